This is an optimization exercise on Yosys and OpenROAD, whose aim is small area, not a production implementation.
Only simulation tests tie the RTL to the original design; equivalence was not proved.
Runs are listed by start time; runs that overlapped did not see each other's results, and the first one shown may already differ from the original design.
Not every run is shown, and edits may drop behaviour that the tests do not exercise.
Power and IR drop assume default switching activity.

==> flow/design.v <==
`default_nettype none
package tlb_addr_pkg;
    typedef logic [20+12-1:0] linear_addr_t;
    typedef logic [20+12-1:0] phys_addr_t;
    typedef logic [20-1:0] page_num_t;
    typedef logic [12-1:0] page_offset_t;
endpackage
`default_nettype wire
`default_nettype none
package tlb_entry_pkg;
    typedef logic [43:0] tlb_entry_t;
    typedef logic [5-1:0] entry_idx_t;
    typedef logic [32-1:0] entry_mask_t;
    typedef logic [32-2:0] plru_tree_t;
endpackage
`default_nettype wire
`timescale 1ns/1ps
`default_nettype none
module tlb_entry_array (
    input  wire                         clk,
    input  wire                         rst_n,
    input  wire tlb_entry_pkg::entry_mask_t  write_mask,
    input  wire tlb_addr_pkg::linear_addr_t  write_linear,
    input  wire tlb_addr_pkg::phys_addr_t    write_physical,
    input  wire logic                   write_combined_rw,
    input  wire logic                   write_combined_su,
    input  wire logic                   rw,
    input  wire logic                   flush_single_do,
    input  wire tlb_addr_pkg::linear_addr_t  flush_single_linear,
    input  wire logic                   flush_all_do,
    input  wire tlb_entry_pkg::entry_mask_t  stale_mask,
    output tlb_entry_pkg::tlb_entry_t [32-1:0] entries,
    output tlb_entry_pkg::entry_mask_t  valid_vec
);
    tlb_entry_pkg::tlb_entry_t  new_entry;
    tlb_addr_pkg::page_num_t    flush_page;
    assign flush_page = flush_single_linear[12 +: 20];
    always_comb begin
        new_entry = '0;
        new_entry[0 +: 20] =
            write_linear[12 +: 20];
        new_entry[20 +: 20] =
            write_physical[12 +: 20];
        new_entry[40] = 1'b1;
        new_entry[41]    = write_combined_rw;
        new_entry[42]    = write_combined_su;
        new_entry[43] = rw;
    end
    for (genvar i = 0; i < 32; i++) begin : g_entry
        logic flush_hit;
        assign flush_hit = flush_single_do && entries[i][40] &&
            (entries[i][0 +: 20] == flush_page);
        always_ff @(posedge clk) begin
            if (!rst_n) begin
                entries[i] <= '0;
            end else if (flush_all_do || flush_hit || stale_mask[i]) begin
                entries[i] <= '0;
            end else if (write_mask[i]) begin
                entries[i] <= new_entry;
            end
        end
        assign valid_vec[i] = entries[i][40];
    end
endmodule
`default_nettype wire
`timescale 1ns/1ps
`default_nettype none
module tlb_lookup (
    input  wire logic                   translate_do,
    input  wire logic                   rw,
    input  wire tlb_addr_pkg::linear_addr_t  translate_linear,
    input  wire tlb_entry_pkg::tlb_entry_t [32-1:0] entries,
    output tlb_entry_pkg::entry_mask_t  hit_mask,
    output tlb_entry_pkg::entry_mask_t  stale_mask,
    output logic                        translate_valid,
    output logic                        translate_combined_rw,
    output logic                        translate_combined_su,
    output tlb_addr_pkg::phys_addr_t    translate_physical
);
    tlb_addr_pkg::page_num_t    page;
    tlb_addr_pkg::page_offset_t offset;
    tlb_entry_pkg::tlb_entry_t  selected;
    logic                       hit_any;
    logic                       clean_write;
    assign page   = translate_linear[12 +: 20];
    assign offset = translate_linear[12-1:0];
    always_comb begin
        for (int i = 0; i < 32; i++) begin
            hit_mask[i] = translate_do && entries[i][40] &&
                (entries[i][0 +: 20] == page);
        end
    end
    always_comb begin
        selected = '0;
        for (int i = 0; i < 32; i++) begin
            if (hit_mask[i]) begin
                selected = selected | entries[i];
            end
        end
    end
    assign hit_any = |hit_mask;
    assign clean_write = hit_any && rw && !selected[43];
    assign stale_mask  = clean_write ? hit_mask : '0;
    assign translate_valid = hit_any && (!rw || selected[43]);
    assign translate_physical = translate_valid ?
        {selected[20 +: 20], offset} : translate_linear;
    assign translate_combined_rw = selected[41];
    assign translate_combined_su = selected[42];
endmodule
`default_nettype wire
`timescale 1ns/1ps
`default_nettype none
module tlb_replace (
    input  wire                         clk,
    input  wire                         rst_n,
    input  wire logic                   write_do,
    input  wire logic                   flush_all_do,
    input  wire tlb_entry_pkg::entry_mask_t  valid_vec,
    input  wire tlb_entry_pkg::entry_mask_t  hit_mask,
    output tlb_entry_pkg::entry_mask_t  write_mask
);
    tlb_entry_pkg::plru_tree_t   tree;
    tlb_entry_pkg::plru_tree_t   tree_next;
    tlb_entry_pkg::entry_idx_t   free_idx;
    tlb_entry_pkg::entry_idx_t   victim_idx;
    tlb_entry_pkg::entry_idx_t   write_idx;
    tlb_entry_pkg::entry_idx_t   touch_idx;
    tlb_entry_pkg::entry_mask_t  touch_mask;
    logic                        full;
    logic                        touch_any;
    assign full = &valid_vec;
    always_comb begin
        free_idx = '0;
        for (int i = 32-1; i >= 0; i--) begin
            if (!valid_vec[i]) begin
                free_idx = tlb_entry_pkg::entry_idx_t'(i);
            end
        end
    end
    always_comb begin
        int   node;
        logic go_upper;
        node       = 0;
        victim_idx = '0;
        for (int l = 0; l < 5; l++) begin
            go_upper = ~tree[node];
            victim_idx[5-1-l] = go_upper;
            node = 2*node + (go_upper ? 2 : 1);
        end
    end
    assign write_idx  = full ? victim_idx : free_idx;
    assign write_mask = write_do ?
        (tlb_entry_pkg::entry_mask_t'(1) << write_idx) : '0;
    assign touch_mask = write_mask | hit_mask;
    assign touch_any  = |touch_mask;
    always_comb begin
        touch_idx = '0;
        for (int i = 32-1; i >= 0; i--) begin
            if (touch_mask[i]) begin
                touch_idx = tlb_entry_pkg::entry_idx_t'(i);
            end
        end
    end
    always_comb begin
        int   node;
        logic upper;
        tree_next = tree;
        node      = 0;
        for (int l = 0; l < 5; l++) begin
            upper = touch_idx[5-1-l];
            tree_next[node] = upper;
            node = 2*node + (upper ? 2 : 1);
        end
    end
    always_ff @(posedge clk) begin
        if (!rst_n) begin
            tree <= '0;
        end else if (flush_all_do) begin
            tree <= '0;
        end else if (touch_any) begin
            tree <= tree_next;
        end
    end
endmodule
`default_nettype wire
`timescale 1ns/1ps
`default_nettype none
module tlb_top (
    input  wire                         clk,
    input  wire                         rst_n,
    input  wire logic                   translate_do,
    input  wire tlb_addr_pkg::linear_addr_t  translate_linear,
    input  wire logic                   rw,
    input  wire logic                   write_do,
    input  wire tlb_addr_pkg::linear_addr_t  write_linear,
    input  wire tlb_addr_pkg::phys_addr_t    write_physical,
    input  wire logic                   write_combined_rw,
    input  wire logic                   write_combined_su,
    input  wire logic                   flush_single_do,
    input  wire tlb_addr_pkg::linear_addr_t  flush_single_linear,
    input  wire logic                   flush_all_do,
    output logic                        translate_valid,
    output tlb_addr_pkg::phys_addr_t    translate_physical,
    output logic                        translate_combined_rw,
    output logic                        translate_combined_su
);
    tlb_entry_pkg::tlb_entry_t [32-1:0] entries;
    tlb_entry_pkg::entry_mask_t  valid_vec;
    tlb_entry_pkg::entry_mask_t  hit_mask;
    tlb_entry_pkg::entry_mask_t  stale_mask;
    tlb_entry_pkg::entry_mask_t  write_mask;
    tlb_entry_array u_entry_array (
        .clk                 (clk),
        .rst_n               (rst_n),
        .write_mask          (write_mask),
        .write_linear        (write_linear),
        .write_physical      (write_physical),
        .write_combined_rw   (write_combined_rw),
        .write_combined_su   (write_combined_su),
        .rw                  (rw),
        .flush_single_do     (flush_single_do),
        .flush_single_linear (flush_single_linear),
        .flush_all_do        (flush_all_do),
        .stale_mask          (stale_mask),
        .entries             (entries),
        .valid_vec           (valid_vec)
    );
    tlb_lookup u_lookup (
        .translate_do          (translate_do),
        .rw                    (rw),
        .translate_linear      (translate_linear),
        .entries               (entries),
        .hit_mask              (hit_mask),
        .stale_mask            (stale_mask),
        .translate_valid       (translate_valid),
        .translate_combined_rw (translate_combined_rw),
        .translate_combined_su (translate_combined_su),
        .translate_physical    (translate_physical)
    );
    tlb_replace u_replace (
        .clk          (clk),
        .rst_n        (rst_n),
        .write_do     (write_do),
        .flush_all_do (flush_all_do),
        .valid_vec    (valid_vec),
        .hit_mask     (hit_mask),
        .write_mask   (write_mask)
    );
endmodule
`default_nettype wire
==> flow/run.sh <==
#!/bin/bash
# synth_recipe.tcl (not shown) runs the flow's synth.tcl, then flattens the netlist and writes it again
# the make line also repeats each setting of config.mk as NAME=value (left out here)
make -C /OpenROAD-flow-scripts/flow DESIGN_CONFIG=/design/flow/config.mk WORK_HOME=/design/flow/orfs CLKGATE_MAP_FILE= SYNTH_SCRIPT=/design/flow/synth_recipe.tcl finish
==> flow/config.mk <==
export PLATFORM = sky130hd
export DESIGN_NAME = tlb_top
export DESIGN_NICKNAME = tlb_top
export VERILOG_FILES = /design/flow/design.v
export SDC_FILE = /design/flow/constraint.sdc
export NUM_CORES = 4
export LEC_CHECK = 0
export CAP_MARGIN = 20
export CORE_MARGIN = 2
export CORE_UTILIZATION = 30
export SLEW_MARGIN = 20
==> flow/constraint.sdc <==
create_clock -name core_clock -period 10.0 [get_ports {clk}]
set_input_delay 2.0000 -clock core_clock [delete_from_list [all_inputs] [get_ports {clk}]]
set_output_delay 2.0000 -clock core_clock [all_outputs]
set_load 0.01 [all_outputs]
==> summary.md, run 1 <==
| Metric | Value |
|---|---|
| Status | `timing/DRC/antenna clean` |
| Drt first pass iters | `6` |
| Setup Buffers After CTS | `0` |
| Clock sinks | `1439` |
| Peak supply drop | `0.000199 V` |
| Post-route design area | `85400 sq um` |
| Synth top area cells | `dfxtp_1, nand2_1, a21oi_1` |
| MaxCap Viol Count | `0` |
| IO buf count | `111` |
| TritonCTS clock tree | `built` |
| Post-synth ARST share | `0%` |
| Placed inst area | `80200 sq um` |
| Measured slew at the worst slew-check pin | `1.22 ns` |
| First-pass GRT wire length | `545000 um` |
| Post-synthesis simple-gate area fraction | `24.0%` |
| Xor and xnor area share after synthesis | `15.2%` |
| Setup crit start | `translate_linear[18]` |
| Reg2reg start | `u_replace.tree[0]` |
| Share of cells above drive strength 1 | `8.27%` |
| Hold_sp | `u_entry_array.entries[1252]` |
| Pwr/cell area | `152 nW/um^2` |
| RSZ-0062 raised after global routing | `false` |
| Top FF cell, synth | `dfxtp_1` |
| Main combinational cell family by area after synthesis | `simple AND/OR/NAND/NOR gates` |
| Final period utilization | `93.5%` |
| Io pins | `172` |
| Final setup fails | `0` |
| Die Height | `503 um` |
| Nature of the critical path endpoint | `output port` |
| Sequential fraction of the synthesis area | `38.5%` |
| CP Max Fanout | `32` |
| Vias in the first global route | `71.1k` |
| Clock Tree Root | `clkbuf_16` |
| Via density per instance | `5.93` |
| DRC Markers | `0` |
| Nets | `9867` |
| Critical Path RT | `8.00 ns` |
| Reg-to-reg endpoint | `u_entry_array.entries[32]` |
| Arr. time, crit path | `7.35 ns` |
| Filler cells | `26.2k` |
| Hold buffers post-CTS | `0` |
| Hold Path Class | `flip-flop to flip-flop` |
| Setup slack, reg-to-reg | `1.13 ns` |
| Pin count of the biggest net entering global routing | `45` |
| Syn Std Cell Area | `74700 sq um` |
| Clock Tree Buf Depth | `3` |
| Antenna violations before repair | `26` |
| #FFs+latches synth | `1439` |
| Top cells by count, synth | `nand2_1, a21oi_1, dfxtp_1` |
| # rows | `183` |
| RePlAce Congestion | `1.01` |
| Num CTS Buffers | `158` |
| Clk slew on worst S/H paths | `0.06 ns` |
| Path depth of the worst reg2reg path | `23` |
| Initial core utilization | `30.1%` |
| Die width | `503 um` |
| Global Route Usage Sum | `30.0%` |
| Mean Syn Cell Area | `7.53 sq um` |
| Most frequent cell after synthesis | `nand2_1` |
| P_sw | `3570 uW` |
| Critical path launch point type | `input pin` |
| Area Growth Syn to Fin | `14.3%` |
| H-tree lvl count | `4` |
| Hold EP | `u_entry_array.entries[1252]` |
| Mux cell area share after synthesis | `0.578%` |
| Antenna Nets Post-Route | `0` |
| Clock share of power | `46.4%` |
| Leakage | `0.0269 uW` |
| Minimum clock period | `9.35 ns` |
| Compound-Gate Fraction of Synth Area | `16.6%` |
| F_max | `0.107 GHz` |
| DR vias | `78.1k` |
| Sequential Power Share | `44.4%` |
| WL final | `396000 um` |
| Final Hold Viols | `0` |
| Cells after synthesis | `9931` |
| Mapped Nets | `10.1k` |
| Area leader, netlist | `dfxtp_1` |
| Internal power | `9380 uW` |
| Synth cell types | `102` |
| Final Max Tran Viols | `0` |
| Logic pwr share | `9.2%` |
| Clock latency on the worst-skew pair | `0.88 ns` |
| Number of flops mapped to enable cells by yosys | `0` |
| Hold Crit Depth | `2` |
| 1st-iter DRT viols | `13.4k` |
| Sw Ratio | `27.6%` |
| Core Area | `248000 sq um` |
| Adder-cell share of the synthesized area | `0.368%` |
| DR WL/cell | `30.1 um` |
| Setup tns final | `0 ns` |
| Post_cts resized | `0` |
| Die ar. | `253000 sq um` |
| Top-area cell type share of the netlist area | `38.5%` |
| Grt ovf | `0` |
| Clk_skew | `0.0691 ns` |
| Final HPWL DP | `234000 um` |
| Crit path kind | `input pin to output port` |
| Worst slew margin | `18.3%` |
| Syn. warnings | `3` |
==> state kept, by name, indices dropped and copies added, names as in the netlist <==
| register | cells |
|---|---|
| u_entry_array.entries | 1408 |
| u_replace.tree | 31 |
==> layout by cell type, fill, tap and decap left out, types with 12 or more instances in the layout <==
cell type | netlist | final
nor2_4 | 0 | 24
clkinv_2 | 0 | 18
a22oi_1 | 100 | 100
or4_1 | 12 | 12
nand2b_1 | 27 | 25
xor2_1 | 615 | 615
clkdlybuf4s50_1 | 0 | 49
nor4_4 | 1 | 16
a21oi_1 | 1474 | 1474
mux2i_1 | 36 | 36
buf_4 | 43 | 351
a221oi_1 | 137 | 137
and2_1 | 12 | 12
nor2_1 | 200 | 175
nor2b_1 | 17 | 17
inv_1 | 63 | 63
nor4_2 | 17 | 14
clkbuf_16 | 0 | 161
buf_2 | 62 | 21
nand4b_1 | 14 | 14
nand3_1 | 176 | 170
nor4_1 | 259 | 247
ha_1 | 22 | 22
dfxtp_1 | 1439 | 1439
nand2_1 | 2964 | 2939
o21ai_0 | 77 | 77
or2_2 | 14 | 14
nand2_2 | 2 | 25
xnor2_1 | 673 | 673
nor3_1 | 115 | 104
o211ai_1 | 18 | 18
clkbuf_8 | 0 | 29
buf_12 | 0 | 22
o21ai_4 | 1 | 33
nand4_1 | 236 | 236
clkbuf_1 | 658 | 49
a31oi_1 | 17 | 17
a22o_1 | 134 | 134
==> critical path, stage by stage <==
cell	delay [ns]
buf_4	0.47
buf_4	0.49
xor2_1	0.12
nor4_1	0.34
nand4_1	0.18
nor3_2	0.94
inv_1	0.24
nand2_1	0.35
nor4_1	0.12
nand4_1	0.21
nand2_2	0.25
buf_4	0.34
o21ai_0	0.40
buf_4	0.25
clkdlybuf4s50_1	0.56
==> routing by layer <==
metal	global-route usage, %	routed length [um]
met2	43.1	158000
met1	38.1	143000
met4	20.3	33400
met5	0	151
met3	9.64	61200
==> cells by family after synthesis <==
kind of cell / count (synthesis)
simple gates: 4137
mux: 41
buf+inv: 891
xor+xnor: 1291
compound gates: 2109
fa+ha+maj: 22
flops: 1439
other cells: 1
==> how the worst max path moves through the flow <==
stage	to	slack, ns	cells after the start
global placement	u_replace.tree[27]	0.87	28
finish	translate_physical[15]	0.65	15
global route	u_entry_array.entries[469]	0.72	24
CTS	translate_physical[15]	1.03	15
floorplan	u_replace.tree[27]	2.01	27
detailed placement	u_replace.tree[27]	0.88	28
==> power by group through the flow <==
| stage | combinational [uW] | sequential [uW] | clock, uW |
|---|---|---|---|
| final | 1190 | 5750 | 6010 |
| after global routing | 1180 | 5750 | 6230 |
| after CTS | 1120 | 5750 | 5990 |
| after detailed placement | 1110 | 5880 | 0 |
| after global placement | 1120 | 5880 | 0 |
| after floorplan | 592 | 5880 | 0 |
==> stage by stage <==
| step | hold WS [ns] | cells | worst slack, ns | utilization [%] | total power [uW] |
|---|---|---|---|---|---|
| floorplan | 0.432 | 9931 | 2.01 | - | 6470 |
| global placement | 0.437 | 12876 | 0.872 | 32.3 | 7000 |
| detailed placement | 0.443 | 12877 | 0.884 | 32.3 | 6990 |
| CTS | 0.451 | 13161 | 1.03 | 34.4 | 12900 |
| global route | 0.463 | 13164 | 0.717 | 34.4 | 13200 |
| finish | 0.451 | 13173 | 0.647 | 34.4 | 13000 |
==> cell type report <==
class                           instances  area, sq um  share of cell area, %
Sequential cell                      1439        28800                   33.7
Antenna cell                           11         27.5                 0.0322
Tap cell                             3330         4170                   4.88
Multi-Input combinational cell       7601        43300                   50.7
Timing Repair Buffer                  444         3680                   4.31
Clock inverter                         45          597                  0.699
Inverter                               64          240                  0.281
Clock buffer                          239         4610                   5.40
==> run 2: changes to the inputs <==
--- a/flow/design.v
+++ b/flow/design.v
@@ -29,37 +29,36 @@
     input  wire tlb_addr_pkg::linear_addr_t  flush_single_linear,
     input  wire logic                   flush_all_do,
     input  wire tlb_entry_pkg::entry_mask_t  stale_mask,
-    output tlb_entry_pkg::tlb_entry_t [32-1:0] entries,
+    output logic [32-1:0][20-1:0] vpage,
+    output logic [32-1:0][20-1:0] ppage,
+    output tlb_entry_pkg::entry_mask_t  rw_vec,
+    output tlb_entry_pkg::entry_mask_t  su_vec,
+    output tlb_entry_pkg::entry_mask_t  dirty_vec,
     output tlb_entry_pkg::entry_mask_t  valid_vec
 );
-    tlb_entry_pkg::tlb_entry_t  new_entry;
     tlb_addr_pkg::page_num_t    flush_page;
     assign flush_page = flush_single_linear[12 +: 20];
-    always_comb begin
-        new_entry = '0;
-        new_entry[0 +: 20] =
-            write_linear[12 +: 20];
-        new_entry[20 +: 20] =
-            write_physical[12 +: 20];
-        new_entry[40] = 1'b1;
-        new_entry[41]    = write_combined_rw;
-        new_entry[42]    = write_combined_su;
-        new_entry[43] = rw;
-    end
     for (genvar i = 0; i < 32; i++) begin : g_entry
         logic flush_hit;
-        assign flush_hit = flush_single_do && entries[i][40] &&
-            (entries[i][0 +: 20] == flush_page);
+        assign flush_hit = flush_single_do && valid_vec[i] && (vpage[i] == flush_page);
         always_ff @(posedge clk) begin
             if (!rst_n) begin
-                entries[i] <= '0;
+                valid_vec[i] <= 1'b0;
             end else if (flush_all_do || flush_hit || stale_mask[i]) begin
-                entries[i] <= '0;
+                valid_vec[i] <= 1'b0;
             end else if (write_mask[i]) begin
-                entries[i] <= new_entry;
-            end
-        end
-        assign valid_vec[i] = entries[i][40];
+                valid_vec[i] <= 1'b1;
+            end
+        end
+        always_ff @(posedge clk) begin
+            if (write_mask[i]) begin
+                vpage[i]     <= write_linear[12 +: 20];
+                ppage[i]     <= write_physical[12 +: 20];
+                rw_vec[i]    <= write_combined_rw;
+                su_vec[i]    <= write_combined_su;
+                dirty_vec[i] <= rw;
+            end
+        end
     end
 endmodule
 `default_nettype wire
@@ -69,8 +68,14 @@
     input  wire logic                   translate_do,
     input  wire logic                   rw,
     input  wire tlb_addr_pkg::linear_addr_t  translate_linear,
-    input  wire tlb_entry_pkg::tlb_entry_t [32-1:0] entries,
+    input  wire logic [32-1:0][20-1:0] vpage,
+    input  wire logic [32-1:0][20-1:0] ppage,
+    input  wire tlb_entry_pkg::entry_mask_t  rw_vec,
+    input  wire tlb_entry_pkg::entry_mask_t  su_vec,
+    input  wire tlb_entry_pkg::entry_mask_t  dirty_vec,
+    input  wire tlb_entry_pkg::entry_mask_t  valid_vec,
     output tlb_entry_pkg::entry_mask_t  hit_mask,
+    output logic                        hit_any,
     output tlb_entry_pkg::entry_mask_t  stale_mask,
     output logic                        translate_valid,
     output logic                        translate_combined_rw,
@@ -78,34 +83,33 @@
     output tlb_addr_pkg::phys_addr_t    translate_physical
 );
     tlb_addr_pkg::page_num_t    page;
-    tlb_addr_pkg::page_offset_t offset;
-    tlb_entry_pkg::tlb_entry_t  selected;
-    logic                       hit_any;
-    logic                       clean_write;
-    assign page   = translate_linear[12 +: 20];
-    assign offset = translate_linear[12-1:0];
+    tlb_addr_pkg::page_num_t    sel_ppage;
+    logic                       sel_rw;
+    logic                       sel_su;
+    logic                       sel_dirty;
+    assign page = translate_linear[12 +: 20];
     always_comb begin
         for (int i = 0; i < 32; i++) begin
-            hit_mask[i] = translate_do && entries[i][40] &&
-                (entries[i][0 +: 20] == page);
-        end
-    end
-    always_comb begin
-        selected = '0;
+            hit_mask[i] = translate_do && valid_vec[i] && (vpage[i] == page);
+        end
+    end
+    always_comb begin
+        sel_ppage = '0;
         for (int i = 0; i < 32; i++) begin
-            if (hit_mask[i]) begin
-                selected = selected | entries[i];
-            end
-        end
-    end
-    assign hit_any = |hit_mask;
-    assign clean_write = hit_any && rw && !selected[43];
-    assign stale_mask  = clean_write ? hit_mask : '0;
-    assign translate_valid = hit_any && (!rw || selected[43]);
-    assign translate_physical = translate_valid ?
-        {selected[20 +: 20], offset} : translate_linear;
-    assign translate_combined_rw = selected[41];
-    assign translate_combined_su = selected[42];
+            sel_ppage = sel_ppage | (ppage[i] & {20{hit_mask[i]}});
+        end
+    end
+    assign sel_rw    = |(rw_vec & hit_mask);
+    assign sel_su    = |(su_vec & hit_mask);
+    assign sel_dirty = |(dirty_vec & hit_mask);
+    assign hit_any   = |hit_mask;
+    assign stale_mask = rw ? (hit_mask & ~dirty_vec) : '0;
+    assign translate_valid = hit_any && (!rw || sel_dirty);
+    assign translate_physical[12-1:0] = translate_linear[12-1:0];
+    assign translate_physical[12 +: 20] =
+        translate_valid ? sel_ppage : page;
+    assign translate_combined_rw = sel_rw;
+    assign translate_combined_su = sel_su;
 endmodule
 `default_nettype wire
 `timescale 1ns/1ps
@@ -117,6 +121,7 @@
     input  wire logic                   flush_all_do,
     input  wire tlb_entry_pkg::entry_mask_t  valid_vec,
     input  wire tlb_entry_pkg::entry_mask_t  hit_mask,
+    input  wire logic                   hit_any,
     output tlb_entry_pkg::entry_mask_t  write_mask
 );
     tlb_entry_pkg::plru_tree_t   tree;
@@ -124,10 +129,10 @@
     tlb_entry_pkg::entry_idx_t   free_idx;
     tlb_entry_pkg::entry_idx_t   victim_idx;
     tlb_entry_pkg::entry_idx_t   write_idx;
+    tlb_entry_pkg::entry_idx_t   hit_idx;
     tlb_entry_pkg::entry_idx_t   touch_idx;
-    tlb_entry_pkg::entry_mask_t  touch_mask;
     logic                        full;
-    logic                        touch_any;
+    logic                        touch_write;
     assign full = &valid_vec;
     always_comb begin
         free_idx = '0;
@@ -151,16 +156,16 @@
     assign write_idx  = full ? victim_idx : free_idx;
     assign write_mask = write_do ?
         (tlb_entry_pkg::entry_mask_t'(1) << write_idx) : '0;
-    assign touch_mask = write_mask | hit_mask;
-    assign touch_any  = |touch_mask;
-    always_comb begin
-        touch_idx = '0;
-        for (int i = 32-1; i >= 0; i--) begin
-            if (touch_mask[i]) begin
-                touch_idx = tlb_entry_pkg::entry_idx_t'(i);
-            end
-        end
-    end
+    always_comb begin
+        hit_idx = '0;
+        for (int i = 0; i < 32; i++) begin
+            if (hit_mask[i]) begin
+                hit_idx = hit_idx | tlb_entry_pkg::entry_idx_t'(i);
+            end
+        end
+    end
+    assign touch_write = write_do && (!hit_any || write_idx < hit_idx);
+    assign touch_idx   = touch_write ? write_idx : hit_idx;
     always_comb begin
         int   node;
         logic upper;
@@ -177,7 +182,7 @@
             tree <= '0;
         end else if (flush_all_do) begin
             tree <= '0;
-        end else if (touch_any) begin
+        end else if (write_do || hit_any) begin
             tree <= tree_next;
         end
     end
@@ -204,9 +209,14 @@
     output logic                        translate_combined_rw,
     output logic                        translate_combined_su
 );
-    tlb_entry_pkg::tlb_entry_t [32-1:0] entries;
+    logic [32-1:0][20-1:0] vpage;
+    logic [32-1:0][20-1:0] ppage;
+    tlb_entry_pkg::entry_mask_t  rw_vec;
+    tlb_entry_pkg::entry_mask_t  su_vec;
+    tlb_entry_pkg::entry_mask_t  dirty_vec;
     tlb_entry_pkg::entry_mask_t  valid_vec;
     tlb_entry_pkg::entry_mask_t  hit_mask;
+    logic                        hit_any;
     tlb_entry_pkg::entry_mask_t  stale_mask;
     tlb_entry_pkg::entry_mask_t  write_mask;
     tlb_entry_array u_entry_array (
@@ -222,15 +232,25 @@
         .flush_single_linear (flush_single_linear),
         .flush_all_do        (flush_all_do),
         .stale_mask          (stale_mask),
-        .entries             (entries),
+        .vpage               (vpage),
+        .ppage               (ppage),
+        .rw_vec              (rw_vec),
+        .su_vec              (su_vec),
+        .dirty_vec           (dirty_vec),
         .valid_vec           (valid_vec)
     );
     tlb_lookup u_lookup (
         .translate_do          (translate_do),
         .rw                    (rw),
         .translate_linear      (translate_linear),
-        .entries               (entries),
+        .vpage                 (vpage),
+        .ppage                 (ppage),
+        .rw_vec                (rw_vec),
+        .su_vec                (su_vec),
+        .dirty_vec             (dirty_vec),
+        .valid_vec             (valid_vec),
         .hit_mask              (hit_mask),
+        .hit_any               (hit_any),
         .stale_mask            (stale_mask),
         .translate_valid       (translate_valid),
         .translate_combined_rw (translate_combined_rw),
@@ -244,6 +264,7 @@
         .flush_all_do (flush_all_do),
         .valid_vec    (valid_vec),
         .hit_mask     (hit_mask),
+        .hit_any      (hit_any),
         .write_mask   (write_mask)
     );
 endmodule
--- a/flow/config.mk
+++ b/flow/config.mk
@@ -5,6 +5,7 @@
 export SDC_FILE = /design/flow/constraint.sdc
 export NUM_CORES = 4
 export LEC_CHECK = 0
+export ABC_AREA = 1
 export CAP_MARGIN = 20
 export CORE_MARGIN = 2
 export CORE_UTILIZATION = 30
==> run 2 against run 1 <==
Still clean on timing, DRC and antenna. First-iteration DRC count fell by 5.1%. Global-route usage fell by 3.4 points. Maximum frequency fell by 0.50%. Critical path type unchanged. Largest power group is now registers. Highest routed layer unchanged.
==> summary.md, run 2 <==
| Metric | Value |
|---|---|
| WHS | `0.517 ns (+0.0657 ns)` |
| Die ar. | `229000 sq um (-9.4%)` |
| Top-area cell type share of the netlist area | `61.1% (+23 points)` |
| Final period utilization | `94.0% (+0.47 points)` |
| Nature of the critical path endpoint | `output port` |
| CP Capture Point | `translate_physical[31]` |
| Post-synth ARST share | `0% (unchanged)` |
| Final HPWL DP | `181000 um (-22%)` |
| Top cells by count, synth | `edfxtp_1, nand2_1, inv_1` |
| Syn. warnings | `3 (unchanged)` |
| Antenna violations before repair | `32 (+23%)` |
| Nets | `6194 (-37%)` |
| Status | `timing/DRC/antenna clean` |
| # rows | `174 (-4.9%)` |
| Pin count of the biggest net entering global routing | `45 (unchanged)` |
| Mapped Nets | `6014 (-40%)` |
| RePlAce Congestion | `0.983 (-2.3%)` |
| Arr. time, crit path | `7.40 ns (+0.05 ns)` |
| Critical path launch point type | `input pin` |
| First-pass GRT wire length | `427000 um (-22%)` |
| Area leader, netlist | `edfxtp_1` |
| Commonest non-fill, non-tap cell in the layout | `edfxtp_1` |
| Mean Syn Cell Area | `11.6 sq um (+54%)` |
| Setup crit start | `translate_linear[29]` |
| 1st-iter DRT viols | `12.7k (-5.1%)` |
| TritonCTS clock tree | `built` |
| Final Hold Viols | `0 (unchanged)` |
| Filler cells | `21.9k (-16%)` |
| Peak supply drop | `0.000142 V (-28%)` |
| Most used cell, CP | `buf_4` |
| Number of flops mapped to enable cells by yosys | `1376 (+1376)` |
| Critical path depth | `21 (+6)` |
| Commonest cells after routing, fill and taps aside | `edfxtp_1, nand2_1, inv_1, a22oi_1, o22ai_1` |
| Measured slew at the worst slew-check pin | `1.19 ns (-0.0326 ns)` |
| Grt ovf | `0 (unchanged)` |
| Post-layout util | `34.9% (+0.44 points)` |
| Post_cts resized | `0 (unchanged)` |
| Area Growth Syn to Fin | `15.7%` |
| Final setup fails | `0 (unchanged)` |
| Share of cells above drive strength 1 | `10.4% (+2.2 points)` |
| Clock Tree Root | `clkbuf_16` |
| Io pins | `172 (unchanged)` |
| MaxCap Viol Count | `0 (unchanged)` |
| Reg-to-reg endpoint | `u_replace.tree[15]` |
| Pwr/cell area | `171 nW/um^2 (+13%)` |
| #FFs+latches synth | `1439 (unchanged)` |
| Hold_sp | `u_entry_array.valid_vec[31]` |
| IO buf count | `111 (unchanged)` |
| Vias in the first global route | `52.2k (-27%)` |
| CP top delay family | `buffers and inverters` |
| Setup Buffers After CTS | `0 (unchanged)` |
| Synth cell types | `63 (-38%)` |
| Reg2reg start | `u_replace.tree[0]` |
| WL final | `318000 um (-20%)` |
| Drt first pass iters | `7 (+1)` |
| Antenna Nets Post-Route | `0 (unchanged)` |
| Global Route Usage Sum | `26.6% (-3.4 points)` |
| Crit-path cells | `buf_2 -> clkinv_1 -> buf_4 -> o22ai_1 -> a221oi_1 -> nand3_1 -> a211oi_1 -> nand3_1 -> inv_1 -> nor3_1 -> inv_1 -> nor4_1 -> buf_4 -> nand2_1 -> nand2_2 -> buf_4 -> nand2_1 -> o41ai_1 -> buf_4 -> inv_1 -> clkdlybuf4s50_1` |
| Critical Path RT | `8.00 ns (about the same)` |
| Hold Path Class | `flip-flop to flip-flop` |
| CP Max Fanout | `41 (+28%)` |
| Synth top area cells | `edfxtp_1, nand2_1, a22oi_1` |
| Die Height | `479 um (-4.8%)` |
| DR vias | `57.3k (-27%)` |
| Cells after synthesis | `5852 (-41%)` |
| Clk_skew | `0.0665 ns (-0.00264 ns)` |
| Clock latency on the worst-skew pair | `0.85 ns (-0.03 ns)` |
| Setup slack, reg-to-reg | `1.03 ns (-0.10 ns)` |
| Most frequent cell after synthesis | `edfxtp_1` |
| Clock Tree Buf Depth | `3 (unchanged)` |
| Num CTS Buffers | `149 (-5.7%)` |
| H-tree lvl count | `4 (unchanged)` |
| Setup tns final | `0 ns (unchanged)` |
| Sequential fraction of the synthesis area | `62.9% (+24 points)` |
| Worst slew margin | `20.8% (+2.5 points)` |
| Clk slew on worst S/H paths | `0.06 ns (about the same)` |
| Slowest Stage Delay on Critical Path | `0.61 ns (-0.33 ns)` |
| Initial core utilization | `30.1% (about the same)` |
| DR WL/cell | `34.7 um (+16%)` |
| F_max | `0.106 GHz (-0.50%)` |
| Syn Std Cell Area | `67600 sq um (-9.5%)` |
| Crit path kind | `input pin to output port` |
| DRC Markers | `0 (unchanged)` |
| Slowest CP cell | `buf_4` |
| CP Buf/Inv Count | `10 (+4)` |
| Leakage | `0.0264 uW (-1.7%)` |
| Hold buffers post-CTS | `0 (unchanged)` |
| Top FF cell, synth | `edfxtp_1` |
| Via density per instance | `6.26 (+5.5%)` |
| Die width | `479 um (-4.8%)` |
| Path depth of the worst reg2reg path | `55 (+140%)` |
| RSZ-0062 raised after global routing | `false` |
| Minimum clock period | `9.40 ns (+0.0469 ns)` |
| Core Area | `224000 sq um (-9.6%)` |
| Biggest regs | `u_entry_array.ppage (640), u_entry_array.vpage (640)` |
| Clock sinks | `1439 (unchanged)` |
| Final Max Tran Viols | `0 (unchanged)` |
==> run 2: changes by cell type after synthesis, moves of 323 or more <==
cell and change:
a21oi_1 -1367, o22ai_1 +323, clkbuf_1 -427, xor2_1 -330, dfxtp_1 -1376, inv_1 +431
nand2_1 -2248, edfxtp_1 +1376, xnor2_1 -523
==> run 2: where the power goes <==
group          internal, uW  total, uW  switching [uW]
sequential             6620       6640            15.1
clock                  3100       5670            2570
combinational           235       1050             820
==> run 2: area by class of cell <==
type	count	area [sq um]	share of cell area (%)
tap	2992	3740	4.78
sequential	1439	42600	54.4
multi-input combinational	3550	22000	28.1
timing repair buffer	372	3030	3.87
antenna	16	40.0	0.0512
clock buffer	194	4000	5.11
clock inverter	71	913	1.17
inverter	520	1950	2.49
==> run 2: layer usage <==
| layer | part of all wire [%] | track usage, % | up-vias |
|---|---|---|---|
| met5 | 0.047 | 0 | - |
| met4 | 6.0 | 13.1 | 22 |
| met3 | 17 | 10.0 | 1231 |
| met2 | 40 | 37.4 | 5596 |
| met1 | 37 | 35.7 | 27982 |
| li1 | - | - | 22437 |
==> run 2: cells by family (layout without fill, tap and decap cells) <==
| logic type | count (synthesis) | count (layout) | synth area share, % |
|---|---|---|---|
| buffers and inverters | 863 | 1157 | 4.93 |
| DFF | 1439 | 1439 | 62.9 |
| muxes | 4 | 4 | 0.0592 |
| and+or+nand+nor | 1650 | 1650 | 11.3 |
| xor gates and xnor gates | 436 | 436 | 5.66 |
| AOI/OAI and AO/OA | 1434 | 1434 | 14.6 |
| adders and majority gates | 25 | 25 | 0.462 |
| other | 1 | 17 | 0.00554 |
==> run 2: worst min path at each step <==
stage                                  end  slack, ns  depth (start not counted)
6_report       u_entry_array.valid_vec[31]       0.52                          2
5_1_grt        u_entry_array.valid_vec[31]       0.55                          2
4_1_cts        u_entry_array.valid_vec[31]       0.51                          2
3_5_place_dp   u_entry_array.valid_vec[31]       0.50                          2
3_3_place_gp   u_entry_array.valid_vec[31]       0.48                          2
2_1_floorplan  u_entry_array.valid_vec[31]       0.46                          2
==> run 2: per-stage QoR <==
stage	total power [uW]	cells	setup WS [ns]	area (sq um)
floorplan	7190	5852	1.47	67600
global placement	7740	8866	0.549	73100
detailed placement	7740	8872	0.682	73300
CTS	13300	9137	0.978	78200
global route	13600	9140	0.249	78200
finish	13400	9154	0.600	78300
==> run 2: worst register-to-register path: cells and delay by family, from the launching register on <==
kind	cells	cell delay [ns]
and+or+nand+nor	29	3.50
adders and majority gates	7	1.90
AOI/OAI and AO/OA	8	1.48
buffers and inverters	10	1.04
DFF	1	0.49
xor gates and xnor gates	1	0.44
==> run 3: changes to the inputs <==
==> flow/design.v (replaced) <==
`default_nettype none
package tlb_addr_pkg;
    typedef logic [20+12-1:0] linear_addr_t;
    typedef logic [20+12-1:0] phys_addr_t;
    typedef logic [20-1:0] page_num_t;
    typedef logic [12-1:0] page_offset_t;
endpackage
`default_nettype wire
`default_nettype none
package tlb_entry_pkg;
    typedef logic [43:0] tlb_entry_t;
    typedef logic [5-1:0] entry_idx_t;
    typedef logic [32-1:0] entry_mask_t;
    typedef logic [32-2:0] plru_tree_t;
endpackage
`default_nettype wire
`timescale 1ns/1ps
`default_nettype none
module tlb_slot (
    input  wire                         clk,
    input  wire                         rst_n,
    input  wire logic                   we,
    input  wire tlb_addr_pkg::page_num_t     write_vpage,
    input  wire tlb_addr_pkg::page_num_t     write_ppage,
    input  wire logic                   write_combined_rw,
    input  wire logic                   write_combined_su,
    input  wire logic                   rw,
    input  wire logic                   translate_do,
    input  wire tlb_addr_pkg::page_num_t     page,
    input  wire logic                   flush_single_do,
    input  wire tlb_addr_pkg::page_num_t     flush_page,
    input  wire logic                   flush_all_do,
    output logic                        hit,
    output logic                        valid,
    output tlb_addr_pkg::page_num_t     ppage,
    output logic                        prw,
    output logic                        psu,
    output logic                        dirty
);
    tlb_addr_pkg::page_num_t vpage;
    logic                    flush_hit;
    logic                    stale;
    assign hit       = translate_do && valid && (vpage == page);
    assign flush_hit = flush_single_do && valid && (vpage == flush_page);
    assign stale     = hit && rw && !dirty;
    always_ff @(posedge clk) begin
        if (!rst_n) begin
            valid <= 1'b0;
        end else if (flush_all_do || flush_hit || stale) begin
            valid <= 1'b0;
        end else if (we) begin
            valid <= 1'b1;
        end
    end
    always_ff @(posedge clk) begin
        if (we) begin
            vpage <= write_vpage;
            ppage <= write_ppage;
            prw   <= write_combined_rw;
            psu   <= write_combined_su;
            dirty <= rw;
        end
    end
endmodule
module tlb_entry_array (
    input  wire                         clk,
    input  wire                         rst_n,
    input  wire tlb_entry_pkg::entry_mask_t  write_mask,
    input  wire tlb_addr_pkg::linear_addr_t  write_linear,
    input  wire tlb_addr_pkg::phys_addr_t    write_physical,
    input  wire logic                   write_combined_rw,
    input  wire logic                   write_combined_su,
    input  wire logic                   rw,
    input  wire logic                   translate_do,
    input  wire tlb_addr_pkg::linear_addr_t  translate_linear,
    input  wire logic                   flush_single_do,
    input  wire tlb_addr_pkg::linear_addr_t  flush_single_linear,
    input  wire logic                   flush_all_do,
    output logic [32-1:0][20-1:0] ppage,
    output tlb_entry_pkg::entry_mask_t  rw_vec,
    output tlb_entry_pkg::entry_mask_t  su_vec,
    output tlb_entry_pkg::entry_mask_t  dirty_vec,
    output tlb_entry_pkg::entry_mask_t  valid_vec,
    output tlb_entry_pkg::entry_mask_t  hit_mask
);
    for (genvar i = 0; i < 32; i++) begin : g_entry
        tlb_slot u_slot (
            .clk               (clk),
            .rst_n             (rst_n),
            .we                (write_mask[i]),
            .write_vpage       (write_linear[12 +: 20]),
            .write_ppage       (write_physical[12 +: 20]),
            .write_combined_rw (write_combined_rw),
            .write_combined_su (write_combined_su),
            .rw                (rw),
            .translate_do      (translate_do),
            .page              (translate_linear[12 +: 20]),
            .flush_single_do   (flush_single_do),
            .flush_page        (flush_single_linear[12 +: 20]),
            .flush_all_do      (flush_all_do),
            .hit               (hit_mask[i]),
            .valid             (valid_vec[i]),
            .ppage             (ppage[i]),
            .prw               (rw_vec[i]),
            .psu               (su_vec[i]),
            .dirty             (dirty_vec[i])
        );
    end
endmodule
`default_nettype wire
`timescale 1ns/1ps
`default_nettype none
module tlb_lookup (
    input  wire logic                   rw,
    input  wire tlb_addr_pkg::linear_addr_t  translate_linear,
    input  wire logic [32-1:0][20-1:0] ppage,
    input  wire tlb_entry_pkg::entry_mask_t  rw_vec,
    input  wire tlb_entry_pkg::entry_mask_t  su_vec,
    input  wire tlb_entry_pkg::entry_mask_t  dirty_vec,
    input  wire tlb_entry_pkg::entry_mask_t  hit_mask,
    output logic                        translate_valid,
    output logic                        translate_combined_rw,
    output logic                        translate_combined_su,
    output tlb_addr_pkg::phys_addr_t    translate_physical
);
    tlb_addr_pkg::page_num_t    page;
    tlb_addr_pkg::page_num_t    sel_ppage;
    logic                       sel_rw;
    logic                       sel_su;
    logic                       sel_dirty;
    logic                       hit_any;
    assign page = translate_linear[12 +: 20];
    always_comb begin
        sel_ppage = '0;
        for (int i = 0; i < 32; i++) begin
            sel_ppage = sel_ppage | (ppage[i] & {20{hit_mask[i]}});
        end
    end
    assign sel_rw    = |(rw_vec & hit_mask);
    assign sel_su    = |(su_vec & hit_mask);
    assign sel_dirty = |(dirty_vec & hit_mask);
    assign hit_any   = |hit_mask;
    assign translate_valid = hit_any && (!rw || sel_dirty);
    assign translate_physical[12-1:0] = translate_linear[12-1:0];
    assign translate_physical[12 +: 20] =
        translate_valid ? sel_ppage : page;
    assign translate_combined_rw = sel_rw;
    assign translate_combined_su = sel_su;
endmodule
`default_nettype wire
`timescale 1ns/1ps
`default_nettype none
module tlb_replace (
    input  wire                         clk,
    input  wire                         rst_n,
    input  wire logic                   write_do,
    input  wire logic                   flush_all_do,
    input  wire tlb_entry_pkg::entry_mask_t  valid_vec,
    input  wire tlb_entry_pkg::entry_mask_t  hit_mask,
    output tlb_entry_pkg::entry_mask_t  write_mask
);
    localparam int N = 32;
    tlb_entry_pkg::plru_tree_t   tree;
    tlb_entry_pkg::plru_tree_t   tree_next;
    tlb_entry_pkg::entry_mask_t  free_mask;
    tlb_entry_pkg::entry_mask_t  victim_mask;
    tlb_entry_pkg::entry_mask_t  sel_mask;
    tlb_entry_pkg::entry_mask_t  touch_mask;
    logic [2*N-2:0]              vic_node;
    logic [2*N-2:0]              any_w;
    logic [2*N-2:0]              any_h;
    logic [2*N-2:0]              any_t;
    logic                        full;
    assign full = &valid_vec;
    always_comb begin
        logic seen;
        seen = 1'b0;
        for (int i = 0; i < N; i++) begin
            free_mask[i] = !valid_vec[i] && !seen;
            seen = seen || !valid_vec[i];
        end
    end
    always_comb begin
        vic_node[0] = 1'b1;
        for (int n = 0; n < N-1; n++) begin
            vic_node[2*n+1] = vic_node[n] &&  tree[n];
            vic_node[2*n+2] = vic_node[n] && !tree[n];
        end
        victim_mask = vic_node[2*N-2:N-1];
    end
    assign sel_mask   = full ? victim_mask : free_mask;
    assign write_mask = write_do ? sel_mask : '0;
    always_comb begin
        any_w[2*N-2:N-1] = write_mask;
        any_h[2*N-2:N-1] = hit_mask;
        for (int n = N-2; n >= 0; n--) begin
            any_w[n] = any_w[2*n+1] || any_w[2*n+2];
            any_h[n] = any_h[2*n+1] || any_h[2*n+2];
        end
    end
    always_comb begin
        any_t[0] = any_w[0] || any_h[0];
        for (int n = 0; n < N-1; n++) begin
            any_t[2*n+1] = any_t[n] && (any_w[2*n+1] || any_h[2*n+1]);
            any_t[2*n+2] = any_t[n] && !(any_w[2*n+1] || any_h[2*n+1]);
        end
    end
    always_comb begin
        for (int n = 0; n < N-1; n++) begin
            tree_next[n] = any_t[n] ? any_t[2*n+2] : tree[n];
        end
    end
    always_ff @(posedge clk) begin
        if (!rst_n) begin
            tree <= '0;
        end else if (flush_all_do) begin
            tree <= '0;
        end else begin
            tree <= tree_next;
        end
    end
endmodule
`default_nettype wire
`timescale 1ns/1ps
`default_nettype none
module tlb_top (
    input  wire                         clk,
    input  wire                         rst_n,
    input  wire logic                   translate_do,
    input  wire tlb_addr_pkg::linear_addr_t  translate_linear,
    input  wire logic                   rw,
    input  wire logic                   write_do,
    input  wire tlb_addr_pkg::linear_addr_t  write_linear,
    input  wire tlb_addr_pkg::phys_addr_t    write_physical,
    input  wire logic                   write_combined_rw,
    input  wire logic                   write_combined_su,
    input  wire logic                   flush_single_do,
    input  wire tlb_addr_pkg::linear_addr_t  flush_single_linear,
    input  wire logic                   flush_all_do,
    output logic                        translate_valid,
    output tlb_addr_pkg::phys_addr_t    translate_physical,
    output logic                        translate_combined_rw,
    output logic                        translate_combined_su
);
    logic [32-1:0][20-1:0] ppage;
    tlb_entry_pkg::entry_mask_t  rw_vec;
    tlb_entry_pkg::entry_mask_t  su_vec;
    tlb_entry_pkg::entry_mask_t  dirty_vec;
    tlb_entry_pkg::entry_mask_t  valid_vec;
    tlb_entry_pkg::entry_mask_t  hit_mask;
    tlb_entry_pkg::entry_mask_t  write_mask;
    tlb_entry_array u_entry_array (
        .clk                 (clk),
        .rst_n               (rst_n),
        .write_mask          (write_mask),
        .write_linear        (write_linear),
        .write_physical      (write_physical),
        .write_combined_rw   (write_combined_rw),
        .write_combined_su   (write_combined_su),
        .rw                  (rw),
        .translate_do        (translate_do),
        .translate_linear    (translate_linear),
        .flush_single_do     (flush_single_do),
        .flush_single_linear (flush_single_linear),
        .flush_all_do        (flush_all_do),
        .ppage               (ppage),
        .rw_vec              (rw_vec),
        .su_vec              (su_vec),
        .dirty_vec           (dirty_vec),
        .valid_vec           (valid_vec),
        .hit_mask            (hit_mask)
    );
    tlb_lookup u_lookup (
        .rw                    (rw),
        .translate_linear      (translate_linear),
        .ppage                 (ppage),
        .rw_vec                (rw_vec),
        .su_vec                (su_vec),
        .dirty_vec             (dirty_vec),
        .hit_mask              (hit_mask),
        .translate_valid       (translate_valid),
        .translate_combined_rw (translate_combined_rw),
        .translate_combined_su (translate_combined_su),
        .translate_physical    (translate_physical)
    );
    tlb_replace u_replace (
        .clk          (clk),
        .rst_n        (rst_n),
        .write_do     (write_do),
        .flush_all_do (flush_all_do),
        .valid_vec    (valid_vec),
        .hit_mask     (hit_mask),
        .write_mask   (write_mask)
    );
endmodule
`default_nettype wire
--- a/flow/config.mk
+++ b/flow/config.mk
@@ -5,8 +5,10 @@
 export SDC_FILE = /design/flow/constraint.sdc
 export NUM_CORES = 4
 export LEC_CHECK = 0
-export ABC_AREA = 1
 export CAP_MARGIN = 20
 export CORE_MARGIN = 2
 export CORE_UTILIZATION = 30
+export CTS_CLUSTER_DIAMETER = 80
+export CTS_CLUSTER_SIZE = 22
 export SLEW_MARGIN = 20
+export SYNTH_HIERARCHICAL = 1
==> run 3 against run 2 <==
Still clean. Sequential share of layout area is 4.4 points higher. Design area down 7.4%. Clock power fell by 38%. Die area decreased by 4.5%. Via count shrank 25%. Non-clock buffer count decreased by 102. Critical path type unchanged. Largest power group unchanged. Highest routed layer unchanged.
==> summary.md, run 3 <==
| Metric | Value |
|---|---|
| Status | `timing/DRC/antenna clean` |
| Core Area | `214000 sq um (-4.6%)` |
| CP top delay family | `buffers and inverters` |
| Mapped Nets | `4423 (-26%)` |
| Num CTS Buffers | `77 (-48%)` |
| F_max | `0.115 GHz (+8.5%)` |
| Critical Path RT | `8.00 ns (about the same)` |
| Post-synth ARST share | `0% (unchanged)` |
| Clock Tree Root | `clkbuf_16` |
| Most used cell, CP | `nand4_1` |
| Mean Syn Cell Area | `15.1 sq um (+30%)` |
| Top cells by count, synth | `edfxtp_1, xnor2_1, xor2_1` |
| TritonCTS clock tree | `built` |
| Path depth of the worst reg2reg path | `6 (-89%)` |
| Hold buffers post-CTS | `0 (unchanged)` |
| Minimum clock period | `8.67 ns (-0.733 ns)` |
| Antenna violations before repair | `13 (-59%)` |
| Pwr/cell area | `150 nW/um^2 (-12%)` |
| Commonest cells after routing, fill and taps aside | `edfxtp_1, xnor2_1, xor2_1, nand4_1, a22oi_1` |
| Final WS setup | `1.33 ns (+0.733 ns)` |
| Slowest CP cell | `nor4_4` |
| Hold Crit Depth | `2 (unchanged)` |
| Post_cts resized | `0 (unchanged)` |
| Sequential fraction of the synthesis area | `66.0% (+3.0 points)` |
| WHS | `0.494 ns (-0.0231 ns)` |
| Initial core utilization | `30.1% (about the same)` |
| Worst slew margin | `11.7% (-9.1 points)` |
| DR WL/cell | `33.7 um (-3.1%)` |
| H-tree lvl count | `3 (-1)` |
| Number of flops mapped to enable cells by yosys | `1376 (unchanged)` |
| Commonest non-fill, non-tap cell in the layout | `edfxtp_1` |
| Nets | `4674 (-25%)` |
| Critical path launch point type | `input pin` |
| Top-area cell type share of the netlist area | `64.0% (+2.9 points)` |
| RSZ-0062 raised after global routing | `false` |
| Clk_skew | `0.0341 ns (-0.0324 ns)` |
| Pre-CTS setup slack | `1.45 ns (+0.769 ns)` |
| MaxCap Viol Count | `0 (unchanged)` |
| Nature of the critical path endpoint | `output port` |
| Die ar. | `219000 sq um (-4.5%)` |
| First-pass GRT wire length | `336000 um (-21%)` |
| Cells after synthesis | `4286 (-27%)` |
| Antenna Nets Post-Route | `0 (unchanged)` |
| #FFs+latches synth | `1439 (unchanged)` |
| Arr. time, crit path | `6.67 ns (-0.73 ns)` |
| Reg2reg start | `u_entry_array.g_entry[8].u_slot.valid` |
| Pin count of the biggest net entering global routing | `65 (+44%)` |
| Vias in the first global route | `40.8k (-22%)` |
| Syn. warnings | `9 (+6)` |
| Grt ovf | `0 (unchanged)` |
| Io pins | `172 (unchanged)` |
| Syn Std Cell Area | `64500 sq um (-4.6%)` |
| IO buf count | `111 (unchanged)` |
| Leakage | `0.0221 uW (-17%)` |
| Clock Tree Buf Depth | `3 (unchanged)` |
| Setup tns final | `0 ns (unchanged)` |
| # rows | `170 (-2.3%)` |
| Synth cell types | `83 (+32%)` |
| DRC Markers | `0 (unchanged)` |
| Crit path kind | `input pin to output port` |
| Via density per instance | `5.81 (-7.2%)` |
| Post-layout util | `33.8% (-1.0 points)` |
| Hold EP | `u_replace.tree[20]` |
| Most frequent cell after synthesis | `edfxtp_1` |
| CP Buf/Inv Count | `4 (-6)` |
| RePlAce Congestion | `0.992 (+0.93%)` |
| Global Route Usage Sum | `22.0% (-4.6 points)` |
| Post-route design area | `72400 sq um (-7.4%)` |
| Clk slew on worst S/H paths | `0.09 ns (+0.03 ns)` |
| Final Hold Viols | `0 (unchanged)` |
| WL final | `250000 um (-22%)` |
| Top FF cell, synth | `edfxtp_1` |
| Die Height | `468 um (-2.3%)` |
| Final setup fails | `0 (unchanged)` |
| Area Growth Syn to Fin | `12.2%` |
| Reg-to-reg endpoint | `u_entry_array.g_entry[0].u_slot.psu` |
| Biggest regs | `u_entry_array.g_entry.u_slot.ppage (640), u_entry_array.g_entry.u_slot.vpage (640)` |
| Final period utilization | `86.7% (-7.3 points)` |
| Clock latency on the worst-skew pair | `0.75 ns (-0.10 ns)` |
| CP Max Fanout | `15 (-63%)` |
| Peak supply drop | `0.000129 V (-9.7%)` |
| Placed inst area | `70200 sq um (-4.2%)` |
| 1st-iter DRT viols | `6857 (-46%)` |
| Crit-path cells | `buf_2 -> buf_12 -> xor2_1 -> nor4_1 -> nand4_1 -> nor4_4 -> a22oi_1 -> nand4_1 -> nor3_1 -> a41oi_4 -> buf_4 -> mux2_2 -> clkdlybuf4s50_1` |
| Drt first pass iters | `6 (-1)` |
| Final HPWL DP | `136000 um (-25%)` |
| Measured slew at the worst slew-check pin | `1.32 ns (+0.138 ns)` |
| Setup Buffers After CTS | `0 (unchanged)` |
| Share of cells above drive strength 1 | `9.81% (-0.62 points)` |
| Synth top area cells | `edfxtp_1, xnor2_1, xor2_1` |
| DR vias | `43.1k (-25%)` |
| Final Max Tran Viols | `0 (unchanged)` |
| Setup slack, reg-to-reg | `5.04 ns (+4.01 ns)` |
| Die width | `468 um (-2.3%)` |
| Hold Path Class | `flip-flop to flip-flop` |
| Hold_sp | `u_replace.tree[20]` |
| Area leader, netlist | `edfxtp_1` |
| Clock sinks | `1439 (unchanged)` |
| Slowest Stage Delay on Critical Path | `0.80 ns (+0.19 ns)` |
[run 3: area by class of cell]
class	instances	area [sq um]
Timing Repair Buffer	270	2060
Sequential cell	1439	42600
Clock inverter	13	164
Multi-Input combinational cell	2673	21700
Antenna cell	7	17.5
Inverter	76	285
Tap cell	2838	3550
Fill cell	20589	142000
Clock buffer	98	2050
[run 3: worst max-delay path by stage]
| stage | startpoint | endpoint | slack [ns] | cells after the start |
|---|---|---|---|---|
| after CTS | translate_linear[22] | translate_physical[14] | 1.44 | 12 |
| final | translate_linear[12] | translate_physical[14] | 1.33 | 13 |
| after global routing | translate_linear[23] | translate_physical[14] | 1.31 | 12 |
| after detailed placement | translate_linear[22] | translate_physical[14] | 1.45 | 12 |
| after floorplan | write_do | u_entry_array.g_entry[23].u_slot.valid | 3.13 | 8 |
| after global placement | translate_linear[12] | translate_physical[14] | 1.48 | 13 |
[run 3: per-layer routing]
metal / GRT usage, % / wire length, um
met4: 8.90 / 11000
met5: 0 / 80
met3: 4.08 / 27400
met2: 33.8 / 110000
met1: 30.6 / 101000
[run 3: power by group]
group | switching [uW] | internal, uW | leakage (uW)
Combinational | 537 | 210 | 0.00807
Sequential | 10.4 | 6610 | 0.0129
Clock | 2030 | 1480 | 0.00108
[run 3: kinds of logic (layout without fill, tap and decap cells)]
group / after synthesis / count (layout) / share of synthesized area (%)
AND/OR/NAND/NOR: 829 / 829 / 8.16
buffers and inverters: 174 / 457 / 1.31
XOR/XNOR: 1280 / 1280 / 17.4
flip-flops: 1439 / 1439 / 66.0
AO/OA/AOI/OAI: 537 / 537 / 6.72
multiplexers: 27 / 27 / 0.475
other: 0 / 7 / 0
[run 3: metrics by stage]
| step | total power [uW] | std cells |
|---|---|---|
| after floorplan | 7010 | 4286 |
| after global routing | 11100 | 7407 |
| after detailed placement | 7480 | 7296 |
| after CTS | 10900 | 7407 |
| final | 10900 | 7414 |
| after global placement | 7470 | 7296 |
[run 3: modules after synthesis (local to each module, per instance), excerpt]
module	area (sq um)	flip-flops and latches	cells
tlb_replace	3160	31	430
tlb_slot	1780	44	102
tlb_lookup	4460	0	592
[run 3: tightest hold or removal path: stages, from the launching register on]
cell and delay [ns]:
dfxtp_1 0.34, nand2_1 0.06, mux2i_1 0.06
==> run 4: changes to the inputs <==
--- a/flow/design.v
+++ b/flow/design.v
@@ -110,6 +110,13 @@
 `default_nettype wire
 `timescale 1ns/1ps
 `default_nettype none
+module tlb_select_bit (
+    input  wire tlb_entry_pkg::entry_mask_t  sel,
+    input  wire tlb_entry_pkg::entry_mask_t  data,
+    output logic                        out
+);
+    assign out = |(sel & data);
+endmodule
 module tlb_lookup (
     input  wire logic                   rw,
     input  wire tlb_addr_pkg::linear_addr_t  translate_linear,
@@ -125,27 +132,24 @@
 );
     tlb_addr_pkg::page_num_t    page;
     tlb_addr_pkg::page_num_t    sel_ppage;
-    logic                       sel_rw;
-    logic                       sel_su;
     logic                       sel_dirty;
     logic                       hit_any;
     assign page = translate_linear[12 +: 20];
-    always_comb begin
-        sel_ppage = '0;
-        for (int i = 0; i < 32; i++) begin
-            sel_ppage = sel_ppage | (ppage[i] & {20{hit_mask[i]}});
-        end
-    end
-    assign sel_rw    = |(rw_vec & hit_mask);
-    assign sel_su    = |(su_vec & hit_mask);
-    assign sel_dirty = |(dirty_vec & hit_mask);
-    assign hit_any   = |hit_mask;
+    for (genvar b = 0; b < 20; b++) begin : g_ppage
+        tlb_entry_pkg::entry_mask_t column;
+        for (genvar i = 0; i < 32; i++) begin : g_slot
+            assign column[i] = ppage[i][b];
+        end
+        tlb_select_bit u_sel (.sel(hit_mask), .data(column), .out(sel_ppage[b]));
+    end
+    tlb_select_bit u_sel_rw    (.sel(hit_mask), .data(rw_vec),    .out(translate_combined_rw));
+    tlb_select_bit u_sel_su    (.sel(hit_mask), .data(su_vec),    .out(translate_combined_su));
+    tlb_select_bit u_sel_dirty (.sel(hit_mask), .data(dirty_vec), .out(sel_dirty));
+    assign hit_any = |hit_mask;
     assign translate_valid = hit_any && (!rw || sel_dirty);
     assign translate_physical[12-1:0] = translate_linear[12-1:0];
     assign translate_physical[12 +: 20] =
         translate_valid ? sel_ppage : page;
-    assign translate_combined_rw = sel_rw;
-    assign translate_combined_su = sel_su;
 endmodule
 `default_nettype wire
 `timescale 1ns/1ps
@@ -167,9 +171,8 @@
     tlb_entry_pkg::entry_mask_t  sel_mask;
     tlb_entry_pkg::entry_mask_t  touch_mask;
     logic [2*N-2:0]              vic_node;
-    logic [2*N-2:0]              any_w;
-    logic [2*N-2:0]              any_h;
-    logic [2*N-2:0]              any_t;
+    logic [2*N-2:0]              any_m;
+    logic [N-2:0]                on_path;
     logic                        full;
     assign full = &valid_vec;
     always_comb begin
@@ -191,23 +194,21 @@
     assign sel_mask   = full ? victim_mask : free_mask;
     assign write_mask = write_do ? sel_mask : '0;
     always_comb begin
-        any_w[2*N-2:N-1] = write_mask;
-        any_h[2*N-2:N-1] = hit_mask;
+        any_m[2*N-2:N-1] = write_mask | hit_mask;
         for (int n = N-2; n >= 0; n--) begin
-            any_w[n] = any_w[2*n+1] || any_w[2*n+2];
-            any_h[n] = any_h[2*n+1] || any_h[2*n+2];
-        end
-    end
-    always_comb begin
-        any_t[0] = any_w[0] || any_h[0];
+            any_m[n] = any_m[2*n+1] || any_m[2*n+2];
+        end
+    end
+    always_comb begin
+        on_path[0] = any_m[0];
+        for (int n = 0; n < N/2-1; n++) begin
+            on_path[2*n+1] = on_path[n] &&  any_m[2*n+1];
+            on_path[2*n+2] = on_path[n] && !any_m[2*n+1];
+        end
+    end
+    always_comb begin
         for (int n = 0; n < N-1; n++) begin
-            any_t[2*n+1] = any_t[n] && (any_w[2*n+1] || any_h[2*n+1]);
-            any_t[2*n+2] = any_t[n] && !(any_w[2*n+1] || any_h[2*n+1]);
-        end
-    end
-    always_comb begin
-        for (int n = 0; n < N-1; n++) begin
-            tree_next[n] = any_t[n] ? any_t[2*n+2] : tree[n];
+            tree_next[n] = on_path[n] ? !any_m[2*n+1] : tree[n];
         end
     end
     always_ff @(posedge clk) begin
==> flow/flow/run.sh (new file) <==
#!/bin/bash
# The standard layout, with a clock tree of smaller clkbuf_8 leaf buffers in
# clusters of at most 15 sinks and no dummy loads.
set -euo pipefail
export CTS_ARGS="-sink_clustering_enable -repair_clock_nets -dont_use_dummy_load -sink_clustering_size 15 -sink_clustering_max_diameter 70 -buf_list sky130_fd_sc_hd__clkbuf_8"
bash standard.sh > standard.log 2>&1
==> flow/standard.sh (new file) <==
#!/bin/bash
# synth_recipe.tcl (not shown) runs the flow's synth.tcl, then flattens the netlist and writes it again
# the make line also repeats each setting of config.mk as NAME=value (left out here)
make -C /OpenROAD-flow-scripts/flow DESIGN_CONFIG=/design/flow/config.mk WORK_HOME=/design/flow/orfs CLKGATE_MAP_FILE= SYNTH_SCRIPT=/design/flow/synth_recipe.tcl "${@:-finish}"
--- a/flow/config.mk
+++ b/flow/config.mk
@@ -8,7 +8,5 @@
 export CAP_MARGIN = 20
 export CORE_MARGIN = 2
 export CORE_UTILIZATION = 30
-export CTS_CLUSTER_DIAMETER = 80
-export CTS_CLUSTER_SIZE = 22
 export SLEW_MARGIN = 20
 export SYNTH_HIERARCHICAL = 1
removed: flow/run.sh
==> run 4 against run 3 <==
Still clean. Sequential cell count did not move. Clock skew up 0.026 ns. Total power is 5.9% lower. Combinational power rose by 1%. Via count decreased by 3.1%. Largest cell class unchanged. Highest routed layer unchanged.
==> summary.md, run 4 <==
| Metric | Value |
|---|---|
| Status | `timing/DRC/antenna clean` |
| DR WL/cell | `31.2 um (-7.4%)` |
| Power Total | `10200 uW (-5.9%)` |
| First-pass GRT wire length | `315000 um (-6.1%)` |
| Clock latency on the worst-skew pair | `0.89 ns (+0.14 ns)` |
| Hold buffers post-CTS | `0 (unchanged)` |
| CP Buf/Inv Count | `4 (unchanged)` |
| Die Height | `466 um (-0.44%)` |
| F_max | `0.116 GHz (+0.55%)` |
| Final Max Tran Viols | `0 (unchanged)` |
| Share of cells above drive strength 1 | `10.6% (+0.78 points)` |
| Critical Path RT | `8.00 ns (about the same)` |
| Clock Tree Root | `clkbuf_8` |
| Clk_skew | `0.0600 ns (+0.0260 ns)` |
| RSZ-0062 raised after global routing | `false` |
| Drt first pass iters | `28 (+22)` |
| Final Hold Viols | `0 (unchanged)` |
| Clk slew on worst S/H paths | `0.10 ns (about the same)` |
| Initial core utilization | `30.2% (about the same)` |
| Pin count of the biggest net entering global routing | `63 (-3.1%)` |
| H-tree lvl count | `3 (unchanged)` |
| Placed cell count | `7275 (-0.29%)` |
| Post-route design area | `71500 sq um (-1.3%)` |
| Final period utilization | `86.2% (-0.47 points)` |
| Nature of the critical path endpoint | `output port` |
| #FFs+latches synth | `1439 (unchanged)` |
| Top-area cell type share of the netlist area | `64.6% (+0.58 points)` |
| Top cells by count, synth | `edfxtp_1, xnor2_1, xor2_1` |
| Cells after synthesis | `4208 (-1.8%)` |
| CP top delay family | `buffers and inverters` |
| Post-synth ARST share | `0% (unchanged)` |
| Pwr/cell area | `143 nW/um^2 (-4.7%)` |
| Via density per instance | `5.65 (-2.8%)` |
| # rows | `169 (-0.59%)` |
| Antenna violations before repair | `15 (+2)` |
| Fin cells | `7392 (-0.30%)` |
| Final HPWL DP | `130000 um (-4.7%)` |
| Leakage | `0.0215 uW (-2.6%)` |
| Synth top area cells | `edfxtp_1, xnor2_1, xor2_1` |
| 1st-iter DRT viols | `6353 (-7.4%)` |
| Die ar. | `217000 sq um (-0.89%)` |
| Antenna Nets Post-Route | `0 (unchanged)` |
| Mean Syn Cell Area | `15.2 sq um (+0.94%)` |
| TritonCTS clock tree | `built` |
| Commonest non-fill, non-tap cell in the layout | `edfxtp_1` |
| Post_cts resized | `0 (unchanged)` |
| DRC Markers | `0 (unchanged)` |
| Filler cells | `20.5k (-0.32%)` |
| Minimum clock period | `8.62 ns (-0.0474 ns)` |
| Area Growth Syn to Fin | `11.8%` |
| WL final | `230000 um (-7.7%)` |
| Commonest cells after routing, fill and taps aside | `edfxtp_1, xnor2_1, xor2_1, nand4_1, a22oi_1` |
| Num CTS Buffers | `110 (+43%)` |
| Arr. time, crit path | `6.62 ns (-0.05 ns)` |
| Biggest regs | `u_entry_array.g_entry.u_slot.ppage (640), u_entry_array.g_entry.u_slot.vpage (640)` |
| Top FF cell, synth | `edfxtp_1` |
| Placed inst area | `70000 sq um (-0.25%)` |
| MaxCap Viol Count | `0 (unchanged)` |
| Area leader, netlist | `edfxtp_1` |
| Setup Buffers After CTS | `0 (unchanged)` |
| Crit-path cells | `buf_2 -> buf_4 -> xor2_1 -> nor4_1 -> nand4_1 -> nor4_4 -> buf_4 -> a22oi_1 -> nand4_1 -> or4_1 -> mux2_2 -> clkdlybuf4s50_1` |
| Peak supply drop | `0.000112 V (-12%)` |
| Most frequent cell after synthesis | `edfxtp_1` |
| Hold Path Class | `flip-flop to flip-flop` |
| Number of flops mapped to enable cells by yosys | `1376 (unchanged)` |
| Core Area | `212000 sq um (-0.98%)` |
| Nets | `4703 (+0.62%)` |
| Clock sinks | `1439 (unchanged)` |
| Io pins | `172 (unchanged)` |
| Grt ovf | `0 (unchanged)` |
| Syn. warnings | `8 (-1)` |
| Measured slew at the worst slew-check pin | `1.14 ns (-0.187 ns)` |
| Syn Std Cell Area | `64000 sq um (-0.89%)` |
| IO buf count | `111 (unchanged)` |
| Sequential fraction of the synthesis area | `66.6% (+0.59 points)` |
| Die width | `466 um (-0.44%)` |
| CP Max Fanout | `19 (+4)` |
| Global Route Usage Sum | `20.6% (-1.5 points)` |
| Mapped Nets | `4345 (-1.8%)` |
| RePlAce Congestion | `0.964 (-2.9%)` |
| Vias in the first global route | `40.3k (-1.1%)` |
| Final setup fails | `0 (unchanged)` |
| Setup tns final | `0 ns (unchanged)` |
| Slowest Stage Delay on Critical Path | `0.76 ns (-0.04 ns)` |
| Worst slew margin | `24.2% (+12 points)` |
| Clock Tree Buf Depth | `3 (unchanged)` |
| Crit path kind | `input pin to output port` |
| DR vias | `41.7k (-3.1%)` |
| Synth cell types | `75 (-9.6%)` |
| Critical path launch point type | `input pin` |
| Slowest CP cell | `nor4_4` |
run 4: path summary, 6_finish.rpt:
check	start	slack (ns)	cells past startpoint	endpoint
worst max register to register	u_entry_array.g_entry[11].u_slot.valid	5.57	6	u_entry_array.g_entry[10].u_slot.ppage[0]
worst min-delay path	u_replace.tree[10]	0.49	2	u_replace.tree[10]
worst min register to register	u_replace.tree[10]	0.49	2	u_replace.tree[10]
worst max-delay path	translate_linear[31]	1.38	12	translate_physical[28]
run 4: through the flow:
stage / util (%) / hold slack (ns) / worst slack [ns]
after CTS: 33.7 / 0.484 / 1.46
after global placement: 33.0 / 0.455 / 1.47
after floorplan: - / 0.441 / 2.44
final: 33.7 / 0.488 / 1.38
after detailed placement: 33.0 / 0.468 / 1.47
after global routing: 33.7 / 0.509 / 1.31
run 4: per-module statistics from Yosys (local to each module, per instance), a selection:
module	cells inside	flip-flops and latches	cell area (sq um)
tlb_replace	414	31	2990
tlb_lookup	47	0	420
tlb_select_bit	21	0	158
tlb_slot	102	44	1780
run 4: per-layer routing:
| layer | part of all wire (%) | track usage, % | up-vias |
|---|---|---|---|
| met1 | 42 | 29.6 | 21601 |
| met4 | 3.8 | 6.77 | 6 |
| met5 | 0.017 | 0 | - |
| met2 | 44 | 31.5 | 2521 |
| met3 | 10 | 3.40 | 439 |
| li1 | - | - | 17163 |
run 4: logic make-up after synthesis:
logic type,count (synthesis),synth area share [%]
mux,23,0.399
simple gates,809,8.12
xor+xnor,1280,17.5
buf+inv,111,0.775
flops,1439,66.6
compound gates,546,6.62
run 4: worst register-to-register path: stages (launching register included):
cell and delay [ns]:
dfxtp_1 0.65, nand4_2 0.46, nor3_1 0.52, nand2_1 0.34, or4b_2 0.77, a21oi_4 0.69, buf_4 0.59
run 4: area by class of cell:
cell class / instances / area, sq um / area share [%]
flip-flops and latches: 1439 / 42600 / 59.5
diodes: 7 / 17.5 / 0.0245
well taps: 2821 / 3530 / 4.94
clock buffers: 110 / 1510 / 2.12
inverters: 82 / 308 / 0.430
repair buffers: 275 / 2070 / 2.89
multi-input cells: 2658 / 21500 / 30.1
run 4: report_power, final:
group / internal, uW / total [uW] / switching (uW)
clock network: 978 / 2870 / 1890
registers: 6600 / 6610 / 8.81
logic: 210 / 755 / 545
==> run 5: changes to the inputs <==
--- a/flow/design.v
+++ b/flow/design.v
@@ -166,33 +166,29 @@
     localparam int N = 32;
     tlb_entry_pkg::plru_tree_t   tree;
     tlb_entry_pkg::plru_tree_t   tree_next;
-    tlb_entry_pkg::entry_mask_t  free_mask;
-    tlb_entry_pkg::entry_mask_t  victim_mask;
-    tlb_entry_pkg::entry_mask_t  sel_mask;
     tlb_entry_pkg::entry_mask_t  touch_mask;
-    logic [2*N-2:0]              vic_node;
+    logic [2*N-2:0]              all_valid;
+    logic [2*N-2:0]              go_node;
+    logic [N-2:0]                go_lower;
     logic [2*N-2:0]              any_m;
     logic [N-2:0]                on_path;
     logic                        full;
-    assign full = &valid_vec;
-    always_comb begin
-        logic seen;
-        seen = 1'b0;
-        for (int i = 0; i < N; i++) begin
-            free_mask[i] = !valid_vec[i] && !seen;
-            seen = seen || !valid_vec[i];
-        end
-    end
-    always_comb begin
-        vic_node[0] = 1'b1;
+    always_comb begin
+        all_valid[2*N-2:N-1] = valid_vec;
+        for (int n = N-2; n >= 0; n--) begin
+            all_valid[n] = all_valid[2*n+1] && all_valid[2*n+2];
+        end
+    end
+    assign full = all_valid[0];
+    always_comb begin
+        go_node[0] = write_do;
         for (int n = 0; n < N-1; n++) begin
-            vic_node[2*n+1] = vic_node[n] &&  tree[n];
-            vic_node[2*n+2] = vic_node[n] && !tree[n];
-        end
-        victim_mask = vic_node[2*N-2:N-1];
-    end
-    assign sel_mask   = full ? victim_mask : free_mask;
-    assign write_mask = write_do ? sel_mask : '0;
+            go_lower[n]       = full ? tree[n] : !all_valid[2*n+1];
+            go_node[2*n+1] = go_node[n] &&  go_lower[n];
+            go_node[2*n+2] = go_node[n] && !go_lower[n];
+        end
+        write_mask = go_node[2*N-2:N-1];
+    end
     always_comb begin
         any_m[2*N-2:N-1] = write_mask | hit_mask;
         for (int n = N-2; n >= 0; n--) begin
==> flow/flow/run.sh (replaced) <==
#!/bin/bash
# The standard layout, with buf_4 as the port buffers and a clock tree of
# clkbuf_8 leaf buffers in clusters of at most 15 sinks, with no dummy loads.
set -euo pipefail
export BUFFER_PORTS_ARGS="-buffer_cell sky130_fd_sc_hd__buf_4"
export CTS_ARGS="-sink_clustering_enable -repair_clock_nets -dont_use_dummy_load -sink_clustering_size 15 -sink_clustering_max_diameter 70 -buf_list sky130_fd_sc_hd__clkbuf_8"
bash standard.sh > standard.log 2>&1
--- a/flow/config.mk
+++ b/flow/config.mk
@@ -8,5 +8,6 @@
 export CAP_MARGIN = 20
 export CORE_MARGIN = 2
 export CORE_UTILIZATION = 30
+export PLACE_DENSITY = 0.9
 export SLEW_MARGIN = 20
 export SYNTH_HIERARCHICAL = 1
==> run 5 against run 4 <==
Still clean on timing, DRC and antenna. Critical endpoint unchanged. Largest cell class unchanged. Via count grew 5.2%. Total power shrank 1.4%. Synthesized cell count shrank 1.1%. Register-to-register slack lost 0.25 ns. Largest power group unchanged.
==> summary.md, run 5 <==
| Metric | Value |
|---|---|
| Setup slack, reg-to-reg | `5.32 ns (-0.25 ns)` |
| Antenna violations before repair | `24 (+9)` |
| H-tree lvl count | `3 (unchanged)` |
| Commonest non-fill, non-tap cell in the layout | `edfxtp_1` |
| Filler cells | `19.8k (-3.5%)` |
| Clock latency on the worst-skew pair | `0.87 ns (-0.02 ns)` |
| Hold buffers post-CTS | `0 (unchanged)` |
| Vias in the first global route | `42.4k (+5.3%)` |
| Slowest CP cell | `or4_1` |
| Multi-input logic area | `21300 sq um (-0.82%)` |
| Global Route Usage Sum | `19.0% (-1.6 points)` |
| RePlAce Congestion | `0.949 (-1.5%)` |
| Pin count of the biggest net entering global routing | `66 (+4.8%)` |
| MaxCap Viol Count | `0 (unchanged)` |
| Final setup fails | `0 (unchanged)` |
| Synth top area cells | `edfxtp_1, xnor2_1, xor2_1` |
| Core Area | `212000 sq um (about the same)` |
| Setup crit start | `translate_linear[20]` |
| Post-route design area | `70600 sq um (-1.2%)` |
| Hold Crit Depth | `2 (unchanged)` |
| Mapped Nets | `4297 (-1.1%)` |
| Status | `timing/DRC/antenna clean` |
| CP top delay family | `buffers and inverters` |
| Hold Path Class | `flip-flop to flip-flop` |
| Final HPWL DP | `117000 um (-9.9%)` |
| Clock share of power | `27.3% (-0.7 points)` |
| Die ar. | `217000 sq um (-0.17%)` |
| Pwr/cell area | `143 nW/um^2 (-0.13%)` |
| Nets | `4566 (-2.9%)` |
| Most used cell, CP | `buf_4` |
| Commonest cells after routing, fill and taps aside | `edfxtp_1, xnor2_1, xor2_1, nand4_1, a22oi_1` |
| IO buf count | `111 (unchanged)` |
| Post-synth ARST share | `0% (unchanged)` |
| Die width | `465 um (about the same)` |
| Area Growth Syn to Fin | `10.6%` |
| DR vias | `43.9k (+5.2%)` |
| Top-area cell type share of the netlist area | `64.7% (+0.11 points)` |
| Mean Syn Cell Area | `15.4 sq um (+0.98%)` |
| Die Height | `465 um (about the same)` |
| RSZ-0062 raised after global routing | `false` |
| Critical Path RT | `8.00 ns (about the same)` |
| Grt ovf | `0 (unchanged)` |
| Sw Ratio | `23.3% (-0.53 points)` |
| Internal power | `7740 uW (-0.66%)` |
| Leakage | `0.0211 uW (-1.7%)` |
| Clock Tree Root | `clkbuf_8` |
| Most frequent cell after synthesis | `edfxtp_1` |
| Via density per instance | `6.04 (+7.0%)` |
| Path depth of the worst reg2reg path | `9 (+3)` |
| Clk_skew | `0.0952 ns (+0.0352 ns)` |
| Crit-path cells | `buf_4 -> buf_4 -> xnor2_1 -> nand4_1 -> nor4_4 -> buf_4 -> a22oi_1 -> nand4_1 -> or4_1 -> o22ai_2 -> buf_4 -> mux2_2 -> buf_4` |
| DRC Markers | `0 (unchanged)` |
| Reg-to-reg endpoint | `u_entry_array.g_entry[12].u_slot.valid` |
| Top cells by count, synth | `edfxtp_1, xnor2_1, xor2_1` |
| Slowest Stage Delay on Critical Path | `0.72 ns (-0.04 ns)` |
| Sequential Power Share | `65.5% (+0.9 points)` |
| Crit path kind | `input pin to output port` |
| Initial core utilization | `30.1% (about the same)` |
| Sequential fraction of the synthesis area | `66.7% (+0.11 points)` |
| Final Max Tran Viols | `0 (unchanged)` |
| Minimum clock period | `8.29 ns (-0.325 ns)` |
| Setup Buffers After CTS | `0 (unchanged)` |
| Syn Std Cell Area | `63900 sq um (-0.17%)` |
| Syn. warnings | `8 (unchanged)` |
| Final Hold Viols | `0 (unchanged)` |
| Clock Tree Buf Depth | `3 (unchanged)` |
| Critical path launch point type | `input pin` |
| Worst slew margin | `13.4% (-11 points)` |
| Area leader, netlist | `edfxtp_1` |
| Logic pwr share | `7.2% (-0.2 points)` |
| Setup tns final | `0 ns (unchanged)` |
| Peak supply drop | `0.000155 V (+37%)` |
| Arr. time, crit path | `6.29 ns (-0.33 ns)` |
| Io pins | `172 (unchanged)` |
| Reg2reg start | `u_entry_array.g_entry[24].u_slot.valid` |
| Placed inst area | `69100 sq um (-1.3%)` |
| Clk slew on worst S/H paths | `0.11 ns (about the same)` |
| #FFs+latches synth | `1439 (unchanged)` |
| Top FF cell, synth | `edfxtp_1` |
| Register area | `42600 sq um (unchanged)` |
| 1st-iter DRT viols | `9392 (+48%)` |
| Synth cell types | `84 (+12%)` |
| Drt first pass iters | `7 (-75%)` |
| F_max | `0.121 GHz (+3.9%)` |
| CP Capture Point | `translate_physical[28]` |
| CP Max Fanout | `27 (+8)` |
| P_sw | `2360 uW (-3.6%)` |
| First-pass GRT wire length | `299000 um (-5.3%)` |
| Share of cells above drive strength 1 | `9.94% (-0.64 points)` |
| Biggest regs | `u_entry_array.g_entry.u_slot.ppage (640), u_entry_array.g_entry.u_slot.vpage (640)` |
| Clock sinks | `1439 (unchanged)` |
| Num CTS Buffers | `106 (-3.6%)` |
| Nature of the critical path endpoint | `output port` |
| Post_cts resized | `0 (unchanged)` |
| # rows | `169 (unchanged)` |
| TritonCTS clock tree | `built` |
| Power Total | `10100 uW (-1.4%)` |
| Measured slew at the worst slew-check pin | `1.29 ns (+0.155 ns)` |
| Number of flops mapped to enable cells by yosys | `1376 (unchanged)` |
| Critical path depth | `13 (+1)` |
| Final period utilization | `82.9% (-3.2 points)` |
| CP Buf/Inv Count | `5 (+1)` |
| Antenna Nets Post-Route | `0 (unchanged)` |
| WL final | `216000 um (-6.2%)` |
| DR WL/cell | `29.7 um (-4.6%)` |
| Cells after synthesis | `4160 (-1.1%)` |
## run 5: cell count changes in the layout (fill, tap and decap cells not counted), sizes merged, moves of 8 or more
cell,before,now
a41oi,1,9
buf,242,187
clkdlybuf4s50,33,0
diode,7,17
nand3,25,12
nor2,50,35
nor4,221,207
## run 5: cell type report
class / instances / share of cell area (%)
inverter: 81 / 0.430
multi-input combinational: 2614 / 30.2
timing repair buffer: 187 / 1.99
sequential: 1439 / 60.3
clock buffer: 106 / 2.07
tap: 2821 / 5.00
antenna: 17 / 0.0602
## run 5: how the worst min path moves through the flow
stage	start	endpoint
after floorplan	u_replace.tree[17]	u_replace.tree[17]
after global placement	u_replace.tree[17]	u_replace.tree[17]
after detailed placement	u_replace.tree[22]	u_replace.tree[22]
after CTS	u_replace.tree[22]	u_replace.tree[22]
after global routing	u_replace.tree[17]	u_replace.tree[17]
final	u_replace.tree[30]	u_replace.tree[30]
## run 5: worst reg2reg max path: cells and delay by family, from the launching register on
kind / cells / cell delay [ns]
flops: 1 / 0.86
simple gates: 5 / 2.29
compound gates: 3 / 0.86
buf+inv: 1 / 0.57
## run 5: cell families (layout without fill, tap and decap cells)
logic type	Yosys count	in the layout	synth area share, %
simple gates	740	740	7.58
flops	1439	1439	66.7
other cells	0	17	0
mux	29	29	0.496
compound gates	565	565	6.92
xor+xnor	1280	1280	17.6
buf+inv	107	374	0.770
## run 5: metal layers
| metal | GRT usage (%) | vias to the layer above | wire length [um] |
|---|---|---|---|
| met4 | 9.32 | 27 | 12400 |
| met5 | 0.176 | - | 244 |
| li1 | - | 16801 | - |
| met1 | 24.2 | 21351 | 72500 |
| met3 | 7.84 | 941 | 40700 |
| met2 | 27.7 | 4771 | 90200 |
## run 5: stage by stage
stage                     utilization (%)  hold slack (ns)  setup WS [ns]  instances
after floorplan                         -            0.435           2.42       4160
after global placement               32.6            0.445           1.99       7142
after detailed placement             32.6            0.471           1.92       7142
after CTS                            33.3            0.488           1.92       7248
after global routing                 33.3            0.509           1.77       7252
final                                33.3            0.491           1.71       7265
## run 5: power by group through the flow
stage / logic [uW] / clock network (uW) / registers [uW]
3_5_place_dp: 685 / 0 / 6750
6_report: 732 / 2750 / 6610
5_1_grt: 733 / 2920 / 6610
4_1_cts: 689 / 2720 / 6610
3_3_place_gp: 664 / 0 / 6750
2_1_floorplan: 256 / 0 / 6750
## run 5: per-module statistics from Yosys, one instance, submodules excluded, excerpt
| module | times used | area, sq um | flops+latches | cells |
|---|---|---|---|---|
| tlb_slot | 32 | 1780 | 44 | 102 |
| tlb_lookup | 1 | 420 | 0 | 47 |
| tlb_select_bit | 23 | 158 | 0 | 21 |
| tlb_replace | 1 | 2880 | 31 | 366 |
==> run 6: changes to the inputs <==
--- a/flow/design.v
+++ b/flow/design.v
@@ -16,6 +16,15 @@
 `default_nettype wire
 `timescale 1ns/1ps
 `default_nettype none
+module tlb_eq_bit (
+    input  wire logic a,
+    input  wire logic a_n,
+    input  wire logic b,
+    input  wire logic b_n,
+    output logic      eq
+);
+    assign eq = !((a || b) && (a_n || b_n));
+endmodule
 module tlb_slot (
     input  wire                         clk,
     input  wire                         rst_n,
@@ -27,8 +36,10 @@
     input  wire logic                   rw,
     input  wire logic                   translate_do,
     input  wire tlb_addr_pkg::page_num_t     page,
+    input  wire tlb_addr_pkg::page_num_t     page_n,
     input  wire logic                   flush_single_do,
     input  wire tlb_addr_pkg::page_num_t     flush_page,
+    input  wire tlb_addr_pkg::page_num_t     flush_page_n,
     input  wire logic                   flush_all_do,
     output logic                        hit,
     output logic                        valid,
@@ -38,10 +49,26 @@
     output logic                        dirty
 );
     tlb_addr_pkg::page_num_t vpage;
+    tlb_addr_pkg::page_num_t vpage_n;
+    tlb_addr_pkg::page_num_t page_eq;
+    tlb_addr_pkg::page_num_t flush_eq;
     logic                    flush_hit;
     logic                    stale;
-    assign hit       = translate_do && valid && (vpage == page);
-    assign flush_hit = flush_single_do && valid && (vpage == flush_page);
+    assign vpage_n = ~vpage;
+    for (genvar b = 0; b < 20; b++) begin : g_cmp
+        tlb_eq_bit u_page (
+            .a (vpage[b]), .a_n (vpage_n[b]),
+            .b (page[b]),  .b_n (page_n[b]),
+            .eq(page_eq[b])
+        );
+        tlb_eq_bit u_flush (
+            .a (vpage[b]),      .a_n (vpage_n[b]),
+            .b (flush_page[b]), .b_n (flush_page_n[b]),
+            .eq(flush_eq[b])
+        );
+    end
+    assign hit       = translate_do && valid && (&page_eq);
+    assign flush_hit = flush_single_do && valid && (&flush_eq);
     assign stale     = hit && rw && !dirty;
     always_ff @(posedge clk) begin
         if (!rst_n) begin
@@ -83,6 +110,14 @@
     output tlb_entry_pkg::entry_mask_t  valid_vec,
     output tlb_entry_pkg::entry_mask_t  hit_mask
 );
+    tlb_addr_pkg::page_num_t page;
+    tlb_addr_pkg::page_num_t page_n;
+    tlb_addr_pkg::page_num_t flush_page;
+    tlb_addr_pkg::page_num_t flush_page_n;
+    assign page         = translate_linear[12 +: 20];
+    assign page_n       = ~page;
+    assign flush_page   = flush_single_linear[12 +: 20];
+    assign flush_page_n = ~flush_page;
     for (genvar i = 0; i < 32; i++) begin : g_entry
         tlb_slot u_slot (
             .clk               (clk),
@@ -94,9 +129,11 @@
             .write_combined_su (write_combined_su),
             .rw                (rw),
             .translate_do      (translate_do),
-            .page              (translate_linear[12 +: 20]),
+            .page              (page),
+            .page_n            (page_n),
             .flush_single_do   (flush_single_do),
-            .flush_page        (flush_single_linear[12 +: 20]),
+            .flush_page        (flush_page),
+            .flush_page_n      (flush_page_n),
             .flush_all_do      (flush_all_do),
             .hit               (hit_mask[i]),
             .valid             (valid_vec[i]),
@@ -110,12 +147,40 @@
 `default_nettype wire
 `timescale 1ns/1ps
 `default_nettype none
+module tlb_select3_n (
+    input  wire logic [2:0] sel,
+    input  wire logic [2:0] data,
+    output logic            out_n
+);
+    assign out_n = !(|(sel & data));
+endmodule
+module tlb_select2_n (
+    input  wire logic [1:0] sel,
+    input  wire logic [1:0] data,
+    output logic            out_n
+);
+    assign out_n = !(|(sel & data));
+endmodule
 module tlb_select_bit (
     input  wire tlb_entry_pkg::entry_mask_t  sel,
     input  wire tlb_entry_pkg::entry_mask_t  data,
     output logic                        out
 );
-    assign out = |(sel & data);
+    localparam int G = 32 / 3;
+    logic [G:0] group_n;
+    for (genvar g = 0; g < G; g++) begin : g_group
+        tlb_select3_n u_group (
+            .sel   (sel[3*g +: 3]),
+            .data  (data[3*g +: 3]),
+            .out_n (group_n[g])
+        );
+    end
+    tlb_select2_n u_last (
+        .sel   (sel[32-1 -: 2]),
+        .data  (data[32-1 -: 2]),
+        .out_n (group_n[G])
+    );
+    assign out = !(&group_n);
 endmodule
 module tlb_lookup (
     input  wire logic                   rw,
==> run 6 against run 5 <==
Count of clock-buffer cells in the layout did not move. Critical endpoint is now translate_physical[20]. Critical path type unchanged. Total power fell by 0.42%. Non-clock buffer count rose by 63. Combinational power shrank 11%.
==> summary.md, run 6 <==
| Metric | Value |
|---|---|
| P_sw | `2340 uW (-0.53%)` |
| Top-area cell type share of the netlist area | `65.7% (+0.97 points)` |
| Setup crit start | `translate_linear[27]` |
| Logic pwr share | `6.5% (-0.7 points)` |
| Minimum clock period | `9.61 ns (+1.31 ns)` |
| Antenna Nets Post-Route | `0 (unchanged)` |
| Pin count of the biggest net entering global routing | `66 (unchanged)` |
| Share of cells above drive strength 1 | `9.85% (-0.088 points)` |
| Post-route design area | `70100 sq um (-0.72%)` |
| Synth cell types | `81 (-3.6%)` |
| DRC Markers | `0 (unchanged)` |
| Initial core utilization | `30.1% (about the same)` |
| IO buf count | `111 (unchanged)` |
| CP Max Fanout | `34 (+26%)` |
| Met2 Track Usage GR | `31.4% (+3.6 points)` |
| WHS | `0.482 ns (-0.00842 ns)` |
| Commonest cells after routing, fill and taps aside | `edfxtp_1, o22ai_1, inv_1, nand4_1, buf_4` |
| H-tree lvl count | `3 (unchanged)` |
| Placed inst area | `68600 sq um (-0.82%)` |
| Met1 global-route usage | `25.1% (+0.84 points)` |
| Mapped Nets | `4903 (+14%)` |
| Hold_sp | `u_replace.tree[17]` |
| RePlAce Congestion | `1.04 (+9.6%)` |
| Final setup fails | `0 (unchanged)` |
| Setup Buffers After CTS | `0 (unchanged)` |
| Clock share of power | `27.8% (+0.5 points)` |
| Reg2reg start | `u_entry_array.g_entry[25].u_slot.valid` |
| Clk slew on worst S/H paths | `0.11 ns (about the same)` |
| Clk_skew | `0.0942 ns (-0.00102 ns)` |
| Status | `timing/DRC/antenna clean` |
| Most frequent cell after synthesis | `edfxtp_1` |
| Num CTS Buffers | `106 (unchanged)` |
| Final Max Tran Viols | `0 (unchanged)` |
| DR vias | `54.4k (+24%)` |
| Setup slack, reg-to-reg | `5.15 ns (-0.17 ns)` |
| Sequential fraction of the synthesis area | `67.7% (+1.0 points)` |
| Pwr/cell area | `143 nW/um^2 (+0.31%)` |
| Critical path launch point type | `input pin` |
| Clock latency on the worst-skew pair | `0.91 ns (+0.04 ns)` |
| Nature of the critical path endpoint | `output port` |
| Arr. time, crit path | `7.61 ns (+1.32 ns)` |
| TritonCTS clock tree | `built` |
| Met3 GRT Util | `10.4% (+2.6 points)` |
| Synth top area cells | `edfxtp_1, o22ai_1, inv_1` |
| Vias in the first global route | `50.0k (+18%)` |
| MaxCap Viol Count | `0 (unchanged)` |
| Clock Tree Root | `clkbuf_8` |
| Peak supply drop | `0.000109 V (-30%)` |
| Post_cts resized | `0 (unchanged)` |
| Syn Std Cell Area | `62900 sq um (-1.5%)` |
| Leakage | `0.0230 uW (+9.0%)` |
| Post-layout util | `33.6% (+0.22 points)` |
| # rows | `168 (-0.59%)` |
| Measured slew at the worst slew-check pin | `1.28 ns (-0.00943 ns)` |
| DR WL/cell | `31.0 um (+4.3%)` |
| Sequential Power Share | `65.8% (+0.3 points)` |
| Final HPWL DP | `145000 um (+24%)` |
| Hold buffers post-CTS | `0 (unchanged)` |
| CP Capture Point | `translate_physical[20]` |
| Final Hold Viols | `0 (unchanged)` |
| Mean Syn Cell Area | `13.2 sq um (-14%)` |
| Sw Ratio | `23.3% (-0.025 points)` |
| Hold Path Class | `flip-flop to flip-flop` |
| F_max | `0.104 GHz (-14%)` |
| Crit path kind | `input pin to output port` |
| Most Crowded Layer GR | `met2` |
| Grt ovf | `0 (unchanged)` |
| First-pass GRT wire length | `339000 um (+14%)` |
| Die width | `462 um (-0.73%)` |
| Post-synth ARST share | `0% (unchanged)` |
| Syn. warnings | `8 (unchanged)` |
| Cells after synthesis | `4766 (+15%)` |
| Core Area | `209000 sq um (-1.4%)` |
| Clock Tree Buf Depth | `3 (unchanged)` |
| Die ar. | `213000 sq um (-1.5%)` |
| Worst slew margin | `14.2% (+0.82 points)` |
| Commonest non-fill, non-tap cell in the layout | `edfxtp_1` |
| Antenna violations before repair | `29 (+21%)` |
| Biggest regs | `u_entry_array.g_entry.u_slot.ppage (640), u_entry_array.g_entry.u_slot.vpage (640)` |
| Io pins | `172 (unchanged)` |
| WL final | `246000 um (+14%)` |
| RSZ-0062 raised after global routing | `false` |
| Area Growth Syn to Fin | `11.4%` |
| Nets | `5235 (+15%)` |
| Setup tns final | `0 ns (unchanged)` |
| Top cells by count, synth | `edfxtp_1, o22ai_1, inv_1` |
| Final period utilization | `96.1% (+13 points)` |
| 1st-iter DRT viols | `16.4k (+74%)` |
| Clock sinks | `1439 (unchanged)` |
| Area leader, netlist | `edfxtp_1` |
| Drt first pass iters | `22 (+15)` |
| Top FF cell, synth | `edfxtp_1` |
| Global Route Usage Sum | `21.6% (+2.6 points)` |
| Path depth of the worst reg2reg path | `8 (-1)` |
| Via density per instance | `6.87 (+14%)` |
| Number of flops mapped to enable cells by yosys | `1376 (unchanged)` |
| Internal power | `7710 uW (-0.39%)` |
| Die Height | `462 um (-0.73%)` |
| #FFs+latches synth | `1439 (unchanged)` |
| Reg-to-reg endpoint | `u_entry_array.g_entry[6].u_slot.valid` |
| Critical Path RT | `8.00 ns (about the same)` |
## run 6: cell types whose count changed after synthesis, sizes merged, moves of 23 or more
cell / change
nand3: +23
or4: +41
nand2: +64
a222oi: +230
xor2: -512
o22ai: +1280
xnor2: -768
a22oi: -345
nor3: +64
inv: +680
or3: +23
nor4: -192
## run 6: modules after synthesis (local to each module, per instance), a selection
module / flops+latches / copies in the design / cells / cell area (sq um)
tlb_replace: 31 / 1 / 366 / 2880
tlb_slot: 44 / 32 / 84 / 1510
tlb_lookup: 0 / 1 / 47 / 420
tlb_entry_array: 0 / 1 / 40 / 150
tlb_select_bit: 0 / 23 / 4 / 23.8
tlb_select2_n: 0 / 23 / 1 / 12.5
tlb_select3_n: 0 / 230 / 1 / 10.0
tlb_eq_bit: 0 / 1280 / 1 / 6.26
## run 6: worst min-delay path by stage
stage | to | slack, ns | cells after the start
2_1_floorplan | u_replace.tree[17] | 0.44 | 2
3_3_place_gp | u_replace.tree[17] | 0.45 | 2
3_5_place_dp | u_replace.tree[17] | 0.47 | 2
4_1_cts | u_replace.tree[17] | 0.48 | 2
5_1_grt | u_replace.tree[17] | 0.50 | 2
6_report | u_replace.tree[17] | 0.48 | 2
## run 6: critical path, cell delays in order
cell and delay, ns:
buf_4 0.44, clkinv_1 1.10, buf_4 0.54, o22ai_1 0.15, nand4_1 0.50, or4_1 0.96
nor3_4 0.28, buf_4 0.33, a222oi_1 0.11, nand3_1 0.09, or3_1 0.15, o22ai_4 0.14
buf_12 0.21, mux2_2 0.37, buf_4 0.17
## run 6: kinds of logic after synthesis
kind of cell,after synthesis,share of synthesized area (%)
AOI/OAI and AO/OA,1730,19.3
buffers and inverters,787,4.84
DFF,1439,67.7
muxes,29,0.503
and+or+nand+nor,781,7.69
## run 6: power groups by stage
stage	registers [uW]	logic, uW	clock network, uW
global placement	6750	582	0
CTS	6610	601	2750
floorplan	6750	242	0
detailed placement	6750	600	0
finish	6610	649	2790
global route	6610	653	2970
## run 6: metrics by stage
stage               total power [uW]  worst slack (ns)  instances
global placement                7330              1.45       7793
global route                   10200             0.644       7906
finish                         10100             0.391       7922
detailed placement              7350              1.44       7793
floorplan                       6990              2.51       4766
CTS                             9960              1.43       7899
## run 6: layout make-up
| type | count | area [sq um] |
|---|---|---|
| Fill cell | 19694 | 139000 |
| Sequential cell | 1439 | 42600 |
| Multi-Input combinational cell | 2540 | 17800 |
| Tap cell | 2805 | 3510 |
| Inverter | 761 | 2860 |
| Timing Repair Buffer | 250 | 1920 |
| Clock buffer | 106 | 1460 |
| Antenna cell | 21 | 52.6 |
## run 6: layer usage
metal,vias to the layer above,wire [um]
met2,6711,101000
met1,25211,73300
met5,-,632
li1,20808,-
met3,1650,48600
met4,36,22600
==> run 7: changes to the inputs <==
--- a/flow/design.v
+++ b/flow/design.v
@@ -219,6 +219,60 @@
 `default_nettype wire
 `timescale 1ns/1ps
 `default_nettype none
+module tlb_plru_node (
+    input  wire logic full,
+    input  wire logic clr,
+    input  wire logic tree_q,
+    input  wire logic go,
+    input  wire logic on,
+    input  wire logic allv_l,
+    input  wire logic allv_r,
+    input  wire logic m_l,
+    input  wire logic m_r,
+    output logic      allv,
+    output logic      go_l,
+    output logic      go_r,
+    output logic      m,
+    output logic      on_l,
+    output logic      on_r,
+    output logic      tree_d
+);
+    logic go_lower;
+    assign allv     = allv_l && allv_r;
+    assign go_lower = full ? tree_q : !allv_l;
+    assign go_l     = go && go_lower;
+    assign go_r     = go && !go_lower;
+    assign m        = m_l || m_r;
+    assign on_l     = on && m_l;
+    assign on_r     = on && !m_l;
+    assign tree_d   = !clr && (on ? !m_l : tree_q);
+endmodule
+module tlb_plru_leaf (
+    input  wire logic full,
+    input  wire logic clr,
+    input  wire logic tree_q,
+    input  wire logic go,
+    input  wire logic on,
+    input  wire logic valid_l,
+    input  wire logic valid_r,
+    input  wire logic hit_l,
+    input  wire logic hit_r,
+    output logic      allv,
+    output logic      we_l,
+    output logic      we_r,
+    output logic      m,
+    output logic      tree_d
+);
+    logic go_lower;
+    logic m_l;
+    assign allv     = valid_l && valid_r;
+    assign go_lower = full ? tree_q : !valid_l;
+    assign we_l     = go && go_lower;
+    assign we_r     = go && !go_lower;
+    assign m_l      = we_l || hit_l;
+    assign m        = m_l || we_r || hit_r;
+    assign tree_d   = !clr && (on ? !m_l : tree_q);
+endmodule
 module tlb_replace (
     input  wire                         clk,
     input  wire                         rst_n,
@@ -231,55 +285,57 @@
     localparam int N = 32;
     tlb_entry_pkg::plru_tree_t   tree;
     tlb_entry_pkg::plru_tree_t   tree_next;
-    tlb_entry_pkg::entry_mask_t  touch_mask;
-    logic [2*N-2:0]              all_valid;
-    logic [2*N-2:0]              go_node;
-    logic [N-2:0]                go_lower;
-    logic [2*N-2:0]              any_m;
+    logic [N-2:0]                all_valid;
+    logic [N-2:0]                go_node;
+    logic [N-2:0]                any_m;
     logic [N-2:0]                on_path;
     logic                        full;
-    always_comb begin
-        all_valid[2*N-2:N-1] = valid_vec;
-        for (int n = N-2; n >= 0; n--) begin
-            all_valid[n] = all_valid[2*n+1] && all_valid[2*n+2];
-        end
-    end
-    assign full = all_valid[0];
-    always_comb begin
-        go_node[0] = write_do;
-        for (int n = 0; n < N-1; n++) begin
-            go_lower[n]       = full ? tree[n] : !all_valid[2*n+1];
-            go_node[2*n+1] = go_node[n] &&  go_lower[n];
-            go_node[2*n+2] = go_node[n] && !go_lower[n];
-        end
-        write_mask = go_node[2*N-2:N-1];
-    end
-    always_comb begin
-        any_m[2*N-2:N-1] = write_mask | hit_mask;
-        for (int n = N-2; n >= 0; n--) begin
-            any_m[n] = any_m[2*n+1] || any_m[2*n+2];
-        end
-    end
-    always_comb begin
-        on_path[0] = any_m[0];
-        for (int n = 0; n < N/2-1; n++) begin
-            on_path[2*n+1] = on_path[n] &&  any_m[2*n+1];
-            on_path[2*n+2] = on_path[n] && !any_m[2*n+1];
-        end
-    end
-    always_comb begin
-        for (int n = 0; n < N-1; n++) begin
-            tree_next[n] = on_path[n] ? !any_m[2*n+1] : tree[n];
-        end
+    logic                        clr;
+    assign full       = all_valid[0];
+    assign clr        = !rst_n || flush_all_do;
+    assign go_node[0] = write_do;
+    assign on_path[0] = any_m[1] || any_m[2];
+    for (genvar n = 0; n < N/2-1; n++) begin : g_node
+        tlb_plru_node u_node (
+            .full   (full),
+            .clr    (clr),
+            .tree_q (tree[n]),
+            .go     (go_node[n]),
+            .on     (on_path[n]),
+            .allv_l (all_valid[2*n+1]),
+            .allv_r (all_valid[2*n+2]),
+            .m_l    (any_m[2*n+1]),
+            .m_r    (any_m[2*n+2]),
+            .allv   (all_valid[n]),
+            .go_l   (go_node[2*n+1]),
+            .go_r   (go_node[2*n+2]),
+            .m      (any_m[n]),
+            .on_l   (on_path[2*n+1]),
+            .on_r   (on_path[2*n+2]),
+            .tree_d (tree_next[n])
+        );
+    end
+    for (genvar n = N/2-1; n < N-1; n++) begin : g_leaf
+        localparam int S = 2*n+1-(N-1);
+        tlb_plru_leaf u_leaf (
+            .full    (full),
+            .clr     (clr),
+            .tree_q  (tree[n]),
+            .go      (go_node[n]),
+            .on      (on_path[n]),
+            .valid_l (valid_vec[S]),
+            .valid_r (valid_vec[S+1]),
+            .hit_l   (hit_mask[S]),
+            .hit_r   (hit_mask[S+1]),
+            .allv    (all_valid[n]),
+            .we_l    (write_mask[S]),
+            .we_r    (write_mask[S+1]),
+            .m       (any_m[n]),
+            .tree_d  (tree_next[n])
+        );
     end
     always_ff @(posedge clk) begin
-        if (!rst_n) begin
-            tree <= '0;
-        end else if (flush_all_do) begin
-            tree <= '0;
-        end else begin
-            tree <= tree_next;
-        end
+        tree <= tree_next;
     end
 endmodule
 `default_nettype wire
==> run 7 against run 6 <==
Still clean. Highest routed layer unchanged. Combinational power decreased by 1%. Clock power about the same. Via count decreased by 2.5%. Critical path type unchanged. Count of clock-buffer cells in the layout decreased by 1. Worst setup slack improved by 0.61 ns. Synthesized cell count decreased by 0.84%. Routed wire length decreased by 3.7%. Die area decreased by 0.59%. Maximum frequency increased by 6.8%. Critical endpoint is now translate_physical[18]. Total power decreased by 0.27%. Utilization about the same.
==> summary.md, run 7 <==
| Metric | Value |
|---|---|
| Syn. warnings | `8 (unchanged)` |
| Antenna Nets Post-Route | `0 (unchanged)` |
| Final WS setup | `1.01 ns (+0.614 ns)` |
| Share of cells above drive strength 1 | `9.56% (-0.29 points)` |
| Sequential Power Share | `66.0% (+0.2 points)` |
| Pin count of the biggest net entering global routing | `66 (unchanged)` |
| Io pins | `172 (unchanged)` |
| Pwr/cell area | `144 nW/um^2 (+0.67%)` |
| Die ar. | `212000 sq um (-0.59%)` |
| Clock sinks | `1439 (unchanged)` |
| Arr. time, crit path | `6.99 ns (-0.62 ns)` |
| Num CTS Buffers | `105 (-0.94%)` |
| Most used cell, CP | `buf_4` |
| F_max | `0.111 GHz (+6.8%)` |
| Die Height | `461 um (-0.29%)` |
| Hold Crit Depth | `2 (unchanged)` |
| Crit-path cells | `buf_4 -> inv_1 -> buf_4 -> o22ai_1 -> nand4_1 -> or4_1 -> nor3_4 -> buf_4 -> nor4_1 -> nand4_1 -> o22ai_4 -> buf_12 -> mux2_1 -> buf_4` |
| Final HPWL DP | `141000 um (-2.9%)` |
| Setup Buffers After CTS | `0 (unchanged)` |
| Post_cts resized | `0 (unchanged)` |
| H-tree lvl count | `3 (unchanged)` |
| Status | `timing/DRC/antenna clean` |
| Hold buffers post-CTS | `0 (unchanged)` |
| DRC Markers | `0 (unchanged)` |
| Slowest CP cell | `or4_1` |
| CP Buf/Inv Count | `6 (unchanged)` |
| Met1 global-route usage | `24.5% (-0.62 points)` |
| Cells after synthesis | `4726 (-0.84%)` |
| Measured slew at the worst slew-check pin | `1.26 ns (-0.0261 ns)` |
| Die width | `461 um (-0.29%)` |
| Mean Syn Cell Area | `13.2 sq um (+0.25%)` |
| Commonest cells after routing, fill and taps aside | `edfxtp_1, o22ai_1, inv_1, nand4_1, a222oi_1` |
| Setup tns final | `0 ns (unchanged)` |
| Post-route design area | `69500 sq um (-0.93%)` |
| Drt first pass iters | `22 (unchanged)` |
| 1st-iter DRT viols | `15.6k (-4.9%)` |
| Hold_sp | `u_entry_array.g_entry[7].u_slot.dirty` |
| Mapped Nets | `4863 (-0.82%)` |
| Clock Tree Buf Depth | `3 (unchanged)` |
| Antenna violations before repair | `32 (+10%)` |
| Final period utilization | `89.9% (-6.1 points)` |
| Grt ovf | `0 (unchanged)` |
| Critical Path RT | `8.00 ns (about the same)` |
| Nets | `5180 (-1.1%)` |
| MaxCap Viol Count | `0 (unchanged)` |
| Clock latency on the worst-skew pair | `0.93 ns (+0.02 ns)` |
| Most Crowded Layer GR | `met2` |
| Via density per instance | `6.76 (-1.6%)` |
| Met2 Track Usage GR | `30.0% (-1.3 points)` |
| Syn Std Cell Area | `62500 sq um (-0.59%)` |
| Clk slew on worst S/H paths | `0.10 ns (about the same)` |
| Hold Path Class | `flip-flop to flip-flop` |
| # rows | `167 (-0.60%)` |
| First-pass GRT wire length | `326000 um (-4.0%)` |
| Met3 GRT Util | `9.72% (-0.68 points)` |
| Clk_skew | `0.124 ns (+0.0303 ns)` |
| Path depth of the worst reg2reg path | `22 (+14)` |
| DR vias | `53.0k (-2.5%)` |
| Vias in the first global route | `48.6k (-2.7%)` |
| RSZ-0062 raised after global routing | `false` |
| Nature of the critical path endpoint | `output port` |
| Clock Tree Root | `clkbuf_8` |
| Peak supply drop | `0.000100 V (-7.8%)` |
| Commonest non-fill, non-tap cell in the layout | `edfxtp_1` |
| Final Max Tran Viols | `0 (unchanged)` |
| Clock share of power | `27.6% (-0.2 points)` |
| Setup slack, reg-to-reg | `3.80 ns (-1.35 ns)` |
| Critical path launch point type | `input pin` |
| Core Area | `207000 sq um (-0.89%)` |
| Reg2reg start | `u_entry_array.g_entry[21].u_slot.valid` |
| Final setup fails | `0 (unchanged)` |
| Worst slew margin | `16.1% (+1.9 points)` |
| Logic pwr share | `6.4% (about the same)` |
| CP top delay family | `buffers and inverters` |
| Slowest Stage Delay on Critical Path | `0.72 ns (-0.38 ns)` |
| Reg-to-reg endpoint | `u_replace.tree[17]` |
| Crit path kind | `input pin to output port` |
| Hold EP | `u_entry_array.g_entry[7].u_slot.valid` |
| Final Hold Viols | `0 (unchanged)` |
| Leakage | `0.0230 uW (about the same)` |
| Global Route Usage Sum | `20.8% (-0.84 points)` |
| TritonCTS clock tree | `built` |
| RePlAce Congestion | `1.01 (-3.3%)` |
| Biggest regs | `u_entry_array.g_entry.u_slot.ppage (640), u_entry_array.g_entry.u_slot.vpage (640)` |
| IO buf count | `111 (unchanged)` |
| Sw Ratio | `23.2% (-0.11 points)` |
| P_sw | `2330 uW (-0.76%)` |
| Area Growth Syn to Fin | `11.1%` |
| Pre-CTS setup slack | `1.35 ns (-0.0885 ns)` |
| Initial core utilization | `30.2% (+0.091 points)` |
| Minimum clock period | `8.99 ns (-0.614 ns)` |
| Internal power | `7700 uW (-0.12%)` |
| WL final | `237000 um (-3.7%)` |
| Placed inst area | `67900 sq um (-0.93%)` |
| CP Max Fanout | `35 (+2.9%)` |
| DR WL/cell | `30.2 um (-2.7%)` |
==> run 7: power by group through the flow <==
stage	Clock (uW)	Combinational, uW	Sequential (uW)
6_report	2770	642	6610
5_1_grt	2930	646	6610
4_1_cts	2730	595	6610
3_5_place_dp	0	594	6750
3_3_place_gp	0	577	6750
2_1_floorplan	0	242	6750
==> run 7: worst max path at each step <==
stage | from | to | slack [ns] | depth (start not counted)
2_1_floorplan | translate_linear[27] | translate_physical[18] | 2.52 | 11
3_3_place_gp | translate_linear[27] | translate_physical[31] | 1.37 | 14
3_5_place_dp | translate_linear[27] | translate_physical[31] | 1.35 | 14
4_1_cts | translate_linear[27] | translate_physical[31] | 1.33 | 14
5_1_grt | translate_linear[27] | translate_physical[18] | 1.19 | 15
6_report | translate_linear[15] | translate_physical[18] | 1.01 | 14
==> run 7: worst register-to-register path: stages (launching register included) <==
cell	delay, ns
dfxtp_1	0.83
and2_1	0.26
and2_2	0.14
and2_2	0.13
and2_2	0.12
and2_2	0.43
buf_4	0.52
nand2_1	0.14
and3_1	0.21
a21boi_1	0.13
a21boi_1	0.14
a21boi_1	0.17
or3_1	0.43
or2_2	0.34
or2_2	0.33
or2_2	0.30
or2_1	0.27
and2_4	0.18
and2_4	0.16
nor2b_1	0.16
and2_4	0.17
mux2i_1	0.12
a311oi_1	0.30
==> run 7: stage by stage <==
stage	utilization, %	cells	hold slack, ns	power (uW)
2_1_floorplan	-	4726	0.468	6990
3_3_place_gp	32.8	7722	0.475	7320
3_5_place_dp	32.8	7722	0.483	7340
4_1_cts	33.5	7827	0.501	9930
5_1_grt	33.5	7832	0.512	10200
6_report	33.6	7845	0.496	10000
==> run 7: cell type report <==
type | count | area (sq um)
fill | 19329 | 138000
antenna | 16 | 40.0
inverter | 746 | 2800
multi-input combinational | 2527 | 17400
clock buffer | 105 | 1450
tap | 2788 | 3490
timing repair buffer | 224 | 1730
sequential | 1439 | 42600
==> run 7: per-layer routing <==
metal	part of all wire (%)	wire length (um)
met5	0.37	884
met4	9.0	21400
met3	20	46900
met2	41	96800
met1	30	70700
==> run 8: changes to the inputs <==
==> flow/flow/run.sh (replaced) <==
#!/bin/bash
# The standard layout, with buf_4 as the port buffers and a clock tree of
# clkbuf_8 leaf buffers in clusters of at most 14 sinks, with no dummy loads.
set -euo pipefail
export BUFFER_PORTS_ARGS="-buffer_cell sky130_fd_sc_hd__buf_4"
export CTS_ARGS="-sink_clustering_enable -repair_clock_nets -dont_use_dummy_load -sink_clustering_size 14 -sink_clustering_max_diameter 60 -buf_list sky130_fd_sc_hd__clkbuf_8"
bash standard.sh > standard.log 2>&1
==> run 8 against run 7 <==
Cell count grew 0.23%. Synthesized cell count is the same. Total power grew 0.90%. Sequential power hardly changed. First-iteration DRC count grew 4.5%. Maximum frequency decreased by 0.28%. Non-clock buffer count unchanged. Utilization grew 0.071 points.
==> summary.md, run 8 <==
| Metric | Value |
|---|---|
| Hold_sp | `u_replace.tree[13]` |
| Mapped Nets | `4863 (unchanged)` |
| Post_cts resized | `0 (unchanged)` |
| DRC Markers | `0 (unchanged)` |
| Power Total | `10100 uW (+0.90%)` |
| Setup slack, reg-to-reg | `3.83 ns (+0.03 ns)` |
| Nature of the critical path endpoint | `output port` |
| Slowest Stage Delay on Critical Path | `0.82 ns (+0.10 ns)` |
| IO buf count | `111 (unchanged)` |
| Final Max Tran Viols | `0 (unchanged)` |
| Clock Tree Root | `clkbuf_8` |
| Setup tns final | `0 ns (unchanged)` |
| Antenna violations before repair | `26 (-19%)` |
| Commonest cells after routing, fill and taps aside | `edfxtp_1, o22ai_1, inv_1, nand4_1, a222oi_1` |
| Vias in the first global route | `48.9k (+0.44%)` |
| Global Route Usage Sum | `20.9% (+0.15 points)` |
| Crit path kind | `input pin to output port` |
| Setup Buffers After CTS | `0 (unchanged)` |
| Share of cells above drive strength 1 | `9.72% (+0.16 points)` |
| Syn. warnings | `8 (unchanged)` |
| MaxCap Viol Count | `0 (unchanged)` |
| Nets | `5189 (+0.17%)` |
| Antenna Nets Post-Route | `0 (unchanged)` |
| Die ar. | `212000 sq um (unchanged)` |
| Clk slew on worst S/H paths | `0.10 ns (about the same)` |
| Final Hold Viols | `0 (unchanged)` |
| Peak supply drop | `0.0000984 V (-1.6%)` |
| Fin cells | `7863 (+0.23%)` |
| F_max | `0.111 GHz (-0.28%)` |
| Arr. time, crit path | `7.02 ns (+0.03 ns)` |
| WL final | `237000 um (+0.29%)` |
| Hold EP | `u_replace.tree[13]` |
| Commonest non-fill, non-tap cell in the layout | `edfxtp_1` |
| Crit-path cells | `buf_4 -> inv_1 -> buf_4 -> o22ai_1 -> nand4_1 -> or4_1 -> nor3_4 -> a222oi_1 -> nand4_1 -> or3_1 -> o22ai_4 -> buf_12 -> mux2_1 -> buf_4` |
| Reg2reg start | `u_entry_array.g_entry[21].u_slot.valid` |
| CP Buf/Inv Count | `5 (-1)` |
| Hold Crit Depth | `2 (unchanged)` |
| Post-layout util | `33.6% (+0.071 points)` |
| Clock Tree Buf Depth | `3 (unchanged)` |
| Final period utilization | `90.2% (+0.26 points)` |
| Clock latency on the worst-skew pair | `0.90 ns (-0.03 ns)` |
| Measured slew at the worst slew-check pin | `1.22 ns (-0.0415 ns)` |
| CP Max Fanout | `34 (-2.9%)` |
| Met2 WL post-DR | `97600 um (+0.74%)` |
| Most used cell, CP | `buf_4` |
| Drt first pass iters | `23 (+4.5%)` |
| Die Height | `461 um (unchanged)` |
| Final HPWL DP | `141000 um (unchanged)` |
| Final WS setup | `0.980 ns (-0.0256 ns)` |
| H-tree lvl count | `3 (unchanged)` |
| Pre-CTS setup slack | `1.35 ns (unchanged)` |
| Clock sinks | `1439 (unchanged)` |
| Path depth of the worst reg2reg path | `22 (unchanged)` |
| Met3 wire len | `46100 um (-1.5%)` |
| Status | `timing/DRC/antenna clean` |
| Clk_skew | `0.127 ns (+0.00226 ns)` |
| Initial core utilization | `30.2% (unchanged)` |
| Cells after synthesis | `4726 (unchanged)` |
| RSZ-0062 raised after global routing | `false` |
| Highest metal used | `met5` |
| Via density per instance | `6.78 (+0.32%)` |
| # rows | `167 (unchanged)` |
| Core Area | `207000 sq um (unchanged)` |
| RePlAce Congestion | `1.01 (unchanged)` |
| TritonCTS clock tree | `built` |
| DR vias | `53.3k (+0.55%)` |
| Biggest regs | `u_entry_array.g_entry.u_slot.ppage (640), u_entry_array.g_entry.u_slot.vpage (640)` |
| Placed cell count | `7722 (unchanged)` |
| Leakage | `0.0231 uW (+0.28%)` |
| Pin count of the biggest net entering global routing | `66 (unchanged)` |
| Hold buffers post-CTS | `0 (unchanged)` |
| First-pass GRT wire length | `328000 um (+0.79%)` |
| Syn Std Cell Area | `62500 sq um (unchanged)` |
| Slowest CP cell | `inv_1` |
| Mean Syn Cell Area | `13.2 sq um (unchanged)` |
| Grt ovf | `0 (unchanged)` |
| Reg-to-reg endpoint | `u_replace.tree[17]` |
| Wl on met1 | `71300 um (+0.82%)` |
| Die width | `461 um (unchanged)` |
| Pwr/cell area | `145 nW/um^2 (+0.69%)` |
| Final setup fails | `0 (unchanged)` |
| DR WL/cell | `30.2 um (about the same)` |
| Area Growth Syn to Fin | `11.3%` |
| Hold Path Class | `flip-flop to flip-flop` |
| Num CTS Buffers | `114 (+8.6%)` |
| Critical path launch point type | `input pin` |
| Worst slew margin | `18.9% (+2.8 points)` |
| 1st-iter DRT viols | `16.3k (+4.5%)` |
| Critical Path RT | `8.00 ns (about the same)` |
| Minimum clock period | `9.02 ns (+0.0256 ns)` |
| Io pins | `172 (unchanged)` |
| CP top delay family | `buffers and inverters` |
run 8: worst min-delay path, stage by stage, from the launching register on:
cell	delay, ns
dfxtp_1	0.32
nor2_1	0.10
nor3_1	0.05
run 8: per-layer routing:
| metal | GRT usage (%) | vias up |
|---|---|---|
| met3 | 9.65 | 1642 |
| li1 | - | 20476 |
| met2 | 30.5 | 6494 |
| met4 | 13.7 | 51 |
| met5 | 0.941 | - |
| met1 | 24.6 | 24674 |
run 8: metrics by stage:
step / area [sq um] / hold slack [ns]
after floorplan: 62500 / 0.468
after global placement: 67900 / 0.475
after detailed placement: 67900 / 0.483
after CTS: 69500 / 0.500
after global routing: 69600 / 0.511
final: 69600 / 0.501
run 8: power by group:
part / switching, uW / internal, uW
Sequential: 10.2 / 6600
Combinational: 479 / 162
Clock: 1850 / 1010
Total: 2340 / 7780
run 8: worst max path at each step:
stage                     slack, ns                  from                     end  depth (start not counted)
after floorplan                2.52  translate_linear[27]  translate_physical[18]                         11
after global placement         1.37  translate_linear[27]  translate_physical[31]                         14
after detailed placement       1.35  translate_linear[27]  translate_physical[31]                         14
after CTS                      1.33  translate_linear[27]  translate_physical[31]                         14
after global routing           1.11  translate_linear[27]  translate_physical[18]                         15
final                          0.98  translate_linear[15]  translate_physical[18]                         14
run 8: area by class of cell:
type / instances / area [sq um]
Inverter: 746 / 2800
Fill cell: 19345 / 137000
Clock buffer: 114 / 1570
Timing Repair Buffer: 224 / 1730
Sequential cell: 1439 / 42600
Tap cell: 2788 / 3490
Multi-Input combinational cell: 2527 / 17400
Antenna cell: 25 / 62.6

-- separate check: timing with driven ports --
The results above use ideal ports. As a check the final layouts listed here were re-extracted and re-timed, cells and wires unchanged.
Step 1: set_driving_cell puts a clkbuf_16 on clk and a buf_2 on each other input, an assumption about the parent block.
Step 2, shift: input delay + t, output delay - t, t = (earliest + latest rising clock arrival at the registers) / 2. This alone moves slack from input paths to output paths.
a / b / c = ideal ports / drivers / drivers and shift; a / b = the first two.
run | t (ns) | slack for setup (ns) | worst setup path at the end | slew at the worst register clock pin (ns) | cell pins on the clock port's net
run 1 | 0.947 | 0.647 / 0.619 / 0.619 | input to output | 0.07 / 0.07 | 1
run 2 | 0.891 | 0.600 / 0.581 / 0.459 | input to register | 0.07 / 0.07 | 1
run 3 | 0.821 | 1.333 / 1.301 / 1.301 | input to output | 0.10 / 0.10 | 1
run 4 | 0.934 | 1.381 / 1.350 / 1.350 | input to output | 0.11 / 0.11 | 1
run 5 | 0.910 | 1.706 / 1.667 / 1.667 | input to output | 0.11 / 0.11 | 1
run 6 | 0.956 | 0.391 / 0.357 / 0.357 | input to output | 0.12 / 0.12 | 1
run 7 | 0.945 | 1.005 / 0.971 / 0.971 | input to output | 0.11 / 0.11 | 1
run 8 | 0.926 | 0.980 / 0.951 / 0.951 | input to output | 0.10 / 0.10 | 1
After both steps setup and hold are still met in every run listed. The setup slack of run 2, which loses most, moves by -0.019 ns with the drivers and by -0.141 ns with both steps.
